Context: an optimization exercise on an open-source flow, tuned for small area and a short achievable clock period. The choices shown serve that exercise and are no tape-out recipe.
Function was checked by simulation only, so behaviour that the tests miss may differ from the original.
The runs stand in the order in which they began. Some may have run side by side, so a run need not build on the results above it, and the first need not be the original design.
The series may have gaps, and a smaller design here may also do less where the tests do not look.

**flow/constraint.sdc**
```tcl
create_clock -name core_clock -period 5.0 [get_ports {CLK}]
set_input_delay 1.0000 -clock core_clock [delete_from_list [all_inputs] [get_ports {CLK}]]
set_output_delay 1.0000 -clock core_clock [all_outputs]
set_load 0.01 [all_outputs]
```
**flow/run.sh**
```bash
#!/bin/bash
# synth_recipe.tcl (not shown) runs the flow's synth.tcl, then flattens the netlist and writes it again
# the make line also repeats each setting of config.mk as NAME=value (left out here)
make -C /OpenROAD-flow-scripts/flow DESIGN_CONFIG=/design/flow/config.mk WORK_HOME=/design/flow/orfs CLKGATE_MAP_FILE= SYNTH_SCRIPT=/design/flow/synth_recipe.tcl finish
```
**flow/design.v**
```verilog
package mem_resp_pkg;
    localparam int unsigned DefAw   = 6;
    localparam int unsigned DefDw   = 32;
    localparam int unsigned DefWait = 2;
    localparam int unsigned CntW    = 4;
    typedef enum logic [1:0] {
        StIdle    = 2'd0,
        StLatency = 2'd1,
        StAck     = 2'd2,
        StRelease = 2'd3
    } state_e;
endpackage
module mem_resp_ram #(
    parameter int unsigned AW = 6,
    parameter int unsigned DW = 32
) (
    input  logic          clk_i,
    input  logic          rst_i,
    input  logic          we_i,
    input  logic          re_i,
    input  logic [AW-1:0] addr_i,
    input  logic [DW-1:0] wdata_i,
    input  logic [DW/8-1:0] be_i,
    output logic [DW-1:0] rdata_o
);
    localparam int unsigned Depth = 2 ** AW;
    logic [DW-1:0] mem_q [Depth];
    logic [DW-1:0] rdata_q;
    always_ff @(posedge clk_i) begin
        if (we_i) begin
            for (int b = 0; b < int'(DW / 8); b++) begin
                if (be_i[b]) mem_q[addr_i][b*8 +: 8] <= wdata_i[b*8 +: 8];
            end
        end
    end
    always_ff @(posedge clk_i or posedge rst_i) begin
        if (rst_i) begin
            rdata_q <= '0;
        end else if (re_i) begin
            rdata_q <= mem_q[addr_i];
        end
    end
    assign rdata_o = rdata_q;
endmodule
module mem_ack_responder #(
    parameter int unsigned AW   = mem_resp_pkg::DefAw,
    parameter int unsigned DW   = mem_resp_pkg::DefDw,
    parameter int unsigned WAIT = mem_resp_pkg::DefWait
) (
    input  logic          CLK,
    input  logic          RESET,
    input  logic          MR,
    input  logic          MW,
    input  logic [AW-1:0] ADDR,
    input  logic [DW-1:0] DIN,
    input  logic [DW/8-1:0] BE,
    output logic [DW-1:0] DOUT,
    output logic          ACK_N,
    output logic [1:0]    STATE
);
    localparam logic [mem_resp_pkg::CntW-1:0] WaitInit = (WAIT == 0) ? '0 : mem_resp_pkg::CntW'(WAIT - 1);
    mem_resp_pkg::state_e          state_q;
    logic [mem_resp_pkg::CntW-1:0] cnt_q;
    logic [AW-1:0]   addr_q;
    logic [DW-1:0]   din_q;
    logic            wr_q;
    logic            ack_n_q;
    logic [DW/8-1:0] be_q;
    logic [DW/8-1:0] ram_be;
    logic          req;
    logic          idle;
    logic          fire;
    logic          op_wr;
    logic [AW-1:0] ram_addr;
    logic [DW-1:0] ram_wdata;
    assign req  = MR | MW;
    assign idle = (state_q == mem_resp_pkg::StIdle);
    assign fire = (idle && req && (WAIT == 0)) ||
                  ((state_q == mem_resp_pkg::StLatency) && req && (cnt_q == '0));
    assign op_wr     = idle ? MW : wr_q;
    assign ram_addr  = idle ? ADDR : addr_q;
    assign ram_wdata = idle ? DIN : din_q;
    assign ram_be    = idle ? BE : be_q;
    always_ff @(posedge CLK or posedge RESET) begin
        if (RESET) begin
            state_q <= mem_resp_pkg::StIdle;
            cnt_q   <= '0;
            addr_q  <= '0;
            din_q   <= '0;
            wr_q    <= 1'b0;
            ack_n_q <= 1'b1;
            be_q    <= '0;
        end else begin
            ack_n_q <= 1'b1;
            unique case (state_q)
                mem_resp_pkg::StIdle: begin
                    if (req) begin
                        addr_q <= ADDR;
                        din_q  <= DIN;
                        wr_q   <= MW;
                        be_q   <= BE;
                        if (WAIT == 0) begin
                            state_q <= mem_resp_pkg::StAck;
                            ack_n_q <= 1'b0;
                        end else begin
                            state_q <= mem_resp_pkg::StLatency;
                            cnt_q   <= WaitInit;
                        end
                    end
                end
                mem_resp_pkg::StLatency: begin
                    if (!req) begin
                        state_q <= mem_resp_pkg::StIdle;
                    end else if (cnt_q == '0) begin
                        state_q <= mem_resp_pkg::StAck;
                        ack_n_q <= 1'b0;
                    end else begin
                        cnt_q <= cnt_q - 1'b1;
                    end
                end
                mem_resp_pkg::StAck: state_q <= mem_resp_pkg::StRelease;
                mem_resp_pkg::StRelease: begin
                    if (!req) state_q <= mem_resp_pkg::StIdle;
                end
                default: state_q <= mem_resp_pkg::StIdle;
            endcase
        end
    end
    mem_resp_ram #(
        .AW (AW),
        .DW (DW)
    ) u_ram (
        .clk_i   (CLK),
        .rst_i   (RESET),
        .we_i    (fire && op_wr),
        .re_i    (fire && !op_wr),
        .addr_i  (ram_addr),
        .wdata_i (ram_wdata),
        .be_i    (ram_be),
        .rdata_o (DOUT)
    );
    assign ACK_N = ack_n_q;
    assign STATE = state_q;
endmodule
```
**flow/config.mk**
```make
export PLATFORM = sky130hd
export DESIGN_NAME = mem_ack_responder
export DESIGN_NICKNAME = mem_ack_responder
export VERILOG_FILES = /design/flow/design.v
export SDC_FILE = /design/flow/constraint.sdc
export NUM_CORES = 4
export LEC_CHECK = 0
export CAP_MARGIN = 20
export CORE_MARGIN = 2
export CORE_UTILIZATION = 40
export SLEW_MARGIN = 20
```
==> results of run 1 <==
==> state kept, by name, summed over array words and instances, names as in the netlist, named ones only <==
| name | count |
|---|---|
| ack_n_q | 1 |
| addr_q | 6 |
| be_q | 4 |
| cnt_q | 4 |
| din_q | 32 |
| state_q | 1 |
| u_ram.mem_q | 2048 |
| u_ram.rdata_q | 32 |
| wr_q | 1 |
==> per-layer routing <==
| layer | track usage [%] | share of wire [%] | vias up |
|---|---|---|---|
| met2 | 39.7 | 45 | 3808 |
| li1 | - | - | 21800 |
| met1 | 35.7 | 38 | 27200 |
| met3 | 5.79 | 12 | 672 |
| met5 | 0 | 0.049 | - |
| met4 | 12.1 | 5.1 | 24 |
==> through the flow <==
step,hold slack [ns],std cells,util (%),setup WS (ns),cell area [µm²]
6_report,0.504,8600,47.6,0.440,98600
2_1_floorplan,0.481,5102,-,1.40,83500
5_1_grt,0.520,8593,47.6,0.438,98600
4_1_cts,0.508,8592,47.6,0.536,98600
3_5_place_dp,0.495,8204,44.2,0.297,91600
3_3_place_gp,0.489,8203,44.1,0.253,91500
==> cell usage after synthesis, types with 8 or more instances <==
master and n:
and3_1 28, a41oi_1 11, nand3_1 87, a2111oi_0 9
nor3_1 224, mux2_2 68, o22a_1 9, buf_4 26
o22ai_1 189, nand4_1 28, a221oi_1 92, o21ai_0 199
a221o_1 13, a222oi_1 72, a21oi_1 89, a31oi_1 72
a22o_1 78, edfxtp_1 2048, o221ai_1 8, a21o_1 11
dfrtp_1 81, a22oi_1 228, nand2_1 284, and4_1 11
buf_1 48, o32a_1 12, clkbuf_1 133, nor2_1 125
mux2i_1 486, o211ai_1 23, buf_2 167, inv_1 10
==> critical path, stage by stage, from the launching register on <==
cell and delay, ns:
dfrtp_1 0.79, buf_4 0.37, nor3b_4 0.09, nor2_4 0.80, buf_12 0.27, buf_12 0.34, mux2i_1 0.24, o22ai_1 0.10
o31a_1 0.31, nor3_1 0.75, a41oi_1 0.22
==> worst max-delay path by stage <==
| stage | endpoint | start | slack, ns | cells past startpoint |
|---|---|---|---|---|
| final | u_ram.rdata_q[4]$_DFFE_PP0P_ | flip-flop | 0.44 | 10 |
| after global routing | u_ram.rdata_q[4]$_DFFE_PP0P_ | flip-flop | 0.44 | 10 |
| after CTS | u_ram.rdata_q[4]$_DFFE_PP0P_ | flip-flop | 0.54 | 10 |
| after detailed placement | u_ram.rdata_q[4]$_DFFE_PP0P_ | ADDR[0] | 0.30 | 10 |
| after global placement | u_ram.rdata_q[26]$_DFFE_PP0P_ | ADDR[2] | 0.25 | 11 |
| after floorplan | u_ram.mem_q[19][0]$_DFFE_PP_ | ADDR[2] | 1.40 | 7 |
==> kinds of logic (layout without fill, tap and decap cells) <==
group	after synthesis	count (layout)	share of synthesized area [%]
adder cells (fa/ha/maj)	1	1	0.0150
AO/OA/AOI/OAI	1195	1195	10.3
buffers and inverters	386	1089	2.11
flip-flops	2130	2130	76.1
other	0	7	0
AND/OR/NAND/NOR	836	836	4.68
multiplexers	554	554	6.75
==> cell type report <==
cell class / instances / area share, %
antenna: 7 / 0.0178
tap: 2788 / 3.54
clock inverter: 125 / 1.50
timing repair buffer: 690 / 5.99
clock buffer: 263 / 5.61
multi-input combinational: 2586 / 18.8
inverter: 11 / 0.0444
sequential: 2130 / 64.5
==> key figures, run 1 <==
Worst setup path
  • Critical path type: reg2reg
  • Crit path launch type: flip-flop
  • WP data arrival: 5.26 ns
  • RR Endpoint: u_ram.rdata_q[4]$_DFFE_PP0P_
  • FF-to-FF path depth: 10
  • R2R Setup Slk: 0.44 ns
  • WP data required: 5.70 ns
  • Worst Setup End Kind: flip-flop
  • Worst Path Max Fanout: 56

Logic synthesis
  • Ys async rst share: 3.85%
  • Post-synthesis register bit count: between 2000 and 2500
  • Synth top area cells: edfxtp_1 (74%), mux2i_1 (5.8%), dfrtp_1 (2.4%)
  • Yosys top cell by area: edfxtp_1
  • Mapped Cells: ~5000
  • Syn nets: ~5000
  • Synth warn: 2
  • EDFF count, synth: roughly 2000
  • Synth cell types: 84
  • Most used DFF post-synth: edfxtp_1
  • Syn Area/Cell: 16.4 µm²
  • Area share of the largest cell type after synthesis: 73.7%
  • Post-Synthesis Cell Area: 0.0835 mm²
  • Register area share after synthesis: 76.1%

Detailed routing
  • WL per Instance: 32.7 µm
  • Antenna-violating nets left: 0
  • DR vias/cell: 6.22
  • DRT iter0 DRCs: ~8600
  • Drt total wl: 281000 µm
  • Via count: between 50000 and 60000
  • Initial DRT Pass Iterations: 11
  • Residual DRC: 0

Clocking
  • TritonCTS clock tree: built
  • CTS sink count: 2130
  • Clock transition at path regs: 0.06 ns
  • Total CTS buffers: 206
  • Hold_buf cts: 0
  • Root buf cell: clkbuf_16
  • Post-CTS Setup Bufs: 0
  • Clock latency (worst-skew pair): 0.87 ns
  • Clock Path Buffers: 3
  • Number of gates resized after CTS: 0
  • CTS H-tree depth: 4

Placed design
  • Final RePlAce weighted congestion: 0.905
  • Hpwl dp: 181000 µm
  • PortBufs: 80

Global routing
  • Vias in the first global route: 51400
  • First-pass GRT wire length: ~390000 µm
  • Largest net degree at the start of global routing: 65
  • Global-route usage over all layers: 26.1%
  • Initial antenna violation count: 21
  • Grt total ovfl: 0

Final layout
  • Most common cell after layout, fill and taps aside: edfxtp_1
  • Area Growth Syn to Fin: 18.1%
  • Fin nets: 5672
  • Fill count: 17700
  • Seq. cell area: 0.0636 mm²
  • Area taken by multi-input logic gates: between 0.015 and 0.02 mm²
  • Most frequent cells in the layout: edfxtp_1 (2048), buf_4 (566), mux2i_1 (486)
  • Share of post-route cells with drive strength above 1: between 10% and 20%

Floorplanning
  • DIE HEIGHT: 461 µm
  • Die area: 0.212 mm²
  • I/O pins: ~80
  • Die Wd: ~460 µm
  • Placeable Area: 0.207 mm²
  • FP Rows: between 150 and 200
  • Initial Util: 40.3%

Min path
  • Hold path startpoint: din_q[16]$_DFFE_PP0P_
  • Hold Path Stages: 1
  • Hold worst-path end: din_q[16]$_DFFE_PP0P_
  • Hold WC Path Type: reg2reg

Timing
  • Setup violators final: 0
  • Peak Freq: around 0.22 GHz
  • Setup TNS: 0 ns
  • Worst-Margin Slew: 1.18 ns
  • Setup Skew: between 0.06 and 0.07 ns
  • Final min period: between 4 and 5 ns
  • Tcrit/Tclk final: about nine tenths
  • Worst slew margin: 21.4%
  • Max-slew violations: 0
  • Final hold vios: 0
  • Unrepaired setup endpoints after global routing: false

Run
  • Max cap viols: 0

Outcome
  • Status: no timing/DRC/antenna violations
Power of run 1 is not shown: the default activity estimate is doubtful for this run.
==> run 2, diff against run 1 <==
==> flow/design.v (replaced) <==
module mem_ack_responder (
    input  logic        CLK,
    input  logic        RESET,
    input  logic        MR,
    input  logic        MW,
    input  logic [5:0]  ADDR,
    input  logic [31:0] DIN,
    input  logic [3:0]  BE,
    output logic [31:0] DOUT,
    output logic        ACK_N,
    output logic [1:0]  STATE
);
    logic [1:0]  st_q;      
    logic        lat2_q;    
    logic        ack_n_q;
    logic [31:0] dout_q;
    logic [63:0] sel_q;     
    logic [31:0] din_q;
    logic [3:0]  be_q;
    logic        wr_q;
    logic [3:0]  bwe_q;     
    logic [31:0] mem_q [64];
    logic req, idle, fire;
    assign req  = MR | MW;
    assign idle = (st_q == 2'd0);
    assign fire = lat2_q & req;
    always_ff @(posedge CLK or posedge RESET) begin
        if (RESET) begin
            st_q    <= 2'd0;
            lat2_q  <= 1'b0;
            ack_n_q <= 1'b1;
        end else begin
            lat2_q  <= 1'b0;
            ack_n_q <= 1'b1;
            case (st_q)
                2'd0: if (req) st_q <= 2'd1;
                2'd1: begin
                    if (!req) st_q <= 2'd0;
                    else if (lat2_q) begin
                        st_q    <= 2'd2;
                        ack_n_q <= 1'b0;
                    end else lat2_q <= 1'b1;
                end
                2'd2: st_q <= 2'd3;
                default: if (!req) st_q <= 2'd0;
            endcase
        end
    end
    always_ff @(posedge CLK) begin
        if (idle) begin
            for (int w = 0; w < 64; w++) sel_q[w] <= (ADDR == 6'(w));
            din_q <= DIN;
            be_q  <= BE;
            wr_q  <= MW;
        end
    end
    always_ff @(posedge CLK) begin
        bwe_q <= (fire && wr_q) ? be_q : 4'h0;
    end
    always_ff @(posedge CLK) begin
        for (int w = 0; w < 64; w++) begin
            for (int b = 0; b < 4; b++) begin
                if (sel_q[w] && bwe_q[b]) mem_q[w][b*8 +: 8] <= din_q[b*8 +: 8];
            end
        end
    end
    logic [31:0] rdata;
    always_comb begin
        rdata = '0;
        for (int w = 0; w < 64; w++) rdata = rdata | (mem_q[w] & {32{sel_q[w]}});
    end
    always_ff @(posedge CLK or posedge RESET) begin
        if (RESET) dout_q <= '0;
        else if (fire && !wr_q) dout_q <= rdata;
    end
    assign DOUT  = dout_q;
    assign ACK_N = ack_n_q;
    assign STATE = st_q;
endmodule
==> run 2 against run 1 <==
Against the previous run: first-iteration DRC count down 4.5%; largest cell class unchanged; hold slack got worse by 0.064 ns; still clean on timing, DRC and antenna; cell count down 16%; count of clock-buffer cells in the layout did not move; synthesized area fell by 4.6%; final area is 8.4% lower; non-clock buffer count is 463 lower.
==> key figures, run 2 <==
Final layout
  • Area taken by multi-input logic gates: 0.0126 mm²
  • Seq. cell area: 0.0655 mm²
  • Biggest regs: mem_q (2048), sel_q (64)
  • Max reg flops: 2048
  • Fin nets: about 4400
  • Final core occ: 45.7%
  • Top reg by flops: mem_q
  • Most common cell after layout, fill and taps aside: edfxtp_1
  • Share of post-route cells with drive strength above 1: 11.1%
  • Fill count: 16600
  • Area Growth Syn to Fin: 13.4%
  • Most frequent cells in the layout: edfxtp_1 (2149), a22oi_1 (576), and2_1 (260)

Detailed routing
  • Initial DRT Pass Iterations: 6
  • DR vias/cell: between 6 and 7
  • Residual DRC: 0
  • Drt total wl: 269000 µm
  • DRT iter0 DRCs: 8212
  • Antenna-violating nets left: 0
  • WL per Instance: 37.5 µm
  • Via count: 46100

Run
  • Max cap viols: 0

Worst setup path
  • WP data arrival: around 2.1 ns
  • Crit path buf inv count: 1
  • Slowest cell on crit path: clkdlybuf4s50_1
  • WP data required: 4.00 ns
  • Top delay family on crit path: buffers and inverters
  • Worst Path Max Fanout: 2
  • Crit path launch type: flip-flop
  • Worst path max stage delay: approximately 0.62 ns
  • CP Cell Sequence: clkdlybuf4s50_1
  • Worst Setup End Kind: output pin
  • Critical path type: reg2out

Floorplanning
  • Initial Util: 40.3%
  • DIE HEIGHT: 450 µm
  • Placeable Area: 0.198 mm²
  • I/O pins: 81
  • FP Rows: around 160
  • Die Wd: about 450 µm
  • Die area: 0.203 mm²

Clocking
  • Clock Path Buffers: 3
  • TritonCTS clock tree: built
  • Post-CTS Setup Bufs: 0
  • Clock latency (worst-skew pair): about 0.85 ns
  • CTS sink count: 2189
  • CTS H-tree depth: 4
  • Clock transition at path regs: about 0.060 ns
  • Root buf cell: clkbuf_16
  • Number of gates resized after CTS: 0
  • Hold_buf cts: 0
  • Total CTS buffers: 206

Global routing
  • Initial antenna violation count: 14
  • Met2 GRT Util: between 40% and 50%
  • Largest net degree at the start of global routing: 65
  • Met1 Resource Use GR: 36.4%
  • First-pass GRT wire length: 367000 µm
  • Met3 GRT Util: 5.87%
  • Vias in the first global route: between 40000 and 50000
  • GRT busiest layer: met2
  • Global-route usage over all layers: roughly a quarter
  • Grt total ovfl: 0

Placed design
  • Hpwl dp: 163000 µm
  • PortBufs: 80
  • Final RePlAce weighted congestion: 0.898

Logic synthesis
  • Top-count cell post-synth: edfxtp_1
  • Yosys top cell by area: edfxtp_1
  • Ys async rst share: 1.64%
  • Mapped Cells: 4233
  • Post-Synthesis Cell Area: roughly 0.08 mm²
  • Register area share after synthesis: 82.3%
  • Area share of the largest cell type after synthesis: 81.0%
  • Synth cell types: 32
  • Synth warn: 2
  • Most used DFF post-synth: edfxtp_1
  • Syn Area/Cell: 18.8 µm²
  • Post-synthesis register bit count: about 2200
  • Synth cell count leaders: edfxtp_1 (2149), a22oi_1 (576), and2_1 (260)
  • Syn nets: 4283
  • Synth top area cells: edfxtp_1 (81%), a22oi_1 (5.4%), a22o_1 (2.5%)
  • EDFF count, synth: 2149

Timing
  • Unrepaired setup endpoints after global routing: false
  • Setup TNS: 0 ns
  • Worst-Margin Slew: 1.24 ns
  • Final min period: 3.06 ns
  • Tcrit/Tclk final: between 60% and 70%
  • Max-slew violations: 0
  • Peak Freq: 0.326 GHz
  • Setup Skew: 0.0311 ns
  • Setup violators final: 0
  • Final hold vios: 0
  • Worst slew margin: between 10% and 20%

Outcome
  • Status: no timing/DRC/antenna violations

Min path
  • Hold WC Path Type: reg2reg
[run 2: cell count changes in the layout (fill, tap and decap cells not counted), moves of 71 or more]
| cell | change |
|---|---|
| nand4_1 | +133 |
| nor3_1 | -180 |
| a22oi_1 | +348 |
| a22o_1 | +147 |
| a222oi_1 | -72 |
| o22ai_1 | -188 |
| edfxtp_1 | +101 |
| nand2_1 | -237 |
| buf_4 | -433 |
| a221oi_1 | +88 |
| and2_1 | +254 |
| a31oi_1 | -71 |
| mux2i_1 | -485 |
| o21ai_0 | -197 |
[run 2: area by class of cell]
cell class                 count  share of cell area, %
antenna                        5                 0.0138
clock buffer                 263                   6.16
clock inverter               118                   1.37
inverter                       3                 0.0152
multi-input combinational   1743                   14.0
sequential                  2189                   72.5
tap                         2640                   3.66
timing repair buffer         227                   2.29
[run 2: metrics by stage]
stage | area [µm²] | hold WS [ns] | std cells | setup slack (ns)
final | 90300 | 0.440 | 7188 | 1.94
after detailed placement | 83500 | 0.430 | 6801 | 1.66
after global placement | 83500 | 0.422 | 6800 | 1.74
after CTS | 90300 | 0.444 | 7182 | 1.88
after floorplan | 79600 | 0.420 | 4233 | 0.993
after global routing | 90300 | 0.468 | 7184 | 1.92
[run 2: routing by layer]
metal | vias up | part of all wire, %
li1 | 18000 | -
met1 | 24100 | 38
met2 | 3521 | 46
met3 | 526 | 12
met4 | 12 | 3.8
met5 | - | 0.032
[run 2: final timing paths]
| kind | from | endpoint | cells after the start | slack [ns] |
|---|---|---|---|---|
| max in group asynchronous | RESET | dout_q[23]$_DFFE_PP0P_ | 3 | 3.46 |
| hold reg to reg | be_q[0]$_DFFE_PP_ | bwe_q[0]$_SDFF_PN0_ | 1 | 0.44 |
| min in group asynchronous | RESET | st_q[1]$_DFFE_PP0P_ | 2 | 0.65 |
| hold / removal | be_q[0]$_DFFE_PP_ | bwe_q[0]$_SDFF_PN0_ | 1 | 0.44 |
| setup reg to reg | sel_q[20]$_DFFE_PP_ | mem_q[20][27]$_DFFE_PP_ | 2 | 2.16 |
| setup / recovery | dout_q[0]$_DFFE_PP0P_ | DOUT[0] | 1 | 1.94 |
[run 2: cells by family after synthesis]
logic type                 count (synthesis)  synth area share, %
AOI/OAI and AO/OA                       1060                 10.9
buffers and inverters                    301                 1.90
muxes                                      1               0.0126
and+or+nand+nor                          678                 4.82
adders and majority gates                  4               0.0628
DFF                                     2189                 82.3
Power of run 2 is not shown: the default activity estimate is doubtful for this run.
==> run 3, diff against run 2 <==
--- a/flow/config.mk
+++ b/flow/config.mk
@@ -10,2 +10,3 @@
 export CORE_UTILIZATION = 40
+export SETUP_SLACK_MARGIN = 2.6
 export SLEW_MARGIN = 20
==> run 3 against run 2 <==
Against the previous run: die area did not move; via count rose by 1.0%; count of clock-buffer cells in the layout rose by 18; largest cell class unchanged; flip-flop and latch count did not move; maximum frequency rose by 22%; sequential share of layout area fell by 0.45 points; first-iteration DRC count rose by 6.6%; utilization rose by 0.31 points; final area rose by 0.68%; clock skew fell by 0.0086 ns; cell count rose by 1.0%; setup slack improved by 0.55 ns; highest routed layer unchanged.
==> key figures, run 3 <==
Outcome
  • Status: no timing/DRC/antenna violations

Logic synthesis
  • Post-synthesis register bit count: 2189
  • Synth cell count leaders: edfxtp_1 (2149), a22oi_1 (576), and2_1 (260)
  • EDFF count, synth: 2149
  • Syn Area/Cell: ~19 µm²
  • Ys async rst share: 1.64%
  • Register area share after synthesis: 82.3%
  • Top-count cell post-synth: edfxtp_1
  • Synth top area cells: edfxtp_1 (81%), a22oi_1 (5.4%), a22o_1 (2.5%)
  • Post-Synthesis Cell Area: 0.0796 mm²
  • Synth cell types: 32
  • Most used DFF post-synth: edfxtp_1
  • Yosys top cell by area: edfxtp_1
  • Synth warn: 2
  • Mapped Cells: between 4000 and 5000
  • Area share of the largest cell type after synthesis: 81.0%
  • Syn nets: 4283

Worst setup path
  • Slowest cell on crit path: dfrtp_2
  • FF-to-FF path depth: 2
  • Crit path buf inv count: 1
  • WP data required: ~4.0 ns
  • WP data arrival: 1.51 ns
  • Top delay family on crit path: flip-flops
  • RR Endpoint: mem_q[0][15]$_DFFE_PP_
  • Crit. Startpoint: dout_q[0]$_DFFE_PP0P_
  • Worst path max stage delay: 0.51 ns
  • Worst Setup End Kind: output pin
  • CP Cell Sequence: buf_6
  • Worst Path Max Fanout: 2
  • Crit path launch type: flip-flop
  • Worst setup path endpoint: DOUT[0]
  • R2R Setup Slk: 2.58 ns
  • Worst reg2reg path startpoint: bwe_q[1]$_SDFF_PN0_
  • Worst path depth: 1
  • Critical path type: reg2out

Global routing
  • Vias in the first global route: 43900
  • Largest net degree at the start of global routing: 65
  • Initial antenna violation count: 14
  • First-pass GRT wire length: 371000 µm
  • Global-route usage over all layers: 26.5%
  • Grt total ovfl: 0

Clocking
  • Clock transition at path regs: 0.06 ns
  • CTS sink count: 2189
  • Root buf cell: clkbuf_16
  • Hold_buf cts: 0
  • Clock Path Buffers: 3
  • Clock latency (worst-skew pair): 0.83 ns
  • Total CTS buffers: 205
  • TritonCTS clock tree: built
  • CTS H-tree depth: 4

Timing
  • Final hold vios: 0
  • Setup violators final: 0
  • Max-slew violations: 0
  • Tcrit/Tclk final: 50.2%
  • Final min period: 2.51 ns
  • Setup Skew: 0.0225 ns
  • Worst slew margin: 28.9%
  • Unrepaired setup endpoints after global routing: true
  • Worst-Margin Slew: approximately 1.1 ns
  • Peak Freq: 0.398 GHz
  • Setup TNS: 0 ns

Floorplanning
  • Initial Util: 40.3%
  • Die Wd: roughly 450 µm
  • FP Rows: 163
  • DIE HEIGHT: around 450 µm
  • Die area: 0.203 mm²
  • Placeable Area: a little under 0.2 mm²
  • I/O pins: 81

Final layout
  • Biggest regs: mem_q (2048), sel_q (64)
  • Top reg by flops: mem_q
  • Share of post-route cells with drive strength above 1: between 10 and 15%
  • Area Growth Syn to Fin: 14.2%
  • Most frequent cells in the layout: edfxtp_1 (2149), a22oi_1 (576), a22o_1 (224)
  • Most common cell after layout, fill and taps aside: edfxtp_1
  • Fin nets: around 4500
  • Fin cells: between 7000 and 8000
  • Max reg flops: 2048

Placed design
  • PortBufs: 80
  • Final RePlAce weighted congestion: 0.906
  • Dpl cells: 6811
  • Hpwl dp: 167000 µm

Detailed routing
  • Drt total wl: roughly 270000 µm
  • Via count: roughly 47000
  • Residual DRC: 0
  • WL per Instance: 37.8 µm
  • Antenna-violating nets left: 0
  • Initial DRT Pass Iterations: 6
  • DRT iter0 DRCs: 8753
  • DR vias/cell: 6.42

Min path
  • Hold WC Path Type: reg2reg

Run
  • Max cap viols: 0
## run 3: what timing repair did
item,in CTS,in global routing
pin swaps,1,3
setup buffers,60,13
setup endpoints to repair,290,216
resized for setup,220,46
## run 3: how the worst min path moves through the flow
stage / startpoint / endpoint / cells after the start
after detailed placement: be_q[0]$_DFFE_PP_ / bwe_q[0]$_SDFF_PN0_ / 1
after global placement: be_q[1]$_DFFE_PP_ / bwe_q[1]$_SDFF_PN0_ / 1
final: be_q[1]$_DFFE_PP_ / bwe_q[1]$_SDFF_PN0_ / 1
after CTS: be_q[1]$_DFFE_PP_ / bwe_q[1]$_SDFF_PN0_ / 1
after floorplan: be_q[0]$_DFFE_PP_ / bwe_q[0]$_SDFF_PN0_ / 1
after global routing: be_q[1]$_DFFE_PP_ / bwe_q[1]$_SDFF_PN0_ / 1
## run 3: cells by family after synthesis
kind of cell / after synthesis / share of synthesized area, %
mux: 1 / 0.0126
buf+inv: 301 / 1.90
simple gates: 678 / 4.82
flops: 2189 / 82.3
fa+ha+maj: 4 / 0.0628
compound gates: 1060 / 10.9
## run 3: per-stage QoR
stage | hold WS [ns] | area, µm² | setup slack (ns) | util [%]
after floorplan | 0.420 | 79600 | 2.78 | -
after global placement | 0.427 | 83600 | 1.94 | 42.3
after detailed placement | 0.430 | 83600 | 1.84 | 42.3
after CTS | 0.435 | 90700 | 2.42 | 45.9
after global routing | 0.449 | 91000 | 2.48 | 46.0
final | 0.439 | 91000 | 2.49 | 46.0
## run 3: routing by layer
layer	wire (µm)	GRT usage (%)	part of all wire [%]	vias to the layer above
li1	-	-	-	18100
met1	103000	36.8	38	24300
met2	125000	40.8	46	3668
met3	35700	6.30	13	534
met4	10200	9.14	3.7	10
met5	69	0	0.025	-
## run 3: area by class of cell
type | instances | area [µm²]
Fill cell | 16500 | 107000
Sequential cell | 2189 | 65600
Multi-Input combinational cell | 1743 | 12800
Clock buffer | 281 | 5740
Tap cell | 2640 | 3300
Timing Repair Buffer | 309 | 2760
Clock inverter | 93 | 790
Inverter | 3 | 11.3
Antenna cell | 3 | 7.51
Power of run 3 is not shown: the default activity estimate is doubtful for this run.
==> run 4, diff against run 3 <==
--- a/flow/config.mk
+++ b/flow/config.mk
@@ -9,4 +9,6 @@
 export CORE_MARGIN = 2
-export CORE_UTILIZATION = 40
-export SETUP_SLACK_MARGIN = 2.6
+export CORE_UTILIZATION = 65
+export CTS_CLUSTER_DIAMETER = 100
+export CTS_CLUSTER_SIZE = 30
+export SETUP_SLACK_MARGIN = 2.8
 export SLEW_MARGIN = 20
==> run 4 against run 3 <==
Against the previous run: synthesized area unchanged; first-iteration DRC count increased by 12%; via count decreased by 0.11%; hold slack improved by 0.013 ns; non-clock buffer count decreased by 5; routed wire length decreased by 3.5%; die area decreased by 38%; register-to-register slack improved by 0.13 ns; flip-flop and latch count unchanged; maximum frequency increased by 2.5%.
==> key figures, run 4 <==
Logic synthesis
  • Synth top area cells: edfxtp_1 (81%), a22oi_1 (5.4%), a22o_1 (2.5%)
  • Mapped Cells: 4233
  • Synth cell count leaders: edfxtp_1 (2149), a22oi_1 (576), and2_1 (260)
  • Post-synthesis register bit count: 2189
  • Syn Area/Cell: 18.8 µm²
  • Yosys top cell by area: edfxtp_1
  • Syn nets: 4283
  • Register area share after synthesis: 82.3%
  • Area share of the largest cell type after synthesis: between 80 and 90%
  • Top-count cell post-synth: edfxtp_1
  • Ys async rst share: 1.64%
  • Synth warn: 2
  • Synth cell types: 32
  • Most used DFF post-synth: edfxtp_1
  • EDFF count, synth: roughly 2100
  • Post-Synthesis Cell Area: 0.0796 mm²

Clocking
  • CTS H-tree depth: 3
  • Root buf cell: clkbuf_16
  • CTS sink count: approximately 2200
  • TritonCTS clock tree: built
  • Total CTS buffers: 82
  • Clock Path Buffers: 3
  • Clock transition at path regs: 0.11 ns
  • Hold_buf cts: 0
  • Clock latency (worst-skew pair): between 0.7 and 0.8 ns

Floorplanning
  • Placeable Area: around 0.12 mm²
  • Die area: 0.125 mm²
  • I/O pins: 81
  • FP Rows: between 100 and 150
  • DIE HEIGHT: approximately 350 µm
  • Initial Util: 65.4%
  • Die Wd: ~350 µm

Timing
  • Setup TNS: 0 ns
  • Worst-Margin Slew: 1.04 ns
  • Hold slack: 0.452 ns
  • Peak Freq: 0.408 GHz
  • Post-route worst setup slack: 2.55 ns
  • Setup violators final: 0
  • Tcrit/Tclk final: 49.0%
  • Final min period: 2.45 ns
  • Worst slew margin: a little under a third
  • Unrepaired setup endpoints after global routing: true
  • Final hold vios: 0
  • Max-slew violations: 0
  • Setup Skew: 0.0360 ns

Min path
  • Hold Path Stages: 1
  • Hold WC Path Type: reg2reg
  • Hold path startpoint: be_q[2]$_DFFE_PP_

Detailed routing
  • Initial DRT Pass Iterations: 8
  • WL per Instance: 43.9 µm
  • DRT iter0 DRCs: 9835
  • Residual DRC: 0
  • Antenna-violating nets left: 0
  • Via count: ~47000
  • Drt total wl: approximately 260000 µm
  • DR vias/cell: 7.73

Final layout
  • Top reg by flops: mem_q
  • Fin nets: 4373
  • Area Growth Syn to Fin: 8.28%
  • Most frequent cells in the layout: edfxtp_1 (2149), a22oi_1 (573), and2_1 (241)
  • Biggest regs: mem_q (2048), sel_q (64)
  • Share of post-route cells with drive strength above 1: between 10% and 20%
  • Max reg flops: 2048
  • Most common cell after layout, fill and taps aside: edfxtp_1

Worst setup path
  • Worst setup path endpoint: DOUT[0]
  • Critical path type: reg2out
  • WP data required: 4.00 ns
  • CP Cell Sequence: buf_6
  • WP data arrival: between 1 and 1.5 ns
  • Worst reg2reg path startpoint: sel_q[19]$_DFFE_PP_
  • Crit. Startpoint: dout_q[0]$_DFFE_PP0P_
  • Worst Path Max Fanout: 2
  • R2R Setup Slk: between 2 and 3 ns
  • Crit path buf inv count: 1
  • Crit path launch type: flip-flop
  • Worst path depth: 1
  • Top delay family on crit path: flip-flops
  • RR Endpoint: mem_q[19][18]$_DFFE_PP_
  • FF-to-FF path depth: 3
  • Slowest cell on crit path: dfrtp_2
  • Worst path max stage delay: 0.53 ns
  • Worst Setup End Kind: output pin

Global routing
  • First-pass GRT wire length: 354000 µm
  • Global-route usage over all layers: a little over two fifths
  • Initial antenna violation count: 9
  • Grt total ovfl: 0
  • Vias in the first global route: 42700
  • Largest net degree at the start of global routing: 65

Placed design
  • Pre-CTS setup slack: 1.96 ns
  • Final RePlAce weighted congestion: 0.914
  • Hpwl dp: 154000 µm
  • PortBufs: 80

Outcome
  • Status: no timing/DRC/antenna violations

Run
  • Max cap viols: 0
-- run 4: changes by cell type in the layout (fill, tap and decap cells not counted), moves of 29 or more --
cell and delta:
a221oi_1 -37, a221oi_2 +31, buf_4 -47, clkbuf_16 -123
clkinv_1 -39, clkinv_2 -29
-- run 4: kinds of logic (layout without fill, tap and decap cells) --
family	after synthesis	after routing	share of synthesized area [%]
multiplexers	1	1	0.0126
AO/OA/AOI/OAI	1060	1060	10.9
other	0	7	0
flip-flops	2189	2189	82.3
adder cells (fa/ha/maj)	4	4	0.0628
AND/OR/NAND/NOR	678	678	4.82
buffers and inverters	301	458	1.90
-- run 4: per-stage QoR --
step | instance area [µm²] | cells | util [%]
6_report | 86200 | 6022 | 70.8
5_1_grt | 86200 | 6015 | 70.8
4_1_cts | 85500 | 5989 | 70.2
3_5_place_dp | 82200 | 5779 | 67.5
3_3_place_gp | 82200 | 5778 | 67.5
2_1_floorplan | 79700 | 4233 | -
-- run 4: routing by layer --
metal | up-vias | part of all wire [%] | GRT usage (%)
li1 | 17700 | - | -
met1 | 23700 | 34 | 60.3
met2 | 4422 | 45 | 62.9
met3 | 644 | 16 | 10.4
met4 | 2 | 5.0 | 16.2
met5 | - | 0.0030 | 0
-- run 4: timing repair --
item	4_1_cts	5_1_grt
endpoints found under the setup margin	738	186
gates resized for setup	256	86
gates cloned	2	3
pin swaps	5	17
setup buffers	57	22
-- run 4: area by class of cell --
cell class,count,area [µm²]
antenna,7,17.5
inverter,3,11.3
multi-input combinational,1743,13200
sequential,2189,65500
clock buffer,150,2410
clock inverter,1,8.76
fill,7610,35500
timing repair buffer,304,2990
tap,1625,2030
-- run 4: worst min path at each step --
stage / to / slack [ns]
finish: bwe_q[2]$_SDFF_PN0_ / 0.45
CTS: bwe_q[2]$_SDFF_PN0_ / 0.45
floorplan: bwe_q[0]$_SDFF_PN0_ / 0.42
detailed placement: bwe_q[2]$_SDFF_PN0_ / 0.43
global route: bwe_q[2]$_SDFF_PN0_ / 0.48
global placement: bwe_q[0]$_SDFF_PN0_ / 0.43
Power of run 4 is not shown: the default activity estimate is doubtful for this run.
==> run 5, diff against run 4 <==
--- a/flow/design.v
+++ b/flow/design.v
@@ -16,3 +16,3 @@
     logic [31:0] dout_q;
-    logic [63:0] sel_q;     
+    logic [63:0] sel_n_q;   
     logic [31:0] din_q;
@@ -20,3 +20,3 @@
     logic        wr_q;
-    logic [3:0]  bwe_q;     
+    logic [3:0]  bwe_n_q;   
     logic [31:0] mem_q [64];
@@ -50,3 +50,3 @@
         if (idle) begin
-            for (int w = 0; w < 64; w++) sel_q[w] <= (ADDR == 6'(w));
+            for (int w = 0; w < 64; w++) sel_n_q[w] <= (ADDR != 6'(w));
             din_q <= DIN;
@@ -57,3 +57,3 @@
     always_ff @(posedge CLK) begin
-        bwe_q <= (fire && wr_q) ? be_q : 4'h0;
+        bwe_n_q <= (fire && wr_q) ? ~be_q : 4'hF;
     end
@@ -62,3 +62,3 @@
             for (int b = 0; b < 4; b++) begin
-                if (sel_q[w] && bwe_q[b]) mem_q[w][b*8 +: 8] <= din_q[b*8 +: 8];
+                if (!(sel_n_q[w] || bwe_n_q[b])) mem_q[w][b*8 +: 8] <= din_q[b*8 +: 8];
             end
@@ -68,4 +68,4 @@
     always_comb begin
-        rdata = '0;
-        for (int w = 0; w < 64; w++) rdata = rdata | (mem_q[w] & {32{sel_q[w]}});
+        rdata = '1;
+        for (int w = 0; w < 64; w++) rdata = rdata & (mem_q[w] | {32{sel_n_q[w]}});
     end
--- a/flow/config.mk
+++ b/flow/config.mk
@@ -10,3 +10,3 @@
 export CORE_UTILIZATION = 65
-export CTS_CLUSTER_DIAMETER = 100
+export CTS_CLUSTER_DIAMETER = 80
 export CTS_CLUSTER_SIZE = 30
==> run 5 against run 4 <==
Against the previous run: hold slack got worse by 0.040 ns; flip-flop and latch count unchanged; clock skew grew 0.013 ns; critical endpoint is now DOUT[18]; highest routed layer unchanged; maximum frequency is 1.8% higher; count of clock-buffer cells in the layout shrank 12; synthesized cell count rose by 1.5%; die area shrank 2.4%; final area increased by 1.7%; sequential share of layout area decreased by 1.2 points; non-clock buffer count grew 223; cell count grew 3.3%; synthesized area fell by 2.5%.
==> key figures, run 5 <==
Clocking
  • Clock latency (worst-skew pair): 0.75 ns
  • CTS sink count: 2189
  • Root buf cell: clkbuf_16
  • TritonCTS clock tree: built
  • Clock transition at path regs: ~0.11 ns
  • Total CTS buffers: 85
  • CTS H-tree depth: 3
  • Clock Path Buffers: 3

Logic synthesis
  • Simple-gate share of the synthesized area: 4.70%
  • Post-synthesis xor/xnor area fraction: 0%
  • Yosys top cell by area: edfxtp_1
  • Ys async rst share: 1.64%
  • Post-Synthesis Cell Area: 0.0777 mm²
  • Synth warn: 2
  • Mapped Cells: 4296
  • Post-synthesis adder-cell area fraction: 0.0644%
  • Compound-cell area share of the yosys netlist: 9.11%
  • Most used DFF post-synth: edfxtp_1
  • EDFF count, synth: 2149
  • Post-synthesis register bit count: 2189
  • Main combinational cell family by area after synthesis: compound AO/OA/AOI/OAI gates
  • Area share of the largest cell type after synthesis: 83.1%
  • Synth cell count leaders: edfxtp_1 (2149), o22ai_1 (832), nor2_1 (332)
  • Register area share after synthesis: 84.3%
  • Syn Area/Cell: ~18 µm²
  • Top-count cell post-synth: edfxtp_1
  • Post-synthesis mux area share: 0.0129%
  • Synth cell types: 37
  • Synth top area cells: edfxtp_1 (83%), o22ai_1 (6.7%), nor2_1 (1.6%)
  • Syn nets: 4346

Final layout
  • Max reg flops: between 2000 and 2500
  • Top reg by flops: mem_q
  • Most frequent cells in the layout: edfxtp_1 (2149), o22ai_1 (828), buf_4 (308)
  • Share of post-route cells with drive strength above 1: between 10% and 20%
  • Most common cell after layout, fill and taps aside: edfxtp_1
  • Biggest regs: mem_q (2048), sel_n_q (64)
  • Area Growth Syn to Fin: 12.9%
  • Fin nets: 4664

Timing
  • Unrepaired setup endpoints after global routing: true
  • Setup violators final: 0
  • Max-slew violations: 0
  • Final min period: around 2.4 ns
  • Final hold vios: 0
  • Worst slew margin: 13.6%
  • Tcrit/Tclk final: about half
  • Worst-Margin Slew: 1.29 ns
  • Setup TNS: 0 ns
  • Post-route worst setup slack: 2.59 ns
  • Setup Skew: slightly below 0.05 ns
  • Peak Freq: approximately 0.42 GHz

Worst setup path
  • Top delay family on crit path: flip-flops
  • Slowest cell on crit path: dfrtp_2
  • CP Cell Sequence: buf_6
  • Worst Path Max Fanout: 2
  • Worst path max stage delay: approximately 0.50 ns
  • Crit path launch type: flip-flop
  • WP data required: 4.00 ns
  • Critical path type: reg2out
  • Crit path buf inv count: 1
  • Worst Setup End Kind: output pin
  • WP data arrival: 1.41 ns

Global routing
  • First-pass GRT wire length: 375000 µm
  • Largest net degree at the start of global routing: 65
  • Initial antenna violation count: 11
  • Grt total ovfl: 0
  • Vias in the first global route: between 40000 and 50000
  • Global-route usage over all layers: between 40% and 50%

Placed design
  • Final RePlAce weighted congestion: 0.959
  • Pre-CTS setup slack: 1.62 ns
  • Hpwl dp: around 160000 µm
  • PortBufs: 80

Min path
  • Hold WC Path Type: reg2reg

Run
  • Max cap viols: 0

Floorplanning
  • Placeable Area: 0.118 mm²
  • Die Wd: 350 µm
  • I/O pins: 81
  • DIE HEIGHT: 350 µm
  • FP Rows: 126
  • Die area: roughly 0.12 mm²
  • Initial Util: 65.7%

Detailed routing
  • DR vias/cell: roughly 7.9
  • DRT iter0 DRCs: 10600
  • Initial DRT Pass Iterations: 8
  • Drt total wl: 293000 µm
  • Via count: 49100
  • Antenna-violating nets left: 0
  • WL per Instance: 47.1 µm
  • Residual DRC: 0

Outcome
  • Status: no timing/DRC/antenna violations
## run 5: cell families after synthesis
| logic type | Yosys count |
|---|---|
| compound gates | 1060 |
| fa+ha+maj | 4 |
| buf+inv | 300 |
| flops | 2189 |
| mux | 1 |
| simple gates | 742 |
## run 5: final timing paths
path | start | end | slack, ns | cells after the start
worst max-delay path | dout_q[18]$_DFFE_PP0P_ | DOUT[18] | 2.59 | 1
worst min-delay path | be_q[3]$_DFFE_PP_ | bwe_n_q[3]$_SDFF_PN1_ | 0.41 | 1
worst min register to register | be_q[3]$_DFFE_PP_ | bwe_n_q[3]$_SDFF_PN1_ | 0.41 | 1
max in group asynchronous | RESET | dout_q[13]$_DFFE_PP0P_ | 3.34 | 3
min in group asynchronous | RESET | dout_q[30]$_DFFE_PP0P_ | 0.74 | 2
worst max register to register | sel_n_q[63]$_DFFE_PP_ | dout_q[24]$_DFFE_PP0P_ | 2.72 | 6
## run 5: timing repair
action                     4_1_cts  5_1_grt
gates cloned                    12       12
setup endpoints to repair      627      250
resized for setup              352      145
setup buffers                  108       83
hold buffers                     0        0
pin swaps                        9       25
## run 5: per-layer routing
layer / up-vias / GRT usage, % / routed length [µm]
li1: 18300 / - / -
met1: 24400 / 62.7 / 90900
met2: 5320 / 66.9 / 126000
met3: 1056 / 14.4 / 52000
met4: 16 / 29.3 / 24200
met5: - / 0 / 108
## run 5: cell type report
type                    instances  area (µm²)
clock inverters                13         193
repair buffers                527        5860
diodes                          5        12.5
flip-flops and latches       2189       65500
clock buffers                 138        2430
inverters                       3        11.3
multi-input cells            1808       11700
fillers                      6943       30600
well taps                    1536        1920
## run 5: metrics by stage
stage                     instances  instance area [µm²]  util [%]  hold slack, ns
after global placement         5841                81000      68.5           0.383
after floorplan                4296                77700         -           0.387
after detailed placement       5847                81200      68.7           0.394
after CTS                      6118                86000      72.7           0.416
after global routing           6216                87600      74.1           0.443
final                          6219                87700      74.1           0.412
Power of run 5 is not shown: the default activity estimate is doubtful for this run.
==> run 6, diff against run 5 <==
--- a/flow/config.mk
+++ b/flow/config.mk
@@ -12,3 +12,3 @@
 export CTS_CLUSTER_SIZE = 30
-export SETUP_SLACK_MARGIN = 2.8
+export SETUP_SLACK_MARGIN = 2.6
 export SLEW_MARGIN = 20
==> run 6 against run 5 <==
Against the previous run: still clean on timing, DRC and antenna; final area down 3.1%; die area unchanged; first-iteration DRC count down 7.2%; synthesized cell count unchanged; via count down 3.5%; global-route usage down 1.7 points; non-clock buffer count down 143; count of clock-buffer cells in the layout unchanged; setup slack worse by 0.051 ns; critical path depth up 5; register-to-register slack worse by 0.18 ns; routed wire length down 6.7%.
==> key figures, run 6 <==
Outcome
  • Status: no timing/DRC/antenna violations

Final layout
  • Fin nets: 4521
  • Biggest regs: mem_q (2048), sel_n_q (64)
  • Final core occ: 71.8%
  • Seq. cell area: roughly 0.066 mm²
  • Most common cell after layout, fill and taps aside: edfxtp_1
  • Share of post-route cells with drive strength above 1: between 10% and 20%
  • Area Growth Syn to Fin: 9.30%
  • Fill count: 7275
  • Most frequent cells in the layout: edfxtp_1 (2149), o22ai_1 (832), nor2_1 (277)
  • Area taken by multi-input logic gates: 0.0112 mm²
  • Top reg by flops: mem_q
  • Max reg flops: 2048

Worst setup path
  • WP data required: 5.66 ns
  • R2R Setup Slk: 2.54 ns
  • Critical path type: reg2reg
  • WP data arrival: between 3 and 4 ns
  • RR Endpoint: dout_q[10]$_DFFE_PP0P_
  • Worst reg2reg path startpoint: sel_n_q[56]$_DFFE_PP_
  • Worst Path Max Fanout: 20
  • Worst Setup End Kind: flip-flop
  • Crit path launch type: flip-flop
  • FF-to-FF path depth: 6

Timing
  • Worst slew margin: 16.6%
  • Post-route worst setup slack: 2.54 ns
  • Unrepaired setup endpoints after global routing: true
  • Final min period: approximately 2.5 ns
  • Setup TNS: 0 ns
  • Worst-Margin Slew: 1.25 ns
  • Final hold vios: 0
  • Peak Freq: 0.407 GHz
  • Max-slew violations: 0
  • Tcrit/Tclk final: about half
  • Setup violators final: 0
  • Setup Skew: 0.0422 ns

Clocking
  • Root buf cell: clkbuf_16
  • Total CTS buffers: 85
  • Clock Path Buffers: 3
  • TritonCTS clock tree: built
  • Clock transition at path regs: 0.11 ns
  • Hold_buf cts: 0
  • CTS H-tree depth: 3
  • CTS sink count: 2189
  • Clock latency (worst-skew pair): 0.74 ns

Global routing
  • Grt total ovfl: 0
  • Largest net degree at the start of global routing: 65
  • Global-route usage over all layers: 44.8%
  • Initial antenna violation count: 7
  • First-pass GRT wire length: around 360000 µm
  • Vias in the first global route: 43200

Placed design
  • PortBufs: 80
  • Pre-CTS setup slack: 1.62 ns
  • Final RePlAce weighted congestion: approximately 0.96
  • Hpwl dp: 164000 µm

Floorplanning
  • Placeable Area: approximately 0.12 mm²
  • FP Rows: approximately 130
  • Initial Util: between 60% and 70%
  • DIE HEIGHT: about 350 µm
  • I/O pins: 81
  • Die Wd: 350 µm
  • Die area: about 0.12 mm²

Min path
  • Hold WC Path Type: reg2reg
  • Hold worst-path end: bwe_n_q[3]$_SDFF_PN1_
  • Hold path startpoint: be_q[3]$_DFFE_PP_
  • Hold Path Stages: 1

Logic synthesis
  • Synth top area cells: edfxtp_1 (83%), o22ai_1 (6.7%), nor2_1 (1.6%)
  • Post-synthesis register bit count: 2189
  • Top-count cell post-synth: edfxtp_1
  • Syn nets: 4346
  • Synth warn: 2
  • Synth cell types: 37
  • Register area share after synthesis: 84.3%
  • Post-Synthesis Cell Area: 0.0777 mm²
  • Area share of the largest cell type after synthesis: 83.1%
  • EDFF count, synth: approximately 2100
  • Synth cell count leaders: edfxtp_1 (2149), o22ai_1 (832), nor2_1 (332)
  • Most used DFF post-synth: edfxtp_1
  • Ys async rst share: 1.64%
  • Mapped Cells: between 4000 and 5000
  • Syn Area/Cell: 18.1 µm²
  • Yosys top cell by area: edfxtp_1

Detailed routing
  • Residual DRC: 0
  • Drt total wl: 273000 µm
  • Initial DRT Pass Iterations: 8
  • DRT iter0 DRCs: 9836
  • DR vias/cell: 7.80
  • WL per Instance: 45.0 µm
  • Antenna-violating nets left: 0
  • Via count: roughly 47000

Run
  • Max cap viols: 0
run 6: changes by cell type in the layout (fill, tap and decap cells not counted), sizes merged:
cell	before	now
buf	456	333
clkdlybuf4s50	43	45
dlymetal6s2s	2	0
clkbuf	153	144
bufbuf	11	0
diode	5	7
run 6: layout make-up:
class / instances / share of cell area [%]
Antenna cell: 7 / 0.0206
Clock inverter: 13 / 0.227
Timing Repair Buffer: 384 / 4.25
Inverter: 3 / 0.0133
Clock buffer: 138 / 2.86
Sequential cell: 2189 / 77.2
Multi-Input combinational cell: 1808 / 13.2
Tap cell: 1536 / 2.26
run 6: how the worst max path moves through the flow:
| stage | startpoint | slack, ns | to |
|---|---|---|---|
| after floorplan | st_q[0]$_DFFE_PP0P_ | 2.83 | st_q[0]$_DFFE_PP0P_ |
| after global placement | MW | 1.72 | dout_q[11]$_DFFE_PP0P_ |
| after detailed placement | MW | 1.62 | dout_q[19]$_DFFE_PP0P_ |
| after CTS | sel_n_q[8]$_DFFE_PP_ | 2.57 | dout_q[0]$_DFFE_PP0P_ |
| after global routing | sel_n_q[12]$_DFFE_PP_ | 2.54 | dout_q[15]$_DFFE_PP0P_ |
| final | sel_n_q[56]$_DFFE_PP_ | 2.54 | dout_q[10]$_DFFE_PP0P_ |
run 6: repair_timing:
action	in CTS	in global routing
setup endpoints to repair	132	93
cloned	1	1
pin swaps	0	3
resized for setup	213	52
setup buffers	65	3
run 6: kinds of logic (layout without fill, tap and decap cells):
family | Yosys count | count (layout) | share of synthesized area, %
other | 0 | 7 | 0
and+or+nand+nor | 742 | 743 | 4.70
buffers and inverters | 300 | 538 | 1.76
DFF | 2189 | 2189 | 84.3
muxes | 1 | 1 | 0.0129
adders and majority gates | 4 | 4 | 0.0644
AOI/OAI and AO/OA | 1060 | 1060 | 9.11
run 6: critical path, stage by stage (launching register included):
cell and delay, ns:
edfxtp_1 0.36, buf_6 0.33, buf_6 0.39, o22ai_1 0.12, nor4_1 0.80, nand4_1 0.18
o21ai_1 0.18
run 6: layer usage:
layer / track usage, % / routed length (µm)
met1: 62.2 / 89200
met5: 0 / 34
met3: 12.0 / 44600
met4: 25.6 / 19800
met2: 65.3 / 120000
run 6: stage by stage:
| stage | std cells | cell area (µm²) | hold slack (ns) |
|---|---|---|---|
| 5_1_grt | 6073 | 84900 | 0.443 |
| 3_3_place_gp | 5841 | 81000 | 0.383 |
| 2_1_floorplan | 4296 | 77700 | 0.387 |
| 3_5_place_dp | 5847 | 81200 | 0.394 |
| 4_1_cts | 6064 | 84600 | 0.416 |
| 6_report | 6078 | 84900 | 0.418 |
Power of run 6 is not shown: the default activity estimate is doubtful for this run.
==> run 7, diff against run 6 <==
--- a/flow/design.v
+++ b/flow/design.v
@@ -14,2 +14,3 @@
     logic        lat2_q;    
+    logic        busy_q;    
     logic        ack_n_q;
@@ -24,3 +25,3 @@
     assign req  = MR | MW;
-    assign idle = (st_q == 2'd0);
+    assign idle = !busy_q;
     assign fire = lat2_q & req;
@@ -30,2 +31,3 @@
             lat2_q  <= 1'b0;
+            busy_q  <= 1'b0;
             ack_n_q <= 1'b1;
@@ -33,2 +35,3 @@
             lat2_q  <= 1'b0;
+            busy_q  <= req || (st_q == 2'd2);
             ack_n_q <= 1'b1;
--- a/flow/config.mk
+++ b/flow/config.mk
@@ -12,3 +12,4 @@
 export CTS_CLUSTER_SIZE = 30
-export SETUP_SLACK_MARGIN = 2.6
+export PLACE_DENSITY = 0.8
+export SETUP_SLACK_MARGIN = 2.7
 export SLEW_MARGIN = 20
==> run 7 against run 6 <==
Against the previous run: first-iteration DRC count up 18%; synthesized cell count decreased by 0.12%; flip-flop and latch count rose by 1; register-to-register slack better by 0.03 ns; final area grew 0.11%; die area barely moved; via count rose by 3.9%; count of clock-buffer cells in the layout stayed put; critical path type unchanged.
==> key figures, run 7 <==
Timing
  • Peak Freq: 0.411 GHz
  • Setup TNS: 0 ns
  • Worst slew margin: 11.6%
  • Post-route worst setup slack: 2.57 ns
  • Worst-Margin Slew: ~1.3 ns
  • Tcrit/Tclk final: 48.6%
  • Max-slew violations: 0
  • Final min period: 2.43 ns
  • Setup violators final: 0
  • Final hold vios: 0
  • Setup Skew: between 0.02 and 0.03 ns
  • Unrepaired setup endpoints after global routing: true

Final layout
  • Biggest regs: mem_q (2048), sel_n_q (64)
  • Seq. cell area: 0.0656 mm²
  • Fin nets: 4535
  • Area Growth Syn to Fin: 9.51%
  • Max reg flops: ~2000
  • Area taken by multi-input logic gates: approximately 0.011 mm²
  • Share of post-route cells with drive strength above 1: 12.8%
  • Most common cell after layout, fill and taps aside: edfxtp_1
  • Top reg by flops: mem_q
  • Final core occ: 71.9%
  • Most frequent cells in the layout: edfxtp_1 (2149), o22ai_1 (832), nor2_1 (277)
  • Fill count: about 6700

Logic synthesis
  • Yosys top cell by area: edfxtp_1
  • Syn nets: 4337
  • Synth cell count leaders: edfxtp_1 (2149), o22ai_1 (832), nor2_1 (331)
  • Syn Area/Cell: 18.1 µm²
  • Post-Synthesis Cell Area: 0.0776 mm²
  • Post-synthesis register bit count: between 2000 and 2500
  • Top-count cell post-synth: edfxtp_1
  • Most used DFF post-synth: edfxtp_1
  • Area share of the largest cell type after synthesis: 83.1%
  • Synth warn: 2
  • Mapped Cells: ~4300
  • Register area share after synthesis: 84.4%
  • Ys async rst share: 1.69%
  • Synth cell types: 33
  • EDFF count, synth: between 2000 and 2500
  • Synth top area cells: edfxtp_1 (83%), o22ai_1 (6.7%), nor2_1 (1.6%)

Global routing
  • Global-route usage over all layers: 43.1%
  • First-pass GRT wire length: 356000 µm
  • Vias in the first global route: between 40000 and 50000
  • Initial antenna violation count: 11
  • Grt total ovfl: 0
  • Largest net degree at the start of global routing: 75

Worst setup path
  • WP data required: 5.66 ns
  • Critical path type: reg2reg
  • Worst path depth: 5
  • FF-to-FF path depth: 5
  • Top delay family on crit path: simple AND/OR/NAND/NOR gates
  • WP data arrival: 3.10 ns
  • Worst Setup End Kind: flip-flop
  • Worst setup path endpoint: dout_q[11]$_DFFE_PP0P_
  • Slowest cell on crit path: edfxtp_1
  • RR Endpoint: dout_q[11]$_DFFE_PP0P_
  • CP Cell Sequence: buf_4, o22ai_1, nor4_1, nand4_1, o21ai_1
  • Worst reg2reg path startpoint: sel_n_q[45]$_DFFE_PN_
  • Crit. Startpoint: sel_n_q[45]$_DFFE_PN_
  • R2R Setup Slk: 2.57 ns
  • Worst path max stage delay: roughly 0.6 ns
  • Crit path buf inv count: 1
  • Crit path launch type: flip-flop
  • Worst Path Max Fanout: 14

Run
  • Max cap viols: 0

Floorplanning
  • FP Rows: 126
  • Die area: ~0.12 mm²
  • DIE HEIGHT: between 300 and 400 µm
  • Die Wd: between 300 and 400 µm
  • Placeable Area: roughly 0.12 mm²
  • Initial Util: between 60 and 70%
  • I/O pins: 81

Clocking
  • Total CTS buffers: 84
  • CTS H-tree depth: 3
  • CTS sink count: 2190
  • Hold_buf cts: 0
  • Clock latency (worst-skew pair): 0.75 ns
  • Clock transition at path regs: 0.11 ns
  • TritonCTS clock tree: built
  • Clock Path Buffers: 3
  • Root buf cell: clkbuf_16

Outcome
  • Status: no timing/DRC/antenna violations

Detailed routing
  • DRT iter0 DRCs: 11600
  • Residual DRC: 0
  • Via count: 49300
  • Initial DRT Pass Iterations: 9
  • Antenna-violating nets left: 0
  • Drt total wl: around 270000 µm
  • WL per Instance: about 43 µm
  • DR vias/cell: 8.08

Placed design
  • Pre-CTS setup slack: ~1.5 ns
  • Final RePlAce weighted congestion: between 0.9 and 1
  • Hpwl dp: 157000 µm
  • PortBufs: 80

Min path
  • Hold Path Stages: 1
  • Hold WC Path Type: reg2reg
-- run 7: cell type report --
cell class / instances / share of cell area (%)
Sequential cell: 2190 / 77.1
Antenna cell: 13 / 0.0383
Inverter: 3 / 0.0177
Multi-Input combinational cell: 1804 / 13.2
Timing Repair Buffer: 406 / 4.44
Clock inverter: 8 / 0.0942
Clock buffer: 138 / 2.80
Tap cell: 1536 / 2.26
-- run 7: how the worst min path moves through the flow --
stage	start	endpoint	slack, ns
floorplan	be_q[0]$_DFFE_PN_	bwe_n_q[0]$_SDFF_PN1_	0.39
global placement	be_q[3]$_DFFE_PN_	bwe_n_q[3]$_SDFF_PN1_	0.38
detailed placement	be_q[3]$_DFFE_PN_	bwe_n_q[3]$_SDFF_PN1_	0.39
CTS	be_q[3]$_DFFE_PN_	bwe_n_q[3]$_SDFF_PN1_	0.41
global route	be_q[3]$_DFFE_PN_	bwe_n_q[3]$_SDFF_PN1_	0.42
finish	be_q[3]$_DFFE_PN_	bwe_n_q[3]$_SDFF_PN1_	0.40
-- run 7: kinds of logic after synthesis --
family,count (synthesis),share of synthesized area [%]
DFF,2190,84.4
AOI/OAI and AO/OA,1061,9.12
and+or+nand+nor,740,4.68
buffers and inverters,300,1.76
-- run 7: timing repair --
action                                  CTS  global route
pin swaps                                 1             3
gates cloned                              4             1
endpoints found under the setup margin  341           166
setup buffers                            82            12
resized for setup                       237            60
-- run 7: per-stage QoR --
| stage | hold WS (ns) | instance area [µm²] | std cells |
|---|---|---|---|
| finish | 0.404 | 85000 | 6098 |
| global route | 0.422 | 85000 | 6085 |
| CTS | 0.407 | 84500 | 6072 |
| detailed placement | 0.388 | 80900 | 5840 |
| floorplan | 0.387 | 77600 | 4291 |
| global placement | 0.385 | 80900 | 5837 |
-- run 7: routing by layer --
metal | vias to the layer above | track usage (%) | wire, µm
li1 | 18100 | - | -
met1 | 23300 | 55.6 | 75900
met2 | 6398 | 61.2 | 112000
met3 | 1492 | 17.1 | 52800
met4 | 16 | 28.8 | 24400
met5 | - | 0 | 318
Power of run 7 is not shown: the default activity estimate is doubtful for this run.
==> run 8, diff against run 7 <==
--- a/flow/config.mk
+++ b/flow/config.mk
@@ -13,3 +13,3 @@
 export PLACE_DENSITY = 0.8
-export SETUP_SLACK_MARGIN = 2.7
+export SETUP_SLACK_MARGIN = 2.8
 export SLEW_MARGIN = 20
==> run 8 against run 7 <==
Against the previous run: setup slack improved by 0.032 ns; synthesized area unchanged; final area increased by 1.3%; routed wire length increased by 3.7%; via count increased by 1.7%; synthesized cell count unchanged; global-route usage increased by 0.38 points; count of clock-buffer cells in the layout unchanged; clock skew increased by 0.0085 ns; critical path depth increased by 1; maximum frequency increased by 1.3%.
==> key figures, run 8 <==
Logic synthesis
  • Post-synthesis register bit count: 2190
  • Synth cell types: 33
  • Yosys top cell by area: edfxtp_1
  • Ys async rst share: 1.69%
  • Mapped Cells: 4291
  • Register area share after synthesis: 84.4%
  • Synth warn: 2
  • Synth cell count leaders: edfxtp_1 (2149), o22ai_1 (832), nor2_1 (331)
  • Area share of the largest cell type after synthesis: a little over 80%
  • Syn nets: roughly 4300
  • Post-Synthesis Cell Area: 0.0776 mm²
  • Most used DFF post-synth: edfxtp_1
  • Synth top area cells: edfxtp_1 (83%), o22ai_1 (6.7%), nor2_1 (1.6%)
  • EDFF count, synth: 2149
  • Syn Area/Cell: 18.1 µm²
  • Top-count cell post-synth: edfxtp_1

Timing
  • Final min period: between 2 and 2.5 ns
  • Setup Skew: 0.0364 ns
  • Peak Freq: 0.417 GHz
  • Worst-Margin Slew: around 1.3 ns
  • Final hold vios: 0
  • Worst slew margin: 14.0%
  • Max-slew violations: 0
  • Setup violators final: 0
  • Setup TNS: 0 ns
  • Unrepaired setup endpoints after global routing: true
  • Tcrit/Tclk final: 48.0%

Outcome
  • Status: no timing/DRC/antenna violations

Clocking
  • Clock latency (worst-skew pair): 0.77 ns
  • Total CTS buffers: 84
  • Root buf cell: clkbuf_16
  • CTS sink count: 2190
  • Clock Path Buffers: 3
  • Clock transition at path regs: 0.11 ns
  • CTS H-tree depth: 3
  • TritonCTS clock tree: built

Floorplanning
  • Placeable Area: ~0.12 mm²
  • FP Rows: 126
  • DIE HEIGHT: 350 µm
  • Initial Util: 65.6%
  • Die Wd: 350 µm
  • Die area: between 0.1 and 0.15 mm²
  • I/O pins: between 80 and 90

Final layout
  • Most frequent cells in the layout: edfxtp_1 (2149), o22ai_1 (831), nor2_1 (264)
  • Max reg flops: 2048
  • Fill count: between 6000 and 7000
  • Share of post-route cells with drive strength above 1: roughly 15%
  • Fin nets: around 4600
  • Biggest regs: mem_q (2048), sel_n_q (64)
  • Area taken by multi-input logic gates: 0.0114 mm²
  • Most common cell after layout, fill and taps aside: edfxtp_1
  • Seq. cell area: 0.0656 mm²
  • Top reg by flops: mem_q
  • Area Growth Syn to Fin: 10.9%

Global routing
  • First-pass GRT wire length: 359000 µm
  • Global-route usage over all layers: 43.5%
  • Vias in the first global route: about 46000
  • Initial antenna violation count: 17
  • Largest net degree at the start of global routing: 75
  • Grt total ovfl: 0

Worst setup path
  • Worst Setup End Kind: flip-flop
  • WP data required: between 5 and 6 ns
  • Critical path type: reg2reg
  • R2R Setup Slk: 2.60 ns
  • Crit path launch type: flip-flop
  • WP data arrival: approximately 3.1 ns
  • Worst Path Max Fanout: 10

Detailed routing
  • Residual DRC: 0
  • DRT iter0 DRCs: 13000
  • Drt total wl: 275000 µm
  • DR vias/cell: 8.15
  • WL per Instance: 44.7 µm
  • Antenna-violating nets left: 0
  • Via count: approximately 50000
  • Initial DRT Pass Iterations: 9

Run
  • Max cap viols: 0

Placed design
  • Hpwl dp: 157000 µm
  • Final RePlAce weighted congestion: a little under 1
  • PortBufs: 80

Min path
  • Hold WC Path Type: reg2reg
[run 8: cell counts after synthesis]
No cell type changed its count.
[run 8: kinds of logic after synthesis]
| family | after synthesis | share of synthesized area, % |
|---|---|---|
| compound gates | 1061 | 9.12 |
| buf+inv | 300 | 1.76 |
| flops | 2190 | 84.4 |
| simple gates | 740 | 4.68 |
[run 8: critical path: stages (launching register included)]
cell	delay [ns]
edfxtp_1	0.58
buf_4	0.31
buf_4	0.28
o22ai_1	0.13
nor4_1	0.64
nand4_1	0.20
o21ai_0	0.19
[run 8: what timing repair did]
| action | CTS | global route |
|---|---|---|
| setup buffers | 93 | 42 |
| pin swaps | 5 | 16 |
| setup endpoints to repair | 689 | 201 |
| gates resized for setup | 290 | 114 |
| hold buffers | 0 | 0 |
| gates cloned | 6 | 8 |
[run 8: cell type report]
| type | instances | area share [%] |
|---|---|---|
| Timing Repair Buffer | 456 | 5.40 |
| Clock inverter | 8 | 0.0930 |
| Clock buffer | 138 | 2.76 |
| Antenna cell | 16 | 0.0465 |
| Multi-Input combinational cell | 1804 | 13.3 |
| Sequential cell | 2190 | 76.2 |
| Tap cell | 1536 | 2.23 |
| Inverter | 3 | 0.0174 |
[run 8: stage by stage]
| step | setup slack, ns | hold slack, ns | util [%] | instances | cell area [µm²] |
|---|---|---|---|---|---|
| 6_report | 2.60 | 0.402 | 72.8 | 6151 | 86100 |
| 5_1_grt | 2.62 | 0.422 | 72.8 | 6136 | 86100 |
| 4_1_cts | 2.63 | 0.407 | 71.8 | 6085 | 84900 |
| 3_5_place_dp | 1.47 | 0.388 | 68.5 | 5840 | 80900 |
| 3_3_place_gp | 1.67 | 0.385 | 68.4 | 5837 | 80900 |
| 2_1_floorplan | 2.78 | 0.387 | - | 4291 | 77600 |
[run 8: worst paths after layout]
path,from,endpoint,cells past startpoint
worst min-delay path,be_q[2]$_DFFE_PN_,bwe_n_q[2]$_SDFF_PN1_,1
max in group asynchronous,RESET,dout_q[22]$_DFFE_PP0P_,3
worst min register to register,be_q[2]$_DFFE_PN_,bwe_n_q[2]$_SDFF_PN1_,1
worst max register to register,sel_n_q[34]$_DFFE_PN_,dout_q[7]$_DFFE_PP0P_,6
worst max-delay path,sel_n_q[34]$_DFFE_PN_,dout_q[7]$_DFFE_PP0P_,6
min in group asynchronous,RESET,busy_q$_DFF_PP0_,2
[run 8: per-layer routing]
layer,part of all wire (%),GRT usage (%),vias to the layer above
met4,9.9,29.7,22
met3,20,17.4,1607
met2,42,61.6,6569
li1,-,-,18200
met1,28,55.8,23800
met5,0.10,0.196,-
Power of run 8 is not shown: the default activity estimate is doubtful for this run.
==> run 9, diff against run 8 <==
--- a/flow/design.v
+++ b/flow/design.v
@@ -74,5 +74,7 @@
     end
+    logic [31:0] rdata_q;
+    always_ff @(posedge CLK) rdata_q <= rdata;
     always_ff @(posedge CLK or posedge RESET) begin
         if (RESET) dout_q <= '0;
-        else if (fire && !wr_q) dout_q <= rdata;
+        else if (fire && !wr_q) dout_q <= rdata_q;
     end
--- a/flow/config.mk
+++ b/flow/config.mk
@@ -13,3 +13,3 @@
 export PLACE_DENSITY = 0.8
-export SETUP_SLACK_MARGIN = 2.8
+export SETUP_SLACK_MARGIN = 2.7
 export SLEW_MARGIN = 20
==> run 9 against run 8 <==
Against the previous run: sequential share of layout area up 2.9 points; first-iteration DRC count fell by 51%; die area is 2.3% higher; final area fell by 2.7%; highest routed layer is now met4.
==> key figures, run 9 <==
Logic synthesis
  • Synth warn: 2
  • Syn nets: between 4000 and 5000
  • Syn Area/Cell: 17.3 µm²
  • Synth cell types: 31
  • Synth cell count leaders: edfxtp_1 (2149), o22ai_1 (1024), nor2_1 (715)
  • Mapped Cells: 4577
  • Yosys top cell by area: edfxtp_1
  • Synth top area cells: edfxtp_1 (81%), o22ai_1 (8.1%), nor2_1 (3.4%)
  • Register area share after synthesis: 83.4%
  • EDFF count, synth: ~2100
  • Area share of the largest cell type after synthesis: 81.3%
  • Ys async rst share: 1.67%
  • Top-count cell post-synth: edfxtp_1
  • Most used DFF post-synth: edfxtp_1
  • Post-synthesis register bit count: roughly 2200
  • Post-Synthesis Cell Area: between 0.07 and 0.08 mm²

Final layout
  • Most common cell after layout, fill and taps aside: edfxtp_1
  • Most frequent cells in the layout: edfxtp_1 (2149), o22ai_1 (1024), nor2_1 (714)
  • Final core occ: 68.9%
  • Biggest regs: mem_q (2048), sel_n_q (64)
  • Fin nets: 4614
  • Max reg flops: 2048
  • Post-route cell area: ~0.084 mm²
  • ANT cells: 0
  • Share of post-route cells with drive strength above 1: 7.54%
  • Top reg by flops: mem_q
  • Area Growth Syn to Fin: 5.49%
  • Fill count: 7177

Worst setup path
  • Top delay family on crit path: flip-flops
  • WP data required: 4.00 ns
  • Crit path buf inv count: 1
  • Critical path type: reg2out
  • CP Cell Sequence: buf_6
  • Slowest cell on crit path: dfrtp_2
  • Crit path launch type: flip-flop
  • Worst Setup End Kind: output pin
  • Worst path max stage delay: 0.50 ns
  • Worst Path Max Fanout: 2
  • WP data arrival: 1.36 ns

Clocking
  • Hold_buf cts: 0
  • Root buf cell: clkbuf_16
  • TritonCTS clock tree: built
  • Total CTS buffers: between 80 and 90
  • Clock Path Buffers: 3
  • CTS H-tree depth: 3
  • CTS sink count: 2222
  • Clock latency (worst-skew pair): ~0.72 ns
  • Clock transition at path regs: 0.11 ns

Floorplanning
  • I/O pins: 81
  • Die Wd: about 350 µm
  • Initial Util: about two thirds
  • Placeable Area: between 0.1 and 0.15 mm²
  • Die area: 0.125 mm²
  • FP Rows: 128
  • DIE HEIGHT: 353 µm

Placed design
  • Placed instance area: 0.0812 mm²
  • Hpwl dp: 107000 µm
  • PortBufs: 80
  • Final RePlAce weighted congestion: 0.866
  • Pre-CTS setup slack: just over 2 ns

Detailed routing
  • Antenna-violating nets left: 0
  • Initial DRT Pass Iterations: 6
  • DRT iter0 DRCs: 6398
  • WL per Instance: 27.4 µm
  • Residual DRC: 0
  • Via count: 42200
  • Drt total wl: about 170000 µm
  • DR vias/cell: around 6.7

Global routing
  • Global-route usage over all layers: 27.2%
  • Initial antenna violation count: 0
  • Vias in the first global route: around 40000
  • Grt total ovfl: 0
  • First-pass GRT wire length: 253000 µm
  • Largest net degree at the start of global routing: 71

Timing
  • Max-slew violations: 0
  • Setup Skew: ~0.029 ns
  • Worst slew margin: between 30% and 40%
  • Final min period: about 2.4 ns
  • Post-route worst setup slack: 2.64 ns
  • Tcrit/Tclk final: between 40% and 50%
  • Unrepaired setup endpoints after global routing: true
  • Final hold vios: 0
  • Worst-Margin Slew: 0.967 ns
  • Peak Freq: 0.423 GHz
  • Setup TNS: 0 ns
  • Setup violators final: 0

Run
  • Max cap viols: 0

Outcome
  • Status: no timing/DRC/antenna violations

Min path
  • Hold WC Path Type: reg2reg
## run 9: changes by cell type after synthesis, sizes merged, moves of 96 or more
cell	before	now
clkbuf	128	15
o221ai	96	0
nor2	331	716
o22ai	832	1024
o22a	96	0
buf	169	279
nor4	161	65
## run 9: layout make-up
cell class | count | area, µm² | share of cell area (%)
Timing Repair Buffer | 199 | 1670 | 2.00
Clock inverter | 2 | 36.3 | 0.0433
Clock buffer | 147 | 2440 | 2.92
Tap cell | 1625 | 2030 | 2.43
Multi-Input combinational cell | 2058 | 11400 | 13.6
Inverter | 3 | 15.0 | 0.0179
Sequential cell | 2222 | 66200 | 79.0
## run 9: what timing repair did
item / 4_1_cts / 5_1_grt
gates resized for setup: 166 / 5
endpoints found under the setup margin: 35 / 29
setup buffers: 10 / 3
gates cloned: 0 / 0
## run 9: per-stage QoR
stage                     hold slack [ns]  cells
after floorplan                     0.387   4577
after global placement              0.395   6090
after detailed placement            0.386   6091
after CTS                           0.410   6250
after global routing                0.415   6256
final                               0.410   6256
## run 9: cells by family (layout without fill, tap and decap cells)
| group | after synthesis | in the layout | share of synthesized area [%] |
|---|---|---|---|
| compound gates | 1029 | 1029 | 8.11 |
| buf+inv | 297 | 351 | 2.35 |
| flops | 2222 | 2222 | 83.4 |
| mux | 32 | 32 | 0.454 |
| simple gates | 997 | 997 | 5.73 |
## run 9: path summary, 6_finish.rpt
path | from | to | slack [ns] | cells past startpoint
max | dout_q[30]$_DFFE_PP0P_ | DOUT[30] | 2.64 | 1
min | be_q[2]$_DFFE_PN_ | bwe_n_q[2]$_SDFF_PN1_ | 0.41 | 1
max reg2reg | sel_n_q[41]$_DFFE_PN_ | rdata_q[9]$_DFF_P_ | 2.82 | 5
min reg2reg | be_q[2]$_DFFE_PN_ | bwe_n_q[2]$_SDFF_PN1_ | 0.41 | 1
max in group asynchronous | RESET | dout_q[1]$_DFFE_PP0P_ | 3.92 | 3
min in group asynchronous | RESET | dout_q[18]$_DFFE_PP0P_ | 0.55 | 2
## run 9: metal layers
metal | up-vias | GRT usage, % | share of wire (%)
li1 | 18200 | - | -
met1 | 21000 | 40.0 | 37
met2 | 2742 | 44.1 | 49
met3 | 231 | 4.21 | 12
met4 | 0 | 5.91 | 2.0
met5 | - | 0 | 0
Power of run 9 is not shown: the default activity estimate is doubtful for this run.
==> run 10, diff against run 9 <==
--- a/flow/design.v
+++ b/flow/design.v
@@ -21,4 +21,5 @@
     logic        wr_q;
-    logic [3:0]  bwe_n_q;   
+    logic        wcommit_n_q;  
     logic [31:0] mem_q [64];
+    logic [31:0] rdata_q;
     logic req, idle, fire;
@@ -59,12 +60,2 @@
     end
-    always_ff @(posedge CLK) begin
-        bwe_n_q <= (fire && wr_q) ? ~be_q : 4'hF;
-    end
-    always_ff @(posedge CLK) begin
-        for (int w = 0; w < 64; w++) begin
-            for (int b = 0; b < 4; b++) begin
-                if (!(sel_n_q[w] || bwe_n_q[b])) mem_q[w][b*8 +: 8] <= din_q[b*8 +: 8];
-            end
-        end
-    end
     logic [31:0] rdata;
@@ -74,4 +65,14 @@
     end
-    logic [31:0] rdata_q;
     always_ff @(posedge CLK) rdata_q <= rdata;
+    always_ff @(posedge CLK) wcommit_n_q <= !(fire && wr_q);
+    logic [31:0] wdata;
+    always_comb begin
+        for (int b = 0; b < 4; b++)
+            wdata[b*8 +: 8] = be_q[b] ? din_q[b*8 +: 8] : rdata_q[b*8 +: 8];
+    end
+    always_ff @(posedge CLK) begin
+        for (int w = 0; w < 64; w++) begin
+            if (!(sel_n_q[w] || wcommit_n_q)) mem_q[w] <= wdata;
+        end
+    end
     always_ff @(posedge CLK or posedge RESET) begin
--- a/flow/config.mk
+++ b/flow/config.mk
@@ -12,3 +12,3 @@
 export CTS_CLUSTER_SIZE = 30
-export PLACE_DENSITY = 0.8
+export PLACE_DENSITY = 0.7
 export SETUP_SLACK_MARGIN = 2.7
==> run 10 against run 9 <==
Against the previous run: still clean; sequential share of layout area shrank 1.9 points; global-route usage grew 7.0 points; count of clock-buffer cells in the layout shrank 26.
==> key figures, run 10 <==
Global routing
  • Initial antenna violation count: 12
  • Met1 Resource Use GR: a little under half
  • GRT busiest layer: met2
  • Met2 GRT Util: 52.4%
  • Global-route usage over all layers: 34.1%
  • Met3 GRT Util: 8.81%
  • First-pass GRT wire length: around 300000 µm
  • Largest net degree at the start of global routing: 69
  • Vias in the first global route: 40000
  • Grt total ovfl: 0

Logic synthesis
  • Area share of the largest cell type after synthesis: 82.1%
  • Register area share after synthesis: 84.1%
  • Top-count cell post-synth: edfxtp_1
  • Yosys top cell by area: edfxtp_1
  • Ys async rst share: 1.67%
  • Most used DFF post-synth: edfxtp_1
  • Synth cell count leaders: edfxtp_1 (2149), o22ai_1 (1024), nor2_1 (523)
  • EDFF count, synth: roughly 2100
  • Mapped Cells: between 4000 and 5000
  • Synth top area cells: edfxtp_1 (82%), o22ai_1 (8.2%), nor2_1 (2.5%)
  • Syn nets: 4439
  • Synth warn: 2
  • Post-Synthesis Cell Area: 0.0786 mm²
  • Post-synthesis register bit count: around 2200
  • Synth cell types: 31
  • Syn Area/Cell: between 15 and 20 µm²

Timing
  • Max-slew violations: 0
  • Setup Skew: 0.0276 ns
  • Worst-Margin Slew: 1.11 ns
  • Final min period: 2.37 ns
  • Post-route worst setup slack: 2.63 ns
  • Final hold vios: 0
  • Setup violators final: 0
  • Tcrit/Tclk final: 47.3%
  • Setup TNS: 0 ns
  • Peak Freq: approximately 0.42 GHz
  • Unrepaired setup endpoints after global routing: true
  • Worst slew margin: 25.8%

Final layout
  • Share of post-route cells with drive strength above 1: a little over an eighth
  • Max reg flops: 2048
  • Top reg by flops: mem_q
  • Area Growth Syn to Fin: 9.00%
  • Fin nets: 4599
  • Post-route cell area: 0.0857 mm²
  • Biggest regs: mem_q (2048), sel_n_q (64)
  • Most common cell after layout, fill and taps aside: edfxtp_1
  • Most frequent cells in the layout: edfxtp_1 (2149), o22ai_1 (1024), nor2_1 (448)
  • Fin cells: 6220

Placed design
  • Final RePlAce weighted congestion: 0.871
  • Hpwl dp: between 100000 and 150000 µm
  • PortBufs: 80
  • Pre-CTS setup slack: about 1.8 ns
  • Placed instance area: 0.0816 mm²
  • Dpl cells: 5944

Detailed routing
  • DRT iter0 DRCs: roughly 6800
  • Via count: roughly 43000
  • Initial DRT Pass Iterations: 6
  • Drt total wl: 212000 µm
  • Antenna-violating nets left: 0
  • WL per Instance: ~34 µm
  • DR vias/cell: 6.95
  • Residual DRC: 0

Worst setup path
  • WP data arrival: 2.83 ns
  • WP data required: 5.46 ns
  • Slowest cell on crit path: edfxtp_1
  • Critical path type: reg2reg
  • Crit path launch type: flip-flop
  • Worst Setup End Kind: flip-flop
  • Worst Path Max Fanout: 36
  • CP Cell Sequence: mux2_2, buf_4
  • Worst path max stage delay: 0.77 ns

Clocking
  • Clock Path Buffers: 3
  • Total CTS buffers: ~90
  • CTS H-tree depth: 3
  • Hold_buf cts: 0
  • CTS sink count: 2219
  • TritonCTS clock tree: built
  • Clock latency (worst-skew pair): 0.73 ns
  • Clock transition at path regs: 0.11 ns
  • Root buf cell: clkbuf_16

Run
  • Max cap viols: 0

Min path
  • Hold WC Path Type: reg2reg

Floorplanning
  • Placeable Area: roughly 0.12 mm²
  • I/O pins: 81
  • Die area: between 0.1 and 0.15 mm²
  • Initial Util: 65.5%
  • FP Rows: between 100 and 150
  • Die Wd: 352 µm
  • DIE HEIGHT: 352 µm

Outcome
  • Status: no timing/DRC/antenna violations
## run 10: worst paths after layout
path | startpoint | end | slack (ns) | depth (start not counted)
max | be_q[3]$_DFFE_PN_ | mem_q[9][27]$_DFFE_PN_ | 2.63 | 2
min | dout_q[18]$_DFFE_PP0P_ | dout_q[18]$_DFFE_PP0P_ | 0.51 | 1
min in group asynchronous | RESET | dout_q[27]$_DFFE_PP0P_ | 0.81 | 2
max in group asynchronous | RESET | ack_n_q$_DFF_PP1_ | 3.60 | 3
max reg2reg | be_q[3]$_DFFE_PN_ | mem_q[9][27]$_DFFE_PN_ | 2.63 | 2
min reg2reg | dout_q[18]$_DFFE_PP0P_ | dout_q[18]$_DFFE_PP0P_ | 0.51 | 1
## run 10: cells by family (layout without fill, tap and decap cells)
| logic type | count (synthesis) | count (layout) | share of synthesized area, % |
|---|---|---|---|
| flip-flops | 2219 | 2219 | 84.1 |
| AO/OA/AOI/OAI | 1029 | 1029 | 8.19 |
| buffers and inverters | 280 | 473 | 2.09 |
| multiplexers | 64 | 64 | 0.917 |
| AND/OR/NAND/NOR | 801 | 819 | 4.69 |
| other | 0 | 4 | 0 |
## run 10: worst max-delay path: cells and delay by family, from the launching register on
family	cells	cell delay, ns
buf+inv	1	0.54
flops	1	0.77
mux	1	0.76
## run 10: per-stage QoR
| stage | hold WS, ns | util (%) |
|---|---|---|
| final | 0.506 | 71.4 |
| after global routing | 0.529 | 71.4 |
| after CTS | 0.502 | 71.0 |
| after detailed placement | 0.477 | 68.0 |
| after global placement | 0.472 | 67.7 |
| after floorplan | 0.443 | - |
## run 10: per-layer routing
layer | vias up | part of all wire [%]
met4 | 14 | 4.4
met2 | 2912 | 46
met1 | 21900 | 36
met5 | - | 0.11
li1 | 18000 | -
met3 | 397 | 13
## run 10: layout make-up
| type | count | area, µm² |
|---|---|---|
| antenna | 4 | 10.0 |
| timing repair buffer | 329 | 3170 |
| fill | 7188 | 34300 |
| multi-input combinational | 1912 | 11600 |
| sequential | 2219 | 66100 |
| clock inverter | 20 | 234 |
| inverter | 3 | 15.0 |
| clock buffer | 121 | 2490 |
| tap | 1612 | 2020 |
## run 10: repair_timing
| action | CTS | global route |
|---|---|---|
| resized for setup | 180 | 31 |
| hold endpoints to repair | 0 | 0 |
| pin swaps | 22 | 26 |
| setup buffers | 95 | 8 |
| setup endpoints to repair | 1231 | 490 |
| cloned | 13 | 5 |
Power of run 10 is not shown: the default activity estimate is doubtful for this run.
==> run 11, diff against run 10 <==
--- a/flow/design.v
+++ b/flow/design.v
@@ -15,3 +15,3 @@
     logic        busy_q;    
-    logic        ack_n_q;
+    logic        ack_q;     
     logic [31:0] dout_q;
@@ -33,3 +33,3 @@
             busy_q  <= 1'b0;
-            ack_n_q <= 1'b1;
+            ack_q   <= 1'b0;
         end else begin
@@ -37,3 +37,3 @@
             busy_q  <= req || (st_q == 2'd2);
-            ack_n_q <= 1'b1;
+            ack_q   <= 1'b0;
             case (st_q)
@@ -44,3 +44,3 @@
                         st_q    <= 2'd2;
-                        ack_n_q <= 1'b0;
+                        ack_q   <= 1'b1;
                     end else lat2_q <= 1'b1;
@@ -82,3 +82,3 @@
     assign DOUT  = dout_q;
-    assign ACK_N = ack_n_q;
+    assign ACK_N = !ack_q;
     assign STATE = st_q;
--- a/flow/config.mk
+++ b/flow/config.mk
@@ -12,3 +12,3 @@
 export CTS_CLUSTER_SIZE = 30
-export PLACE_DENSITY = 0.7
+export PLACE_DENSITY = 0.8
 export SETUP_SLACK_MARGIN = 2.7
==> run 11 against run 10 <==
Against the previous run: via count is essentially flat; first-iteration DRC count grew 11%; utilization shrank 0.93 points; setup slack lost 0.13 ns; cell count shrank 0.92%; synthesized area grew 0.32%; final area shrank 1.2%; maximum frequency shrank 5.3%; synthesized cell count is essentially flat; flip-flop and latch count is the same; global-route usage shrank 2.7 points; routed wire length shrank 6.9%.
==> key figures, run 11 <==
Outcome
  • Status: no timing/DRC/antenna violations

Worst setup path
  • Worst path max stage delay: 0.58 ns
  • Critical path type: reg2out
  • Slowest cell on crit path: dfrtp_2
  • WP data required: 4.00 ns
  • Crit path buf inv count: 2
  • Crit path launch type: flip-flop
  • Top delay family on crit path: flip-flops
  • Worst Path Max Fanout: 1
  • CP Cell Sequence: inv_2, buf_6
  • Worst Setup End Kind: output pin
  • WP data arrival: 1.50 ns

Logic synthesis
  • Yosys top cell by area: edfxtp_1
  • Area share of the largest cell type after synthesis: slightly above 80%
  • Synth top area cells: edfxtp_1 (82%), o22ai_1 (8.1%), nor2_1 (2.5%)
  • Post-synthesis register bit count: 2219
  • Post-Synthesis Cell Area: approximately 0.079 mm²
  • Register area share after synthesis: 83.9%
  • Syn Area/Cell: 17.9 µm²
  • EDFF count, synth: 2149
  • Top-count cell post-synth: edfxtp_1
  • Most used DFF post-synth: edfxtp_1
  • Ys async rst share: 1.67%
  • Synth cell types: 30
  • Synth warn: 2
  • Synth cell count leaders: edfxtp_1 (2149), o22ai_1 (1024), nor2_1 (524)
  • Syn nets: 4440
  • Mapped Cells: 4394

Detailed routing
  • Via count: 43300
  • DRT iter0 DRCs: 7513
  • Antenna-violating nets left: 0
  • Drt total wl: 197000 µm
  • WL per Instance: 32.0 µm
  • DR vias/cell: approximately 7
  • Residual DRC: 0
  • Initial DRT Pass Iterations: 6

Floorplanning
  • DIE HEIGHT: around 350 µm
  • Die area: around 0.12 mm²
  • I/O pins: 81
  • Die Wd: 352 µm
  • Initial Util: roughly two thirds
  • FP Rows: 127
  • Placeable Area: 0.120 mm²

Timing
  • Final min period: approximately 2.5 ns
  • Worst-Margin Slew: 1.13 ns
  • Max-slew violations: 0
  • Tcrit/Tclk final: 50.0%
  • Post-route worst setup slack: approximately 2.5 ns
  • Peak Freq: 0.400 GHz
  • Unrepaired setup endpoints after global routing: true
  • Setup Skew: 0.0567 ns
  • Worst slew margin: 24.2%
  • Setup violators final: 0
  • Setup TNS: 0 ns
  • Final hold vios: 0

Global routing
  • Grt total ovfl: 0
  • Vias in the first global route: 40500
  • Initial antenna violation count: 10
  • First-pass GRT wire length: 280000 µm
  • Largest net degree at the start of global routing: 65
  • Global-route usage over all layers: 31.4%

Clocking
  • Root buf cell: clkbuf_16
  • Total CTS buffers: 87
  • TritonCTS clock tree: built
  • Clock transition at path regs: roughly 0.11 ns
  • Clock Path Buffers: 3
  • CTS H-tree depth: 3
  • CTS sink count: around 2200
  • Clock latency (worst-skew pair): 0.73 ns

Run
  • Max cap viols: 0

Final layout
  • Max reg flops: 2048
  • Fin nets: approximately 4500
  • Most frequent cells in the layout: edfxtp_1 (2149), o22ai_1 (1024), nor2_1 (459)
  • Biggest regs: mem_q (2048), sel_n_q (64)
  • Share of post-route cells with drive strength above 1: 11.3%
  • Area Growth Syn to Fin: 7.38%
  • Most common cell after layout, fill and taps aside: edfxtp_1
  • Post-route cell area: roughly 0.085 mm²
  • Fill count: 6903
  • Top reg by flops: mem_q
  • Final core occ: roughly 70%

Placed design
  • Final RePlAce weighted congestion: 0.922
  • Hpwl dp: 114000 µm
  • PortBufs: 80
  • Pre-CTS setup slack: 2.15 ns
  • Placed instance area: around 0.082 mm²

Min path
  • Hold WC Path Type: reg2reg
==> run 11: changes by cell type in the layout (fill, tap and decap cells not counted), sizes merged, moves of 2 or more <==
| cell | before | now |
|---|---|---|
| nor2 | 542 | 526 |
| diode | 4 | 1 |
| clkinvlp | 3 | 1 |
| clkbuf | 121 | 146 |
| buf | 284 | 224 |
==> run 11: layout make-up <==
class	count	area, µm²	area share [%]
clock buffer	146	2440	2.88
clock inverter	17	203	0.239
antenna	1	2.50	0.00296
timing repair buffer	269	2430	2.87
sequential	2219	66100	78.1
multi-input combinational	1895	11400	13.5
tap	1612	2020	2.38
inverter	4	18.8	0.0222
==> run 11: layer usage <==
layer	global-route usage (%)	wire [µm]	vias up
met5	0	41	-
met4	16.5	12700	6
met3	6.09	26400	499
met2	48.7	92100	3374
met1	43.2	66000	21500
li1	-	-	17900
==> run 11: worst register-to-register path, cell delays in order, from the launching register on <==
cell and delay [ns]:
edfxtp_1 0.39, buf_4 0.39, o22ai_1 0.17, nor2_1 0.33
nand4_1 0.53, nor4_2 0.40
==> run 11: stage by stage <==
stage / std cells / hold WS [ns]
6_report: 6163 / 0.494
2_1_floorplan: 4394 / 0.443
3_5_place_dp: 5958 / 0.475
4_1_cts: 6148 / 0.494
5_1_grt: 6162 / 0.509
3_3_place_gp: 5951 / 0.474
==> run 11: what timing repair did <==
action                                 in CTS  in global routing
endpoints found under the hold margin       0                  0
resized for setup                         148                 13
hold buffers                                0                  0
setup buffers                              26                  7
setup endpoints to repair                1029                 73
pin swaps                                   3                  1
cloned                                      1                  0
==> run 11: logic make-up (layout without fill, tap and decap cells) <==
kind of cell / after synthesis / in the layout / share of synthesized area (%)
compound gates: 1031 / 1031 / 8.18
buf+inv: 281 / 436 / 2.18
flops: 2219 / 2219 / 83.9
mux: 64 / 64 / 0.914
other cells: 0 / 1 / 0
simple gates: 799 / 800 / 4.88
==> run 11: worst paths after layout <==
kind                            slack, ns                    from                      to  depth (start not counted)
max in group asynchronous            3.35                   RESET         ack_q$_DFF_PP0_                          2
worst max-delay path                 2.50         ack_q$_DFF_PP0_                   ACK_N                          2
worst min-delay path                 0.49  dout_q[21]$_DFFE_PP0P_  dout_q[21]$_DFFE_PP0P_                          1
worst min register to register       0.49  dout_q[21]$_DFFE_PP0P_  dout_q[21]$_DFFE_PP0P_                          1
worst max register to register       2.69    sel_n_q[3]$_DFFE_PN_     rdata_q[11]$_DFF_P_                          5
min in group asynchronous            0.88                   RESET  dout_q[10]$_DFFE_PP0P_                          2
Power of run 11 is not shown: the default activity estimate is doubtful for this run.
==> run 12, diff against run 11 <==
--- a/flow/design.v
+++ b/flow/design.v
@@ -21,5 +21,4 @@
     logic        wr_q;
-    logic        wcommit_n_q;  
+    logic [3:0]  bwe_n_q;   
     logic [31:0] mem_q [64];
-    logic [31:0] rdata_q;
     logic req, idle, fire;
@@ -60,2 +59,12 @@
     end
+    always_ff @(posedge CLK) begin
+        bwe_n_q <= (fire && wr_q) ? ~be_q : 4'hF;
+    end
+    always_ff @(posedge CLK) begin
+        for (int w = 0; w < 64; w++) begin
+            for (int b = 0; b < 4; b++) begin
+                if (!(sel_n_q[w] || bwe_n_q[b])) mem_q[w][b*8 +: 8] <= din_q[b*8 +: 8];
+            end
+        end
+    end
     logic [31:0] rdata;
@@ -65,14 +74,4 @@
     end
+    logic [31:0] rdata_q;
     always_ff @(posedge CLK) rdata_q <= rdata;
-    always_ff @(posedge CLK) wcommit_n_q <= !(fire && wr_q);
-    logic [31:0] wdata;
-    always_comb begin
-        for (int b = 0; b < 4; b++)
-            wdata[b*8 +: 8] = be_q[b] ? din_q[b*8 +: 8] : rdata_q[b*8 +: 8];
-    end
-    always_ff @(posedge CLK) begin
-        for (int w = 0; w < 64; w++) begin
-            if (!(sel_n_q[w] || wcommit_n_q)) mem_q[w] <= wdata;
-        end
-    end
     always_ff @(posedge CLK or posedge RESET) begin
==> run 12 against run 11 <==
Against the previous run: first-iteration DRC count is 15% lower; setup slack better by 0.13 ns; still clean on timing, DRC and antenna; clock skew is 0.022 ns lower; hold slack worse by 0.067 ns; final area is 1.1% lower; maximum frequency is 5.3% higher.
==> key figures, run 12 <==
Clocking
  • Clock transition at path regs: 0.11 ns
  • CTS H-tree depth: 3
  • Total CTS buffers: between 80 and 90
  • Root buf cell: clkbuf_16
  • TritonCTS clock tree: built
  • Hold_buf cts: 0
  • CTS sink count: 2222
  • Clock latency (worst-skew pair): slightly above 0.7 ns
  • Clock Path Buffers: 3

Placed design
  • PortBufs: 80
  • Hpwl dp: 107000 µm
  • Final RePlAce weighted congestion: approximately 0.87

Floorplanning
  • Die Wd: 353 µm
  • FP Rows: 128
  • I/O pins: 81
  • Placeable Area: 0.122 mm²
  • Die area: 0.125 mm²
  • DIE HEIGHT: 353 µm
  • Initial Util: 65.3%

Detailed routing
  • Via count: 42200
  • Antenna-violating nets left: 0
  • DR vias/cell: 6.75
  • Drt total wl: 173000 µm
  • DRT iter0 DRCs: 6421
  • Residual DRC: 0
  • WL per Instance: between 20 and 30 µm
  • Initial DRT Pass Iterations: 6

Final layout
  • Fin nets: around 4600
  • Most common cell after layout, fill and taps aside: edfxtp_1
  • Most frequent cells in the layout: edfxtp_1 (2149), o22ai_1 (1024), nor2_1 (716)
  • Area Growth Syn to Fin: 5.46%
  • Max reg flops: 2048
  • ANT cells: 0
  • Top reg by flops: mem_q
  • Share of post-route cells with drive strength above 1: 7.51%
  • Biggest regs: mem_q (2048), sel_n_q (64)

Worst setup path
  • CP Cell Sequence: buf_6
  • WP data required: 4.00 ns
  • Top delay family on crit path: flip-flops
  • WP data arrival: 1.37 ns
  • Worst Setup End Kind: output pin
  • RR Endpoint: rdata_q[1]$_DFF_P_
  • Crit path launch type: flip-flop
  • Worst path max stage delay: 0.51 ns
  • Crit path buf inv count: 1
  • Slowest cell on crit path: dfrtp_2
  • Critical path type: reg2out
  • Worst reg2reg path startpoint: sel_n_q[30]$_DFFE_PN_
  • FF-to-FF path depth: 5
  • R2R Setup Slk: approximately 2.7 ns
  • Crit. Startpoint: dout_q[26]$_DFFE_PP0P_
  • Worst Path Max Fanout: 2

Global routing
  • Global-route usage over all layers: a little over a quarter
  • First-pass GRT wire length: 252000 µm
  • Grt total ovfl: 0
  • Initial antenna violation count: 0
  • Vias in the first global route: 39800
  • Largest net degree at the start of global routing: 65

Logic synthesis
  • Post-Synthesis Cell Area: 0.0794 mm²
  • Top-count cell post-synth: edfxtp_1
  • Mapped Cells: 4579
  • EDFF count, synth: between 2000 and 2500
  • Register area share after synthesis: 83.4%
  • Syn Area/Cell: 17.3 µm²
  • Syn nets: about 4600
  • Ys async rst share: ~1.7%
  • Post-synthesis register bit count: 2222
  • Most used DFF post-synth: edfxtp_1
  • Synth top area cells: edfxtp_1 (81%), o22ai_1 (8.1%), nor2_1 (3.4%)
  • Synth warn: 2
  • Synth cell count leaders: edfxtp_1 (2149), o22ai_1 (1024), nor2_1 (717)
  • Area share of the largest cell type after synthesis: 81.3%
  • Synth cell types: 28
  • Yosys top cell by area: edfxtp_1

Timing
  • Setup TNS: 0 ns
  • Final min period: 2.37 ns
  • Tcrit/Tclk final: 47.5%
  • Setup violators final: 0
  • Unrepaired setup endpoints after global routing: true
  • Worst-Margin Slew: about 1.1 ns
  • Final hold vios: 0
  • Setup Skew: approximately 0.034 ns
  • Max-slew violations: 0
  • Peak Freq: 0.421 GHz
  • Worst slew margin: 28.8%

Run
  • Max cap viols: 0

Min path
  • Hold Path Stages: 1
  • Hold WC Path Type: reg2reg
  • Hold path startpoint: be_q[2]$_DFFE_PN_
  • Hold worst-path end: bwe_n_q[2]$_SDFF_PN1_

Outcome
  • Status: no timing/DRC/antenna violations
run 12: per-stage QoR:
stage / setup slack [ns] / instance area, µm² / hold WS [ns] / utilization (%) / cells
after detailed placement: 1.85 / 81200 / 0.414 / 66.8 / 6094
after global routing: 2.61 / 83700 / 0.448 / 68.9 / 6257
final: 2.63 / 83700 / 0.427 / 68.9 / 6257
after CTS: 2.61 / 83600 / 0.428 / 68.8 / 6252
after floorplan: 2.78 / 79400 / 0.387 / - / 4579
after global placement: 1.89 / 81200 / 0.409 / 66.8 / 6094
run 12: cell families after synthesis:
logic type | count (synthesis) | synth area share (%)
DFF | 2222 | 83.4
and+or+nand+nor | 996 | 5.71
buffers and inverters | 299 | 2.35
AOI/OAI and AO/OA | 1030 | 8.11
muxes | 32 | 0.454
run 12: repair_timing:
action                     CTS  global route
gates resized for setup    160             2
pin swaps                    0             1
setup endpoints to repair   67            30
setup buffers               10             4
gates cloned                 1             0
run 12: metal layers:
layer  vias up  GRT usage (%)  part of all wire, %
met2      2662           44.3                   49
met3       272           4.07                   11
met1     21100           39.3                   38
met5         -              0                    0
li1      18200              -                    -
met4         0           7.02                  2.4
run 12: worst max path at each step:
| stage | to | slack (ns) | cells past startpoint |
|---|---|---|---|
| floorplan | be_q[0]$_DFFE_PN_ | 2.78 | 1 |
| global placement | dout_q[6]$_DFFE_PP0P_ | 1.89 | 4 |
| detailed placement | dout_q[2]$_DFFE_PP0P_ | 1.85 | 4 |
| CTS | DOUT[31] | 2.61 | 1 |
| global route | DOUT[24] | 2.61 | 1 |
| finish | DOUT[26] | 2.63 | 1 |
run 12: area by class of cell:
type	count	area (µm²)
clock buffer	146	2440
sequential	2222	66200
clock inverter	1	30.0
multi-input combinational	2059	11400
timing repair buffer	199	1630
inverter	5	22.5
fill	7314	37800
tap	1625	2030
Power of run 12 is not shown: the default activity estimate is doubtful for this run.
==> run 13, diff against run 12 <==
--- a/flow/design.v
+++ b/flow/design.v
@@ -15,3 +15,3 @@
     logic        busy_q;    
-    logic        ack_q;     
+    logic        ack_n_q;
     logic [31:0] dout_q;
@@ -32,3 +32,3 @@
             busy_q  <= 1'b0;
-            ack_q   <= 1'b0;
+            ack_n_q <= 1'b1;
         end else begin
@@ -36,3 +36,3 @@
             busy_q  <= req || (st_q == 2'd2);
-            ack_q   <= 1'b0;
+            ack_n_q <= 1'b1;
             case (st_q)
@@ -43,3 +43,3 @@
                         st_q    <= 2'd2;
-                        ack_q   <= 1'b1;
+                        ack_n_q <= 1'b0;
                     end else lat2_q <= 1'b1;
@@ -81,3 +81,3 @@
     assign DOUT  = dout_q;
-    assign ACK_N = !ack_q;
+    assign ACK_N = ack_n_q;
     assign STATE = st_q;
--- a/flow/config.mk
+++ b/flow/config.mk
@@ -9,3 +9,3 @@
 export CORE_MARGIN = 2
-export CORE_UTILIZATION = 65
+export CORE_UTILIZATION = 75
 export CTS_CLUSTER_DIAMETER = 80
==> run 13 against run 12 <==
Against the previous run: flip-flop and latch count did not move; count of clock-buffer cells in the layout rose by 8; highest routed layer unchanged; maximum frequency rose by 0.79%; register-to-register slack improved by 0.10 ns; still clean on timing, DRC and antenna; sequential share of layout area rose by 0.27 points; synthesized area barely moved; non-clock buffer count fell by 5.
==> key figures, run 13 <==
Placed design
  • Hpwl dp: 108000 µm
  • Final RePlAce weighted congestion: 0.857
  • Dpl cells: ~5900
  • PortBufs: 80

Timing
  • Setup Skew: 0.0354 ns
  • Worst slew margin: 25.6%
  • Final hold vios: 0
  • Tcrit/Tclk final: a little under half
  • Setup TNS: 0 ns
  • Final min period: around 2.4 ns
  • Max-slew violations: 0
  • Setup violators final: 0
  • Peak Freq: 0.425 GHz
  • Unrepaired setup endpoints after global routing: true
  • Worst-Margin Slew: 1.12 ns

Final layout
  • Fill count: 5325
  • Share of post-route cells with drive strength above 1: 7.38%
  • Most common cell after layout, fill and taps aside: edfxtp_1
  • Top reg by flops: mem_q
  • Area Growth Syn to Fin: 5.07%
  • ANT cells: 0
  • Biggest regs: mem_q (2048), sel_n_q (64)
  • Final core occ: 79.4%
  • Most frequent cells in the layout: edfxtp_1 (2149), o22ai_1 (1024), nor2_1 (714)
  • Fin cells: roughly 6000
  • Max reg flops: between 2000 and 2500
  • Fin nets: 4610

Detailed routing
  • Initial DRT Pass Iterations: 8
  • DR vias/cell: 7.08
  • DRT iter0 DRCs: 6377
  • Via count: about 43000
  • WL per Instance: 28.7 µm
  • Antenna-violating nets left: 0
  • Drt total wl: around 170000 µm
  • Residual DRC: 0

Logic synthesis
  • Register area share after synthesis: a little over four fifths
  • Most used DFF post-synth: edfxtp_1
  • Post-Synthesis Cell Area: 0.0794 mm²
  • Synth cell types: 31
  • Synth top area cells: edfxtp_1 (81%), o22ai_1 (8.1%), nor2_1 (3.4%)
  • Synth cell count leaders: edfxtp_1 (2149), o22ai_1 (1024), nor2_1 (715)
  • Top-count cell post-synth: edfxtp_1
  • Yosys top cell by area: edfxtp_1
  • Syn nets: between 4000 and 5000
  • Syn Area/Cell: 17.3 µm²
  • Ys async rst share: 1.67%
  • Synth warn: 2
  • Mapped Cells: 4577
  • EDFF count, synth: between 2000 and 2500
  • Area share of the largest cell type after synthesis: 81.3%
  • Post-synthesis register bit count: 2222

Global routing
  • Global-route usage over all layers: 32.0%
  • Vias in the first global route: 40100
  • Grt total ovfl: 0
  • Largest net degree at the start of global routing: 65
  • First-pass GRT wire length: around 250000 µm
  • Initial antenna violation count: 1

Clocking
  • Clock Path Buffers: 3
  • Clock latency (worst-skew pair): 0.70 ns
  • Root buf cell: clkbuf_16
  • TritonCTS clock tree: built
  • Total CTS buffers: 84
  • CTS H-tree depth: 3
  • CTS sink count: 2222
  • Clock transition at path regs: 0.11 ns

Floorplanning
  • DIE HEIGHT: 329 µm
  • Initial Util: 75.5%
  • I/O pins: 81
  • FP Rows: 119
  • Die area: 0.108 mm²
  • Placeable Area: 0.105 mm²
  • Die Wd: 329 µm

Worst setup path
  • Crit path launch type: flip-flop
  • Worst path max stage delay: roughly 0.50 ns
  • WP data required: 4.00 ns
  • R2R Setup Slk: 2.84 ns
  • Worst Setup End Kind: output pin
  • Slowest cell on crit path: dfrtp_2
  • Crit path buf inv count: 1
  • WP data arrival: 1.35 ns
  • Top delay family on crit path: flip-flops
  • Critical path type: reg2out
  • Worst Path Max Fanout: 2
  • CP Cell Sequence: buf_6

Outcome
  • Status: no timing/DRC/antenna violations

Run
  • Max cap viols: 0

Min path
  • Hold WC Path Type: reg2reg
## run 13: changes by cell type in the layout (fill, tap and decap cells not counted), sizes merged
cell / delta
nor3: -1
buf: -5
nand4: +1
nor4b: +1
or2: +1
dfstp: +1
clkbuf: +8
and3: +1
nor2: -2
o21ai: -1
inv: -2
dfrtp: -1
## run 13: worst paths after layout
kind	endpoint	start	cells after the start
worst min register to register	bwe_n_q[2]$_SDFF_PN1_	be_q[2]$_DFFE_PN_	1
max in group asynchronous	dout_q[1]$_DFFE_PP0P_	RESET	2
min in group asynchronous	busy_q$_DFF_PP0_	RESET	2
worst min-delay path	bwe_n_q[2]$_SDFF_PN1_	be_q[2]$_DFFE_PN_	1
worst max-delay path	DOUT[31]	dout_q[31]$_DFFE_PP0P_	1
worst max register to register	rdata_q[5]$_DFF_P_	sel_n_q[1]$_DFFE_PN_	5
## run 13: worst register-to-register path, cell delays in order (launching register included)
cell and delay (ns):
edfxtp_1 0.37, buf_4 0.45, o22ai_1 0.19, nor4_1 0.41, nand3_1 0.31, nor4_1 0.31
## run 13: cells by family after synthesis
group                  Yosys count  share of synthesized area [%]
DFF                           2222                           83.4
and+or+nand+nor                997                           5.73
muxes                           32                          0.454
AOI/OAI and AO/OA             1029                           8.11
buffers and inverters          297                           2.35
## run 13: area by class of cell
class	instances	area, µm²	share of cell area (%)
Tap cell	1391	1740	2.09
Timing Repair Buffer	194	1610	1.92
Clock inverter	1	30.0	0.0360
Inverter	3	15.0	0.0180
Multi-Input combinational cell	2059	11400	13.6
Sequential cell	2222	66200	79.3
Clock buffer	154	2470	2.96
## run 13: layer usage
layer,part of all wire (%),GRT usage [%],vias to the layer above
met4,2.3,7.11,0
met5,0,0,-
li1,-,-,18200
met2,48,50.8,2870
met1,37,48.0,21300
met3,12,5.81,270
## run 13: repair_timing
action                                 4_1_cts  5_1_grt
setup buffers                                5        3
resized for setup                          157        1
setup endpoints to repair                   67       42
endpoints found under the hold margin        0        0
cloned                                       1        0
hold buffers                                 0        0
pin swaps                                    0        2
## run 13: stage by stage
step                area (µm²)  setup WS, ns  hold slack, ns
floorplan                79400          2.78           0.387
global placement         80900          1.86           0.389
detailed placement       80900          1.82           0.414
CTS                      83300          2.61           0.428
global route             83400          2.61           0.429
finish                   83400          2.65           0.424
Power of run 13 is not shown: the default activity estimate is doubtful for this run.
==> run 14, diff against run 13 <==
--- a/flow/design.v
+++ b/flow/design.v
@@ -15,3 +15,3 @@
     logic        busy_q;    
-    logic        ack_n_q;
+    logic        ack_q;     
     logic [31:0] dout_q;
@@ -32,3 +32,3 @@
             busy_q  <= 1'b0;
-            ack_n_q <= 1'b1;
+            ack_q   <= 1'b0;
         end else begin
@@ -36,3 +36,3 @@
             busy_q  <= req || (st_q == 2'd2);
-            ack_n_q <= 1'b1;
+            ack_q   <= 1'b0;
             case (st_q)
@@ -43,3 +43,3 @@
                         st_q    <= 2'd2;
-                        ack_n_q <= 1'b0;
+                        ack_q   <= 1'b1;
                     end else lat2_q <= 1'b1;
@@ -81,3 +81,3 @@
     assign DOUT  = dout_q;
-    assign ACK_N = ack_n_q;
+    assign ACK_N = !ack_q;
     assign STATE = st_q;
--- a/flow/config.mk
+++ b/flow/config.mk
@@ -9,3 +9,3 @@
 export CORE_MARGIN = 2
-export CORE_UTILIZATION = 75
+export CORE_UTILIZATION = 65
 export CTS_CLUSTER_DIAMETER = 80
@@ -13,3 +13,3 @@
 export PLACE_DENSITY = 0.8
-export SETUP_SLACK_MARGIN = 2.7
+export SETUP_SLACK_MARGIN = 2.8
 export SLEW_MARGIN = 20
==> run 14 against run 13 <==
Against the previous run: die area is 15% higher; first-iteration DRC count is 0.45% lower; still clean on timing, DRC and antenna; cell count is 4.0% higher; final area is 0.47% higher; sequential share of layout area is 0.37 points lower.
==> key figures, run 14 <==
Outcome
  • Status: no timing/DRC/antenna violations

Floorplanning
  • Die area: 0.125 mm²
  • FP Rows: 128
  • Initial Util: 65.3%
  • DIE HEIGHT: about 350 µm
  • I/O pins: 81
  • Placeable Area: 0.122 mm²
  • Die Wd: 353 µm

Detailed routing
  • Antenna-violating nets left: 0
  • Drt total wl: around 170000 µm
  • Residual DRC: 0
  • DR vias/cell: between 6 and 7
  • DRT iter0 DRCs: 6348
  • Via count: 42300
  • WL per Instance: between 20 and 30 µm
  • Initial DRT Pass Iterations: 5

Timing
  • Worst slew margin: 27.9%
  • Max-slew violations: 0
  • Setup violators final: 0
  • Peak Freq: about 0.42 GHz
  • Unrepaired setup endpoints after global routing: true
  • Post-route worst setup slack: about 2.6 ns
  • Setup TNS: 0 ns
  • Tcrit/Tclk final: around 47%
  • Setup Skew: 0.0325 ns
  • Final hold vios: 0
  • Worst-Margin Slew: around 1.1 ns
  • Final min period: 2.37 ns

Logic synthesis
  • Syn Area/Cell: approximately 17 µm²
  • Synth top area cells: edfxtp_1 (81%), o22ai_1 (8.1%), nor2_1 (3.4%)
  • Top-count cell post-synth: edfxtp_1
  • Synth cell count leaders: edfxtp_1 (2149), o22ai_1 (1024), nor2_1 (717)
  • Area share of the largest cell type after synthesis: between 80 and 90%
  • Syn nets: around 4600
  • Post-synthesis register bit count: 2222
  • Register area share after synthesis: 83.4%
  • Synth cell types: 28
  • Mapped Cells: 4579
  • Synth warn: 2
  • Most used DFF post-synth: edfxtp_1
  • EDFF count, synth: between 2000 and 2500
  • Ys async rst share: 1.67%
  • Post-Synthesis Cell Area: just under 0.08 mm²
  • Yosys top cell by area: edfxtp_1

Worst setup path
  • FF-to-FF path depth: 5
  • R2R Setup Slk: ~2.9 ns
  • Worst Setup End Kind: output pin
  • Top delay family on crit path: flip-flops
  • Crit path launch type: flip-flop
  • Worst reg2reg path startpoint: sel_n_q[56]$_DFFE_PN_
  • CP Cell Sequence: buf_6
  • Slowest cell on crit path: dfrtp_2
  • WP data arrival: between 1 and 1.5 ns
  • RR Endpoint: rdata_q[0]$_DFF_P_
  • WP data required: 4.00 ns
  • Worst Path Max Fanout: 2
  • Critical path type: reg2out
  • Worst path max stage delay: 0.50 ns
  • Crit path buf inv count: 1

Final layout
  • ANT cells: 0
  • Max reg flops: 2048
  • Final core occ: 68.9%
  • Most common cell after layout, fill and taps aside: edfxtp_1
  • Fin nets: ~4600
  • Biggest regs: mem_q (2048), sel_n_q (64)
  • Share of post-route cells with drive strength above 1: 7.66%
  • Top reg by flops: mem_q
  • Area taken by multi-input logic gates: ~0.011 mm²
  • Seq. cell area: roughly 0.066 mm²
  • Most frequent cells in the layout: edfxtp_1 (2149), o22ai_1 (1024), nor2_1 (716)
  • Fill count: 7285
  • Area Growth Syn to Fin: 5.59%

Global routing
  • First-pass GRT wire length: 252000 µm
  • Vias in the first global route: 39900
  • Largest net degree at the start of global routing: 65
  • Initial antenna violation count: 0
  • Global-route usage over all layers: 27.2%
  • Grt total ovfl: 0

Clocking
  • TritonCTS clock tree: built
  • Clock latency (worst-skew pair): between 0.7 and 0.8 ns
  • Clock transition at path regs: 0.11 ns
  • Root buf cell: clkbuf_16
  • CTS sink count: around 2200
  • CTS H-tree depth: 3
  • Clock Path Buffers: 3
  • Total CTS buffers: 84

Placed design
  • Hpwl dp: roughly 110000 µm
  • PortBufs: 80
  • Final RePlAce weighted congestion: 0.865
  • Pre-CTS setup slack: 1.85 ns

Min path
  • Hold path startpoint: be_q[2]$_DFFE_PN_
  • Hold worst-path end: bwe_n_q[2]$_SDFF_PN1_
  • Hold Path Stages: 1
  • Hold WC Path Type: reg2reg

Run
  • Max cap viols: 0
[run 14: layout make-up]
cell class	count	share of cell area, %
inverter	5	0.0269
clock inverter	1	0.0358
clock buffer	146	2.91
multi-input combinational	2059	13.6
sequential	2222	79.0
tap	1625	2.43
timing repair buffer	204	2.06
[run 14: kinds of logic after synthesis]
logic type / count (synthesis) / synth area share, %
compound gates: 1030 / 8.11
mux: 32 / 0.454
buf+inv: 299 / 2.35
simple gates: 996 / 5.71
flops: 2222 / 83.4
[run 14: timing repair]
item,CTS,global route
gates cloned,1,0
resized for setup,167,12
pin swaps,2,0
setup buffers,14,5
endpoints found under the setup margin,73,86
hold buffers,0,0
[run 14: metrics by stage]
stage / instance area (µm²) / hold slack, ns / std cells
2_1_floorplan: 79400 / 0.387 / 4579
3_3_place_gp: 81200 / 0.409 / 6094
3_5_place_dp: 81200 / 0.414 / 6094
4_1_cts: 83700 / 0.428 / 6256
5_1_grt: 83800 / 0.448 / 6262
6_report: 83800 / 0.424 / 6262
[run 14: worst max-delay path by stage]
stage,from,endpoint,slack [ns],depth (start not counted)
floorplan,busy_q$_DFF_PP0_,be_q[0]$_DFFE_PN_,2.78,1
global placement,MW,dout_q[6]$_DFFE_PP0P_,1.89,4
detailed placement,MW,dout_q[2]$_DFFE_PP0P_,1.85,4
CTS,dout_q[31]$_DFFE_PP0P_,DOUT[31],2.62,1
global route,dout_q[24]$_DFFE_PP0P_,DOUT[24],2.61,1
finish,dout_q[26]$_DFFE_PP0P_,DOUT[26],2.63,1
[run 14: metal layers]
metal	share of wire [%]	track usage [%]	up-vias
met2	49	44.4	2786
met1	37	39.4	21000
li1	-	-	18200
met5	0	0	-
met4	2.5	6.94	0
met3	11	4.08	284
Power of run 14 is not shown: the default activity estimate is doubtful for this run.
==> run 15, diff against run 14 <==
--- a/flow/config.mk
+++ b/flow/config.mk
@@ -9,3 +9,3 @@
 export CORE_MARGIN = 2
-export CORE_UTILIZATION = 65
+export CORE_UTILIZATION = 75
 export CTS_CLUSTER_DIAMETER = 80
@@ -13,3 +13,3 @@
 export PLACE_DENSITY = 0.8
-export SETUP_SLACK_MARGIN = 2.8
+export SETUP_SLACK_MARGIN = 2.7
 export SLEW_MARGIN = 20
==> run 15 against run 14 <==
Against the previous run: still clean; count of clock-buffer cells in the layout shrank 2; utilization grew 10 points; non-clock buffer count shrank 4; setup slack gained 0.010 ns; clock skew grew 0.0068 ns; hold slack lost 0.020 ns; routed wire length shrank 0.31%; first-iteration DRC count grew 2.7%; sequential share of layout area grew 0.38 points.
==> key figures, run 15 <==
Global routing
  • Vias in the first global route: between 30000 and 40000
  • First-pass GRT wire length: around 250000 µm
  • Largest net degree at the start of global routing: 70
  • Initial antenna violation count: 0
  • Grt total ovfl: 0
  • Global-route usage over all layers: about a third

Logic synthesis
  • Synth cell types: 28
  • Syn Area/Cell: ~17 µm²
  • Yosys top cell by area: edfxtp_1
  • Syn nets: ~4600
  • Top-count cell post-synth: edfxtp_1
  • Synth warn: 2
  • Most used DFF post-synth: edfxtp_1
  • Mapped Cells: around 4600
  • Synth cell count leaders: edfxtp_1 (2149), o22ai_1 (1024), nor2_1 (717)
  • EDFF count, synth: 2149
  • Area share of the largest cell type after synthesis: 81.3%
  • Synth top area cells: edfxtp_1 (81%), o22ai_1 (8.1%), nor2_1 (3.4%)
  • Post-synthesis register bit count: around 2200
  • Ys async rst share: 1.67%
  • Register area share after synthesis: 83.4%
  • Post-Synthesis Cell Area: 0.0794 mm²

Timing
  • Setup violators final: 0
  • Unrepaired setup endpoints after global routing: true
  • Max-slew violations: 0
  • Tcrit/Tclk final: 47.2%
  • Setup TNS: 0 ns
  • Worst slew margin: a little over a quarter
  • Peak Freq: 0.424 GHz
  • Final hold vios: 0
  • Final min period: 2.36 ns
  • Setup Skew: 0.0393 ns
  • Worst-Margin Slew: 1.10 ns

Clocking
  • Hold_buf cts: 0
  • Clock transition at path regs: 0.10 ns
  • Clock latency (worst-skew pair): 0.71 ns
  • CTS H-tree depth: 3
  • Root buf cell: clkbuf_16
  • TritonCTS clock tree: built
  • Total CTS buffers: 84
  • Clock Path Buffers: 3
  • CTS sink count: around 2200

Worst setup path
  • Crit path launch type: flip-flop
  • Worst reg2reg path startpoint: sel_n_q[2]$_DFFE_PN_
  • Top delay family on crit path: flip-flops
  • Crit path buf inv count: 1
  • WP data required: approximately 4 ns
  • Critical path type: reg2out
  • Worst Setup End Kind: output pin
  • Crit. Startpoint: dout_q[29]$_DFFE_PP0P_
  • Worst path max stage delay: roughly 0.50 ns
  • Worst Path Max Fanout: 3
  • WP data arrival: 1.36 ns
  • CP Cell Sequence: buf_6
  • Slowest cell on crit path: dfrtp_2

Floorplanning
  • Placeable Area: 0.105 mm²
  • Die area: 0.108 mm²
  • DIE HEIGHT: 329 µm
  • I/O pins: 81
  • Initial Util: 75.5%
  • FP Rows: 119
  • Die Wd: 329 µm

Detailed routing
  • DRT iter0 DRCs: 6517
  • Antenna-violating nets left: 0
  • Initial DRT Pass Iterations: 6
  • DR vias/cell: 7.02
  • Residual DRC: 0
  • WL per Instance: around 29 µm
  • Via count: 42300
  • Drt total wl: about 170000 µm

Final layout
  • Most frequent cells in the layout: edfxtp_1 (2149), o22ai_1 (1024), nor2_1 (715)
  • Fin cells: ~6000
  • Area Growth Syn to Fin: 5.07%
  • Top reg by flops: mem_q
  • Max reg flops: ~2000
  • Share of post-route cells with drive strength above 1: 7.51%
  • Most common cell after layout, fill and taps aside: edfxtp_1
  • Fill count: 5361
  • Biggest regs: mem_q (2048), sel_n_q (64)
  • Fin nets: 4618

Placed design
  • Dpl cells: 5860
  • Final RePlAce weighted congestion: 0.879
  • Hpwl dp: approximately 110000 µm
  • PortBufs: 80

Min path
  • Hold path startpoint: be_q[1]$_DFFE_PN_
  • Hold WC Path Type: reg2reg

Run
  • Max cap viols: 0

Outcome
  • Status: no timing/DRC/antenna violations
run 15: routing by layer:
| layer | part of all wire [%] | vias to the layer above | track usage (%) |
|---|---|---|---|
| met5 | 0 | - | 0 |
| met4 | 2.0 | 0 | 6.43 |
| met3 | 12 | 269 | 4.32 |
| met2 | 49 | 2770 | 51.0 |
| met1 | 37 | 21100 | 49.1 |
| li1 | - | 18200 | - |
run 15: final timing paths:
check	endpoint	slack, ns	cells past startpoint
setup / recovery	DOUT[29]	2.64	1
hold / removal	bwe_n_q[1]$_SDFF_PN1_	0.40	1
setup reg to reg	rdata_q[16]$_DFF_P_	2.76	5
hold reg to reg	bwe_n_q[1]$_SDFF_PN1_	0.40	1
max in group asynchronous	dout_q[24]$_DFFE_PP0P_	3.34	2
min in group asynchronous	dout_q[1]$_DFFE_PP0P_	1.00	2
run 15: kinds of logic (layout without fill, tap and decap cells):
group	after synthesis	after routing	synth area share, %
other cells	0	1	0
simple gates	996	997	5.71
compound gates	1030	1030	8.11
flops	2222	2222	83.4
mux	32	32	0.454
buf+inv	299	352	2.35
run 15: final cells by class:
class,count,area (µm²),share of cell area [%]
flip-flops and latches,2222,66200,79.4
inverters,5,22.5,0.0270
diodes,1,2.50,0.00300
multi-input cells,2059,11400,13.6
clock buffers,144,2390,2.87
clock inverters,3,43.8,0.0525
repair buffers,200,1650,1.98
well taps,1391,1740,2.09
run 15: through the flow:
step	util, %	area [µm²]	hold slack (ns)	setup WS, ns
2_1_floorplan	-	79400	0.387	2.78
3_3_place_gp	76.9	80900	0.385	1.96
3_5_place_dp	76.9	80900	0.391	1.90
4_1_cts	79.3	83400	0.404	2.61
5_1_grt	79.3	83400	0.436	2.61
6_report	79.3	83400	0.404	2.64
run 15: repair_timing:
item                                    4_1_cts  5_1_grt
gates cloned                                  1        0
resized for setup                           166        4
endpoints found under the setup margin       77       25
pin swaps                                     0        0
setup buffers                                13        2
Power of run 15 is not shown: the default activity estimate is doubtful for this run.
==> run 16, diff against run 15 <==
--- a/flow/config.mk
+++ b/flow/config.mk
@@ -13,3 +13,3 @@
 export PLACE_DENSITY = 0.8
-export SETUP_SLACK_MARGIN = 2.7
+export SETUP_SLACK_MARGIN = 2.8
 export SLEW_MARGIN = 20
==> run 16 against run 15 <==
Against the previous run: hold slack is essentially flat; utilization is 0.10 points higher; setup slack better by 0.0040 ns; critical path depth unchanged; largest cell class unchanged.
==> key figures, run 16 <==
Detailed routing
  • WL per Instance: 28.6 µm
  • Drt total wl: 173000 µm
  • Initial DRT Pass Iterations: 8
  • DR vias/cell: 7.03
  • Via count: 42400
  • Antenna-violating nets left: 0
  • Residual DRC: 0
  • DRT iter0 DRCs: 6483

Placed design
  • Hpwl dp: between 100000 and 150000 µm
  • Placed instance area: 0.0809 mm²
  • Pre-CTS setup slack: 1.90 ns
  • Final RePlAce weighted congestion: 0.879
  • PortBufs: 80

Outcome
  • Status: no timing/DRC/antenna violations

Final layout
  • Biggest regs: mem_q (2048), sel_n_q (64)
  • Max reg flops: just over 2000
  • Top reg by flops: mem_q
  • Area Growth Syn to Fin: 5.21%
  • ANT cells: 0
  • Share of post-route cells with drive strength above 1: 7.64%
  • Final core occ: a little under 80%
  • Most frequent cells in the layout: edfxtp_1 (2149), o22ai_1 (1024), nor2_1 (712)
  • Fill count: 5334
  • Post-route cell area: 0.0835 mm²
  • Most common cell after layout, fill and taps aside: edfxtp_1
  • Fin nets: 4621

Worst setup path
  • CP Cell Sequence: buf_6
  • Critical path type: reg2out
  • Worst Setup End Kind: output pin
  • Crit path launch type: flip-flop
  • FF-to-FF path depth: 5
  • Top delay family on crit path: flip-flops
  • Crit path buf inv count: 1
  • Slowest cell on crit path: dfrtp_2
  • Worst Path Max Fanout: 2
  • WP data arrival: 1.36 ns
  • Worst path max stage delay: ~0.50 ns
  • WP data required: 4.00 ns
  • Worst path depth: 1

Run
  • Max cap viols: 0

Global routing
  • Grt total ovfl: 0
  • GRT busiest layer: met2
  • Largest net degree at the start of global routing: 70
  • First-pass GRT wire length: 252000 µm
  • Global-route usage over all layers: a little under a third
  • Met2 GRT Util: around half
  • Met3 GRT Util: 4.32%
  • Initial antenna violation count: 0
  • Met1 Resource Use GR: 49.2%
  • Vias in the first global route: about 40000

Logic synthesis
  • Mapped Cells: 4579
  • Top-count cell post-synth: edfxtp_1
  • Post-synthesis register bit count: 2222
  • Synth cell count leaders: edfxtp_1 (2149), o22ai_1 (1024), nor2_1 (717)
  • Most used DFF post-synth: edfxtp_1
  • Syn nets: 4625
  • Register area share after synthesis: between 80% and 90%
  • EDFF count, synth: 2149
  • Syn Area/Cell: roughly 17 µm²
  • Yosys top cell by area: edfxtp_1
  • Synth top area cells: edfxtp_1 (81%), o22ai_1 (8.1%), nor2_1 (3.4%)
  • Area share of the largest cell type after synthesis: about 81%
  • Post-Synthesis Cell Area: between 0.07 and 0.08 mm²
  • Ys async rst share: approximately 1.7%
  • Synth cell types: 28
  • Synth warn: 2

Timing
  • Worst slew margin: 25.6%
  • Max-slew violations: 0
  • Final hold vios: 0
  • Worst-Margin Slew: ~1.1 ns
  • Unrepaired setup endpoints after global routing: true
  • Setup TNS: 0 ns
  • Final min period: 2.36 ns
  • Post-route worst setup slack: 2.64 ns
  • Peak Freq: 0.424 GHz
  • Tcrit/Tclk final: a little under half
  • Setup violators final: 0
  • Setup Skew: around 0.04 ns

Min path
  • Hold Path Stages: 1
  • Hold WC Path Type: reg2reg

Floorplanning
  • Die Wd: approximately 330 µm
  • Placeable Area: between 0.1 and 0.15 mm²
  • DIE HEIGHT: 329 µm
  • FP Rows: 119
  • I/O pins: 81
  • Initial Util: 75.5%
  • Die area: 0.108 mm²

Clocking
  • CTS sink count: ~2200
  • CTS H-tree depth: 3
  • Total CTS buffers: 84
  • Hold_buf cts: 0
  • Clock transition at path regs: 0.11 ns
  • TritonCTS clock tree: built
  • Clock Path Buffers: 3
  • Root buf cell: clkbuf_16
  • Clock latency (worst-skew pair): roughly 0.71 ns
[run 16: cell families (layout without fill, tap and decap cells)]
group | Yosys count | in the layout | share of synthesized area (%)
muxes | 32 | 32 | 0.454
DFF | 2222 | 2222 | 83.4
and+or+nand+nor | 996 | 997 | 5.71
buffers and inverters | 299 | 355 | 2.35
AOI/OAI and AO/OA | 1030 | 1030 | 8.11
[run 16: repair_timing]
action / in CTS / in global routing
gates resized for setup: 170 / 19
setup buffers: 13 / 5
pin swaps: 0 / 1
endpoints found under the setup margin: 114 / 127
cloned: 1 / 0
[run 16: layout make-up]
class / count / area, µm² / share of cell area [%]
clock buffer: 144 / 2390 / 2.86
clock inverter: 3 / 43.8 / 0.0524
inverter: 5 / 22.5 / 0.0270
multi-input combinational: 2059 / 11400 / 13.6
sequential: 2222 / 66200 / 79.3
tap: 1391 / 1740 / 2.08
timing repair buffer: 203 / 1760 / 2.10
[run 16: final timing paths]
kind / startpoint / end / slack [ns]
setup / recovery: dout_q[31]$_DFFE_PP0P_ / DOUT[31] / 2.64
hold / removal: be_q[1]$_DFFE_PN_ / bwe_n_q[1]$_SDFF_PN1_ / 0.40
setup reg to reg: sel_n_q[35]$_DFFE_PN_ / rdata_q[16]$_DFF_P_ / 2.86
hold reg to reg: be_q[1]$_DFFE_PN_ / bwe_n_q[1]$_SDFF_PN1_ / 0.40
max in group asynchronous: RESET / dout_q[24]$_DFFE_PP0P_ / 3.32
min in group asynchronous: RESET / dout_q[1]$_DFFE_PP0P_ / 1.02
[run 16: through the flow]
step           hold slack [ns]  instances
3_3_place_gp             0.385       5860
5_1_grt                  0.436       6027
2_1_floorplan            0.387       4579
3_5_place_dp             0.391       5860
4_1_cts                  0.404       6021
6_report                 0.404       6027
[run 16: metal layers]
layer / wire length, µm / up-vias
li1: - / 18200
met1: 64600 / 21200
met2: 84000 / 2748
met3: 20500 / 272
met4: 3470 / 0
met5: 0 / -
Power of run 16 is not shown: the default activity estimate is doubtful for this run.
==> run 17, diff against run 16 <==
--- a/flow/design.v
+++ b/flow/design.v
@@ -15,3 +15,3 @@
     logic        busy_q;    
-    logic        ack_q;     
+    logic        ack_n_q;
     logic [31:0] dout_q;
@@ -32,3 +32,3 @@
             busy_q  <= 1'b0;
-            ack_q   <= 1'b0;
+            ack_n_q <= 1'b1;
         end else begin
@@ -36,3 +36,3 @@
             busy_q  <= req || (st_q == 2'd2);
-            ack_q   <= 1'b0;
+            ack_n_q <= 1'b1;
             case (st_q)
@@ -43,3 +43,3 @@
                         st_q    <= 2'd2;
-                        ack_q   <= 1'b1;
+                        ack_n_q <= 1'b0;
                     end else lat2_q <= 1'b1;
@@ -81,3 +81,3 @@
     assign DOUT  = dout_q;
-    assign ACK_N = !ack_q;
+    assign ACK_N = ack_n_q;
     assign STATE = st_q;
==> run 17 against run 16 <==
Against the previous run: synthesized area barely moved; clock skew shrank 0.0014 ns; first-iteration DRC count shrank 3.7%; synthesized cell count is essentially flat; sequential share of layout area about the same.
==> key figures, run 17 <==
Global routing
  • Global-route usage over all layers: 32.0%
  • Grt total ovfl: 0
  • Initial antenna violation count: 1
  • First-pass GRT wire length: about 250000 µm
  • Largest net degree at the start of global routing: between 60 and 70
  • Vias in the first global route: 40100

Logic synthesis
  • Synth cell count leaders: edfxtp_1 (2149), o22ai_1 (1024), nor2_1 (715)
  • Most used DFF post-synth: edfxtp_1
  • Yosys top cell by area: edfxtp_1
  • Post-synthesis register bit count: around 2200
  • Syn nets: 4623
  • Syn Area/Cell: about 17 µm²
  • Synth warn: 2
  • EDFF count, synth: approximately 2100
  • Synth cell types: 31
  • Register area share after synthesis: 83.4%
  • Top-count cell post-synth: edfxtp_1
  • Mapped Cells: between 4000 and 5000
  • Area share of the largest cell type after synthesis: 81.3%
  • Synth top area cells: edfxtp_1 (81%), o22ai_1 (8.1%), nor2_1 (3.4%)
  • Post-Synthesis Cell Area: approximately 0.079 mm²
  • Ys async rst share: 1.67%

Detailed routing
  • Via count: 42700
  • Drt total wl: approximately 170000 µm
  • DRT iter0 DRCs: 6245
  • WL per Instance: 28.7 µm
  • DR vias/cell: 7.08
  • Residual DRC: 0
  • Initial DRT Pass Iterations: 6
  • Antenna-violating nets left: 0

Final layout
  • Area Growth Syn to Fin: 5.13%
  • Biggest regs: mem_q (2048), sel_n_q (64)
  • Max reg flops: approximately 2000
  • Most common cell after layout, fill and taps aside: edfxtp_1
  • Share of post-route cells with drive strength above 1: 7.44%
  • Fin nets: 4613
  • ANT cells: 0
  • Top reg by flops: mem_q
  • Most frequent cells in the layout: edfxtp_1 (2149), o22ai_1 (1024), nor2_1 (714)

Timing
  • Unrepaired setup endpoints after global routing: true
  • Setup violators final: 0
  • Final hold vios: 0
  • Tcrit/Tclk final: 47.2%
  • Worst-Margin Slew: 1.12 ns
  • Setup Skew: a little under 0.04 ns
  • Setup TNS: 0 ns
  • Final min period: 2.36 ns
  • Worst slew margin: ~25%
  • Max-slew violations: 0
  • Peak Freq: 0.424 GHz

Worst setup path
  • WP data arrival: approximately 1.4 ns
  • WP data required: roughly 4 ns
  • Worst setup path endpoint: DOUT[29]
  • Worst reg2reg path startpoint: sel_n_q[10]$_DFFE_PN_
  • Slowest cell on crit path: dfrtp_2
  • Top delay family on crit path: flip-flops
  • Worst path depth: 1
  • RR Endpoint: rdata_q[6]$_DFF_P_
  • FF-to-FF path depth: 5
  • Crit. Startpoint: dout_q[29]$_DFFE_PP0P_
  • Crit path buf inv count: 1
  • Worst Path Max Fanout: 2
  • Critical path type: reg2out
  • Worst path max stage delay: about 0.50 ns
  • Worst Setup End Kind: output pin
  • R2R Setup Slk: 2.82 ns
  • Crit path launch type: flip-flop
  • CP Cell Sequence: buf_6

Floorplanning
  • I/O pins: 81
  • DIE HEIGHT: 329 µm
  • Placeable Area: 0.105 mm²
  • Die area: 0.108 mm²
  • Die Wd: 329 µm
  • Initial Util: 75.5%
  • FP Rows: 119

Clocking
  • Total CTS buffers: 84
  • Clock transition at path regs: 0.11 ns
  • CTS sink count: roughly 2200
  • TritonCTS clock tree: built
  • Clock latency (worst-skew pair): 0.70 ns
  • Hold_buf cts: 0
  • Root buf cell: clkbuf_16
  • CTS H-tree depth: 3
  • Clock Path Buffers: 3

Min path
  • Hold WC Path Type: reg2reg

Placed design
  • PortBufs: 80
  • Hpwl dp: 108000 µm
  • Final RePlAce weighted congestion: 0.857

Outcome
  • Status: no timing/DRC/antenna violations

Run
  • Max cap viols: 0
run 17: changes by cell type after synthesis, sizes merged, moves of 2 or more:
cell	previous run	this run
nor2	718	716
inv	5	3
clkbuf	22	15
buf	272	279
run 17: through the flow:
step	instance area [µm²]	util, %	setup slack [ns]	hold WS (ns)	std cells
final	83500	79.4	2.64	0.424	6027
after global routing	83500	79.4	2.61	0.429	6027
after CTS	83400	79.3	2.62	0.428	6020
after detailed placement	80900	76.9	1.82	0.414	5856
after global placement	80900	76.9	1.86	0.389	5856
after floorplan	79400	-	2.78	0.387	4577
run 17: final cells by class:
cell class / count / area, µm²
Clock buffer: 154 / 2470
Clock inverter: 1 / 30.0
Fill cell: 5326 / 21700
Inverter: 3 / 15.0
Multi-Input combinational cell: 2059 / 11400
Sequential cell: 2222 / 66200
Tap cell: 1391 / 1740
Timing Repair Buffer: 197 / 1650
run 17: worst min-delay path by stage:
stage,start,to,slack [ns],cells after the start
finish,be_q[2]$_DFFE_PN_,bwe_n_q[2]$_SDFF_PN1_,0.42,1
global route,be_q[3]$_DFFE_PN_,bwe_n_q[3]$_SDFF_PN1_,0.43,1
CTS,be_q[3]$_DFFE_PN_,bwe_n_q[3]$_SDFF_PN1_,0.43,1
detailed placement,be_q[3]$_DFFE_PN_,bwe_n_q[3]$_SDFF_PN1_,0.41,1
global placement,be_q[3]$_DFFE_PN_,bwe_n_q[3]$_SDFF_PN1_,0.39,1
floorplan,be_q[0]$_DFFE_PN_,bwe_n_q[0]$_SDFF_PN1_,0.39,1
run 17: routing by layer:
layer	global-route usage, %	wire length, µm	vias to the layer above
met2	50.9	83600	3015
met3	5.73	21800	259
met5	0	0	-
li1	-	-	18200
met1	48.1	64100	21200
met4	7.08	3770	0
run 17: cell families after synthesis:
logic type	Yosys count	share of synthesized area, %
mux	32	0.454
buf+inv	297	2.35
simple gates	997	5.73
flops	2222	83.4
compound gates	1029	8.11
run 17: timing repair:
item                                    4_1_cts  5_1_grt
gates resized for setup                     160        3
cloned                                        1        0
setup buffers                                 8        3
pin swaps                                     2        0
endpoints found under the setup margin       67       36
Power of run 17 is not shown: the default activity estimate is doubtful for this run.

[port drivers added, routing unchanged]
No port has a modelled driver above. Below, the same layouts with a new extraction and two added sets of constraints.
Step 1 sets driving cells, clkbuf_16 on the clock port and buf_2 on the other inputs (assumed; they add their load-dependent delay and slew).
Step 2 adds t to the input delays and takes it off the output delays; t is the mean of the earliest and latest rising clock arrival at the registers after step 1. Input paths then give back, and output paths get back, about the clock's delay inside the block.
Three values: ideal, step 1, step 2; two values: the first two.
| run | shift t [ns] | setup WS [ns] | worst hold slack (ns) | clock arrival spread, ns | worst data-port slew with drivers (ns) |
|---|---|---|---|---|---|
| run 1 | 0.930 | 0.440 / 0.440 / 0.270 | 0.504 / 0.504 / 0.504 | 0.074 / 0.073 | 0.10 |
| run 2 | 0.925 | 1.935 / 1.847 / 1.552 | 0.440 / 0.440 / 0.440 | 0.034 / 0.035 | 0.07 |
| run 3 | 0.907 | 2.489 / 2.404 / 1.930 | 0.439 / 0.439 / 0.439 | 0.028 / 0.029 | 0.06 |
| run 4 | 0.800 | 2.551 / 2.477 / 2.042 | 0.452 / 0.452 / 0.452 | 0.041 / 0.041 | 0.04 |
| run 5 | 0.811 | 2.593 / 2.513 / 2.089 | 0.412 / 0.412 / 0.412 | 0.053 / 0.054 | 0.08 |
| run 6 | 0.803 | 2.543 / 2.527 / 1.851 | 0.418 / 0.418 / 0.418 | 0.046 / 0.045 | 0.08 |
| run 7 | 0.818 | 2.568 / 2.541 / 2.000 | 0.404 / 0.404 / 0.404 | 0.029 / 0.029 | 0.04 |
| run 8 | 0.824 | 2.601 / 2.526 / 2.033 | 0.402 / 0.402 / 0.402 | 0.040 / 0.040 | 0.04 |
| run 9 | 0.783 | 2.635 / 2.558 / 2.054 | 0.410 / 0.410 / 0.410 | 0.029 / 0.030 | 0.05 |
| run 10 | 0.800 | 2.634 / 2.553 / 1.942 | 0.506 / 0.506 / 0.506 | 0.034 / 0.034 | 0.17 |
| run 11 | 0.784 | 2.502 / 2.424 / 2.030 | 0.494 / 0.494 / 0.494 | 0.057 / 0.057 | 0.15 |
| run 12 | 0.776 | 2.627 / 2.548 / 1.995 | 0.427 / 0.427 / 0.427 | 0.043 / 0.042 | 0.05 |
| run 13 | 0.760 | 2.645 / 2.568 / 2.294 | 0.424 / 0.424 / 0.424 | 0.042 / 0.043 | 0.06 |
| run 14 | 0.776 | 2.629 / 2.551 / 2.181 | 0.424 / 0.424 / 0.424 | 0.041 / 0.041 | 0.05 |
| run 15 | 0.766 | 2.640 / 2.570 / 2.049 | 0.404 / 0.404 / 0.404 | 0.051 / 0.051 | 0.05 |
| run 16 | 0.770 | 2.644 / 2.573 / 2.148 | 0.404 / 0.404 / 0.404 | 0.053 / 0.053 | 0.05 |
| run 17 | 0.760 | 2.641 / 2.564 / 2.271 | 0.424 / 0.424 / 0.424 | 0.045 / 0.045 | 0.06 |
After both steps every run listed still meets setup and hold.
